From an optimization exercise on the open Yosys and OpenROAD flow, aimed at small area, a short achievable clock period and few clock cycles; shortcuts taken in it are not production practice. At most, simulation tests tie the RTL to the original design; equivalence was not proved. Order is by start time. A run may have started before the one above it ended, and the first run may already hold edits. Not every run is shown, and edits may drop behaviour that the tests do not exercise. Only the layout flow was run in runs 9 to 12 and 14 to 17; the RTL was not checked for function there.

$ cat design/flow/design.v
`timescale 1ns / 1ps
package cmdp_pkg;
    localparam int JOINT_COUNT_DEF = 6;
    localparam int MAX_JOINTS      = 9;
    localparam int ROW_W = $clog2(MAX_JOINTS + 1);
    localparam int OFF_W = 5;
    localparam logic [OFF_W-1:0] HEAD_LAST_OFF  = 5'd4;
    localparam logic [OFF_W-1:0] JOINT_LAST_OFF = 5'd16;
    localparam logic [OFF_W-1:0] TAIL_LAST_OFF  = 5'd1;
    localparam logic [OFF_W-1:0] OFF_ANGLE      = 5'd3;
    localparam logic [OFF_W-1:0] OFF_START      = 5'd9;
    localparam logic [OFF_W-1:0] OFF_TARGET     = 5'd15;
    localparam logic [7:0] CH_NUL   = 8'h00;
    localparam logic [7:0] CH_TAB   = 8'h09;
    localparam logic [7:0] CH_CR    = 8'h0D;
    localparam logic [7:0] CH_SPACE = 8'h20;
    localparam logic [7:0] CH_PLUS  = 8'h2B;
    localparam logic [7:0] CH_MINUS = 8'h2D;
    localparam logic [7:0] CH_DIG0  = 8'h30;
    localparam logic [7:0] CH_DIG1  = 8'h31;
    localparam logic [7:0] CH_DIG9  = 8'h39;
    localparam logic [7:0] CH_A     = 8'h41;
    localparam logic [7:0] CH_E     = 8'h45;
    localparam logic [7:0] CH_J     = 8'h4A;
    localparam logic [7:0] CH_M     = 8'h4D;
    localparam logic [7:0] CH_O     = 8'h4F;
    localparam logic [7:0] CH_S     = 8'h53;
    localparam logic [7:0] CH_T     = 8'h54;
    localparam logic [7:0] CH_V     = 8'h56;
    localparam logic [31:0] NUM_MAX_POS = 32'h7FFF_FFFF;
    localparam logic [31:0] NUM_MAG_MAX = 32'h8000_0000;
    typedef enum logic [1:0] {
        PH_HEAD,
        PH_JOINT,
        PH_TAIL,
        PH_END
    } phase_t;
    typedef enum logic [1:0] {
        EK_LIT,
        EK_WS,
        EK_NUM
    } elem_kind_t;
    typedef struct packed {
        elem_kind_t kind;
        logic [7:0] lit;
    } elem_t;
    typedef struct packed {
        phase_t           ph;
        logic [OFF_W-1:0] off;
        logic [ROW_W-1:0] jn;
    } pos_t;
    typedef struct packed {
        logic signed [31:0] joint_angle;
        logic [31:0]        start_reload;
        logic [31:0]        target_reload;
    } row_t;
    typedef struct packed {
        logic             en;
        logic             bank;
        logic [ROW_W-1:0] row;
        row_t             data;
    } row_wr_t;
    typedef struct packed {
        logic        valid;
        logic        accepted;
        logic        bank;
        logic [31:0] duration;
    } term_t;
    function automatic logic is_ws(logic [7:0] c);
        is_ws = (c == cmdp_pkg::CH_SPACE) || ((c >= cmdp_pkg::CH_TAB) && (c <= cmdp_pkg::CH_CR));
    endfunction
    function automatic logic is_digit(logic [7:0] c);
        is_digit = (c >= cmdp_pkg::CH_DIG0) && (c <= cmdp_pkg::CH_DIG9);
    endfunction
    function automatic elem_t pat_el(phase_t ph, logic [OFF_W-1:0] off,
                                     logic [ROW_W-1:0] jn);
        elem_t      e;
        logic [7:0] dig;
        dig    = cmdp_pkg::CH_DIG1 + 8'(jn);
        e.kind = cmdp_pkg::EK_WS;
        e.lit  = cmdp_pkg::CH_NUL;
        case (ph)
            cmdp_pkg::PH_HEAD:
            begin
                case (off)
                    5'd0:    begin e.kind = cmdp_pkg::EK_LIT; e.lit = cmdp_pkg::CH_M; end
                    5'd1:    begin e.kind = cmdp_pkg::EK_LIT; e.lit = cmdp_pkg::CH_O; end
                    5'd2:    begin e.kind = cmdp_pkg::EK_LIT; e.lit = cmdp_pkg::CH_V; end
                    5'd3:    begin e.kind = cmdp_pkg::EK_LIT; e.lit = cmdp_pkg::CH_E; end
                    default: e.kind = cmdp_pkg::EK_WS;
                endcase
            end
            cmdp_pkg::PH_JOINT:
            begin
                case (off)
                    5'd0:                 begin e.kind = cmdp_pkg::EK_LIT; e.lit = cmdp_pkg::CH_J; end
                    5'd1, 5'd7, 5'd13:    begin e.kind = cmdp_pkg::EK_LIT; e.lit = dig; end
                    5'd3, 5'd9, 5'd15:    e.kind = cmdp_pkg::EK_NUM;
                    5'd5:                 begin e.kind = cmdp_pkg::EK_LIT; e.lit = cmdp_pkg::CH_S; end
                    5'd6, 5'd12:          begin e.kind = cmdp_pkg::EK_LIT; e.lit = cmdp_pkg::CH_A; end
                    5'd11:                begin e.kind = cmdp_pkg::EK_LIT; e.lit = cmdp_pkg::CH_T; end
                    default:              e.kind = cmdp_pkg::EK_WS;
                endcase
            end
            cmdp_pkg::PH_TAIL:
            begin
                if (off == 5'd0)
                begin
                    e.kind = cmdp_pkg::EK_LIT;
                    e.lit  = cmdp_pkg::CH_T;
                end
                else
                begin
                    e.kind = cmdp_pkg::EK_NUM;
                end
            end
            default:
            begin
                e.kind = cmdp_pkg::EK_WS;
            end
        endcase
        pat_el = e;
    endfunction
    function automatic logic [31:0] add_digit(logic [31:0] acc, logic [7:0] c);
        logic [35:0] t;
        logic [7:0]  d;
        d = c - cmdp_pkg::CH_DIG0;
        t = ({4'b0000, acc} << 3) + ({4'b0000, acc} << 1) + {32'd0, d[3:0]};
        if (t > {4'b0000, cmdp_pkg::NUM_MAG_MAX})
            add_digit = cmdp_pkg::NUM_MAG_MAX;
        else
            add_digit = t[31:0];
    endfunction
endpackage
`timescale 1ns / 1ps
module cmdp_parser
#(
    parameter int JOINT_COUNT = cmdp_pkg::JOINT_COUNT_DEF
)
(
    input  logic        clk,
    input  logic        rst_n,
    input  logic        accept,
    input  logic [7:0]  ch,
    output cmdp_pkg::row_wr_t wr,
    output cmdp_pkg::term_t   term
);
    localparam int NUM_FIELDS = 3 * JOINT_COUNT + 1;
    localparam int FW         = $clog2(NUM_FIELDS + 1);
    cmdp_pkg::pos_t                pos_reg,    pos_next;
    logic [31:0]         acc_reg,    acc_next;
    logic                neg_reg,    neg_next;
    logic                dig_reg,    dig_next;
    logic                sgn_reg,    sgn_next;
    logic [FW-1:0]       fields_reg, fields_next;
    logic                failed_reg, failed_next;
    logic                bank_reg,   bank_next;
    logic signed [31:0]  angle_reg,  angle_next;
    logic [31:0]         start_reg,  start_next;
    logic [31:0]         dur_reg,    dur_next;
    logic                done;
    logic                commit;
    cmdp_pkg::pos_t                commit_pos;
    logic [31:0]         commit_val;
    cmdp_pkg::elem_t               el;
    function automatic cmdp_pkg::pos_t advance(cmdp_pkg::pos_t p);
        cmdp_pkg::pos_t n;
        n     = p;
        n.off = p.off + cmdp_pkg::OFF_W'(1);
        case (p.ph)
            cmdp_pkg::PH_HEAD:
            begin
                if (p.off == cmdp_pkg::HEAD_LAST_OFF)
                begin
                    n.ph  = cmdp_pkg::PH_JOINT;
                    n.off = '0;
                    n.jn  = '0;
                end
            end
            cmdp_pkg::PH_JOINT:
            begin
                if (p.off == cmdp_pkg::JOINT_LAST_OFF)
                begin
                    n.off = '0;
                    if (p.jn == cmdp_pkg::ROW_W'(JOINT_COUNT - 1))
                        n.ph = cmdp_pkg::PH_TAIL;
                    else
                        n.jn = p.jn + cmdp_pkg::ROW_W'(1);
                end
            end
            cmdp_pkg::PH_TAIL:
            begin
                if (p.off == cmdp_pkg::TAIL_LAST_OFF)
                begin
                    n.ph  = cmdp_pkg::PH_END;
                    n.off = '0;
                end
            end
            default:
            begin
                n = p;
            end
        endcase
        advance = n;
    endfunction
    function automatic logic [31:0] number_value(logic [31:0] a, logic n);
        if (n)
            number_value = 32'd0 - a;
        else if (a > cmdp_pkg::NUM_MAX_POS)
            number_value = cmdp_pkg::NUM_MAX_POS;
        else
            number_value = a;
    endfunction
    always_comb
    begin
        pos_next    = pos_reg;
        acc_next    = acc_reg;
        neg_next    = neg_reg;
        dig_next    = dig_reg;
        sgn_next    = sgn_reg;
        fields_next = fields_reg;
        failed_next = failed_reg;
        bank_next   = bank_reg;
        angle_next  = angle_reg;
        start_next  = start_reg;
        dur_next    = dur_reg;
        done        = 1'b0;
        commit      = 1'b0;
        commit_pos  = pos_reg;
        commit_val  = number_value(acc_reg, neg_reg);
        el          = cmdp_pkg::pat_el(pos_reg.ph, pos_reg.off, pos_reg.jn);
        term        = '0;
        if (accept && (ch != cmdp_pkg::CH_NUL))
        begin
            for (int k = 0; k < 3; k++)
            begin
                if (!done)
                begin
                    if (failed_next || (pos_next.ph == cmdp_pkg::PH_END))
                    begin
                        done = 1'b1;
                    end
                    else
                    begin
                        el = cmdp_pkg::pat_el(pos_next.ph, pos_next.off, pos_next.jn);
                        case (el.kind)
                            cmdp_pkg::EK_WS:
                            begin
                                if (cmdp_pkg::is_ws(ch))
                                    done = 1'b1;
                                else
                                    pos_next = advance(pos_next);
                            end
                            cmdp_pkg::EK_NUM:
                            begin
                                if (dig_next)
                                begin
                                    if (cmdp_pkg::is_digit(ch))
                                    begin
                                        acc_next = cmdp_pkg::add_digit(acc_next, ch);
                                        done     = 1'b1;
                                    end
                                    else
                                    begin
                                        commit      = 1'b1;
                                        commit_pos  = pos_next;
                                        commit_val  = number_value(acc_next, neg_next);
                                        acc_next    = '0;
                                        neg_next    = 1'b0;
                                        dig_next    = 1'b0;
                                        sgn_next    = 1'b0;
                                        fields_next = fields_next + FW'(1);
                                        pos_next    = advance(pos_next);
                                    end
                                end
                                else if (sgn_next)
                                begin
                                    if (cmdp_pkg::is_digit(ch))
                                    begin
                                        acc_next = cmdp_pkg::add_digit(acc_next, ch);
                                        dig_next = 1'b1;
                                    end
                                    else
                                    begin
                                        failed_next = 1'b1;
                                    end
                                    done = 1'b1;
                                end
                                else if (cmdp_pkg::is_ws(ch))
                                begin
                                    done = 1'b1;
                                end
                                else if ((ch == cmdp_pkg::CH_PLUS) || (ch == cmdp_pkg::CH_MINUS))
                                begin
                                    sgn_next = 1'b1;
                                    neg_next = (ch == cmdp_pkg::CH_MINUS);
                                    done     = 1'b1;
                                end
                                else if (cmdp_pkg::is_digit(ch))
                                begin
                                    acc_next = cmdp_pkg::add_digit(acc_next, ch);
                                    dig_next = 1'b1;
                                    done     = 1'b1;
                                end
                                else
                                begin
                                    failed_next = 1'b1;
                                    done        = 1'b1;
                                end
                            end
                            default:
                            begin
                                if (ch == el.lit)
                                    pos_next = advance(pos_next);
                                else
                                    failed_next = 1'b1;
                                done = 1'b1;
                            end
                        endcase
                    end
                end
            end
        end
        else if (accept)
        begin
            if (!failed_reg && (pos_reg.ph != cmdp_pkg::PH_END) && (el.kind == cmdp_pkg::EK_NUM) && dig_reg)
            begin
                commit      = 1'b1;
                fields_next = fields_reg + FW'(1);
            end
        end
        if (commit && (commit_pos.ph == cmdp_pkg::PH_JOINT))
        begin
            if (commit_pos.off == cmdp_pkg::OFF_ANGLE)
                angle_next = commit_val;
            if (commit_pos.off == cmdp_pkg::OFF_START)
                start_next = commit_val;
        end
        if (commit && (commit_pos.ph == cmdp_pkg::PH_TAIL))
            dur_next = commit_val;
        wr.en                 = commit && (commit_pos.ph == cmdp_pkg::PH_JOINT) &&
                                (commit_pos.off == cmdp_pkg::OFF_TARGET);
        wr.bank               = bank_reg;
        wr.row                = commit_pos.jn;
        wr.data.joint_angle   = angle_reg;
        wr.data.start_reload  = start_reg;
        wr.data.target_reload = commit_val;
        if (accept && (ch == cmdp_pkg::CH_NUL))
        begin
            term.valid    = 1'b1;
            term.accepted = !failed_reg && (fields_next == FW'(NUM_FIELDS));
            term.bank     = bank_reg;
            term.duration = dur_next;
            pos_next.ph   = cmdp_pkg::PH_HEAD;
            pos_next.off  = '0;
            pos_next.jn   = '0;
            acc_next      = '0;
            neg_next      = 1'b0;
            dig_next      = 1'b0;
            sgn_next      = 1'b0;
            fields_next   = '0;
            failed_next   = 1'b0;
            bank_next     = !bank_reg;
        end
    end
    always_ff @(posedge clk or negedge rst_n)
    begin
        if (!rst_n)
        begin
            pos_reg.ph  <= cmdp_pkg::PH_HEAD;
            pos_reg.off <= '0;
            pos_reg.jn  <= '0;
            acc_reg    <= '0;
            neg_reg    <= 1'b0;
            dig_reg    <= 1'b0;
            sgn_reg    <= 1'b0;
            fields_reg <= '0;
            failed_reg <= 1'b0;
            bank_reg   <= 1'b0;
        end
        else
        begin
            pos_reg    <= pos_next;
            acc_reg    <= acc_next;
            neg_reg    <= neg_next;
            dig_reg    <= dig_next;
            sgn_reg    <= sgn_next;
            fields_reg <= fields_next;
            failed_reg <= failed_next;
            bank_reg   <= bank_next;
        end
    end
    always_ff @(posedge clk)
    begin
        angle_reg <= angle_next;
        start_reg <= start_next;
        dur_reg   <= dur_next;
    end
endmodule
`timescale 1ns / 1ps
module cmdp_store
#(
    parameter int JOINT_COUNT = cmdp_pkg::JOINT_COUNT_DEF
)
(
    input  logic              clk,
    input  logic              rst_n,
    input  cmdp_pkg::row_wr_t wr,
    input  cmdp_pkg::term_t   term,
    output logic              busy,
    output logic              rec_valid,
    input  logic              rec_ready,
    output logic [2:0]        rec_record_index,
    output logic [31:0]       rec_joint_angle,
    output logic [31:0]       rec_start_reload,
    output logic [31:0]       rec_target_reload,
    output logic [31:0]       rec_duration_ms,
    output logic              rec_accepted,
    output logic              rec_last_record
);
    localparam int JW    = (JOINT_COUNT > 1) ? $clog2(JOINT_COUNT) : 1;
    localparam int AW    = JW + 1;
    localparam int DEPTH = 2 ** AW;
    logic [95:0] mem [0:DEPTH-1];
    cmdp_pkg::row_t               rd_data_reg;
    logic               em_active_reg, em_active_next;
    logic [JW-1:0]      em_idx_reg,    em_idx_next;
    logic               em_bank_reg,   em_bank_next;
    logic               em_acc_reg,    em_acc_next;
    logic [31:0]        em_dur_reg,    em_dur_next;
    logic               pend_valid_reg, pend_valid_next;
    logic [JW-1:0]      pend_idx_reg;
    logic               pend_acc_reg;
    logic               pend_last_reg;
    logic [31:0]        pend_dur_reg;
    logic               out_valid_reg, out_valid_next;
    logic [2:0]         out_idx_reg;
    logic signed [31:0] out_angle_reg;
    logic [31:0]        out_start_reg;
    logic [31:0]        out_target_reg;
    logic [31:0]        out_dur_reg;
    logic               out_acc_reg;
    logic               out_last_reg;
    logic               issue;
    logic               issue_last;
    logic [AW-1:0]      waddr;
    logic [AW-1:0]      raddr;
    assign waddr = {wr.bank, wr.row[JW-1:0]};
    assign raddr = {em_bank_reg, em_idx_reg};
    assign busy  = em_active_reg || pend_valid_reg;
    assign issue      = em_active_reg && !pend_valid_reg && (!out_valid_reg || rec_ready);
    assign issue_last = !em_acc_reg || (em_idx_reg == JW'(JOINT_COUNT - 1));
    always_comb
    begin
        em_active_next  = em_active_reg;
        em_idx_next     = em_idx_reg;
        em_bank_next    = em_bank_reg;
        em_acc_next     = em_acc_reg;
        em_dur_next     = em_dur_reg;
        pend_valid_next = issue;
        out_valid_next  = out_valid_reg && !rec_ready;
        if (term.valid)
        begin
            em_active_next = 1'b1;
            em_idx_next    = '0;
            em_bank_next   = term.bank;
            em_acc_next    = term.accepted;
            em_dur_next    = term.duration;
        end
        else if (issue)
        begin
            em_active_next = !issue_last;
            em_idx_next    = em_idx_reg + JW'(1);
        end
        if (pend_valid_reg)
            out_valid_next = 1'b1;
    end
    always_ff @(posedge clk or negedge rst_n)
    begin
        if (!rst_n)
        begin
            em_active_reg  <= 1'b0;
            em_idx_reg     <= '0;
            pend_valid_reg <= 1'b0;
            out_valid_reg  <= 1'b0;
        end
        else
        begin
            em_active_reg  <= em_active_next;
            em_idx_reg     <= em_idx_next;
            pend_valid_reg <= pend_valid_next;
            out_valid_reg  <= out_valid_next;
        end
    end
    always_ff @(posedge clk)
    begin
        em_bank_reg <= em_bank_next;
        em_acc_reg  <= em_acc_next;
        em_dur_reg  <= em_dur_next;
        if (issue)
        begin
            pend_idx_reg  <= em_idx_reg;
            pend_acc_reg  <= em_acc_reg;
            pend_last_reg <= issue_last;
            pend_dur_reg  <= em_dur_reg;
        end
        if (pend_valid_reg)
        begin
            out_idx_reg    <= pend_acc_reg ? 3'(pend_idx_reg) : 3'd0;
            out_angle_reg  <= pend_acc_reg ? rd_data_reg.joint_angle : 32'sd0;
            out_start_reg  <= pend_acc_reg ? rd_data_reg.start_reload : 32'd0;
            out_target_reg <= pend_acc_reg ? rd_data_reg.target_reload : 32'd0;
            out_dur_reg    <= pend_acc_reg ? pend_dur_reg : 32'd0;
            out_acc_reg    <= pend_acc_reg;
            out_last_reg   <= pend_last_reg;
        end
    end
    always_ff @(posedge clk)
    begin
        if (wr.en)
            mem[waddr] <= wr.data;
        if (issue)
            rd_data_reg <= mem[raddr];
    end
    assign rec_valid         = out_valid_reg;
    assign rec_record_index  = out_idx_reg;
    assign rec_joint_angle   = out_angle_reg;
    assign rec_start_reload  = out_start_reg;
    assign rec_target_reload = out_target_reg;
    assign rec_duration_ms   = out_dur_reg;
    assign rec_accepted      = out_acc_reg;
    assign rec_last_record   = out_last_reg;
endmodule
`timescale 1ns / 1ps
module motion_command_text_parser_top
(
    input  logic          clk,
    input  logic          rst_n,
    input  logic          cmd_valid,
    output logic          cmd_ready,
    input  logic [7:0]    cmd_ch,
    output logic          rec_valid,
    input  logic          rec_ready,
    output logic [2:0]    rec_record_index,
    output logic [31:0]   rec_joint_angle,
    output logic [31:0]   rec_start_reload,
    output logic [31:0]   rec_target_reload,
    output logic [31:0]   rec_duration_ms,
    output logic          rec_accepted,
    output logic          rec_last_record
);
    localparam int JOINT_COUNT = cmdp_pkg::JOINT_COUNT_DEF;
    cmdp_pkg::row_wr_t wr;
    cmdp_pkg::term_t   term;
    logic    busy;
    logic    accept;
    assign cmd_ready = !busy || (cmd_ch != cmdp_pkg::CH_NUL);
    assign accept    = cmd_valid && cmd_ready;
    cmdp_parser #(
        .JOINT_COUNT (JOINT_COUNT)
    ) u_parser (
        .clk    (clk),
        .rst_n  (rst_n),
        .accept (accept),
        .ch     (cmd_ch),
        .wr     (wr),
        .term   (term)
    );
    cmdp_store #(
        .JOINT_COUNT (JOINT_COUNT)
    ) u_store (
        .clk   (clk),
        .rst_n (rst_n),
        .wr    (wr),
        .term  (term),
        .busy              (busy),
        .rec_valid         (rec_valid),
        .rec_ready         (rec_ready),
        .rec_record_index  (rec_record_index),
        .rec_joint_angle   (rec_joint_angle),
        .rec_start_reload  (rec_start_reload),
        .rec_target_reload (rec_target_reload),
        .rec_duration_ms   (rec_duration_ms),
        .rec_accepted      (rec_accepted),
        .rec_last_record   (rec_last_record)
    );
endmodule
$ cat design/flow/run.sh
#!/bin/bash
# synth_recipe.tcl (not shown) runs the flow's synth.tcl, then flattens the netlist and writes it again
# the make line also repeats each setting of config.mk as NAME=value (left out here)
make -C /OpenROAD-flow-scripts/flow DESIGN_CONFIG=/design/flow/config.mk WORK_HOME=/design/flow/orfs CLKGATE_MAP_FILE= SYNTH_SCRIPT=/design/flow/synth_recipe.tcl finish
$ cat design/flow/config.mk
export PLATFORM = sky130hd
export DESIGN_NAME = motion_command_text_parser_top
export DESIGN_NICKNAME = motion_command_text_parser_top
export VERILOG_FILES = /design/flow/design.v
export SDC_FILE = /design/flow/constraint.sdc
export NUM_CORES = 4
export LEC_CHECK = 0
export CAP_MARGIN = 20
export CORE_MARGIN = 2
export CORE_UTILIZATION = 40
export SLEW_MARGIN = 20
$ cat design/flow/constraint.sdc
create_clock -name core_clock -period 18.0 [get_ports {clk}]
set_input_delay 3.6000 -clock core_clock [delete_from_list [all_inputs] [get_ports {clk}]]
set_output_delay 3.6000 -clock core_clock [all_outputs]
set_load 0.01 [all_outputs]
==> flow_summary.toml, run 1 <==
[run_status]
status = "complete, no violations"

[die]
ioPinCount = 147
die_x_um = 475
rows = 172
fp.dieArea_mm2 = 0.225
initial_core_util_pct = 40.3
die_y_um = 475
core_area_mm2 = 0.220

[clock_tree]
path_clk_slew_ps = 60
cts_buffers = 195
cts.sinks = 1991
htreeDepth = 4
ctsRootBufferMaster = "clkbuf_16"
cts_tree = "built"
clock_latency_ps = 840
clock_path_buffers = 3

[sta]
slew_violations = 0
fin_crit_sh_pct = 96.6
fin_setup_tns_ps = 0
max_freq_ghz = 0.0575
worst_hold_slack_ps = 418
finalHoldViolations = 0
skew_ps = 31.1
worst_pin_slew_ps = 1160
setup_viol_count_final = 0
slew_headroom_pct = 22.4
period_needed_ps = 17380

[setup_path]
rr_worst_depth = 72
worst_ep_arrival_time_ps = 18100
cp_data_required_time_ps = 18720
worst-setup-path-type = "in2reg"
cp.depth = 72
slowest_stage = "clkdlybuf4s50_1"
cp_common_cell = "buf_4"
critPathLaunchType = "primary input"
crit_buf_inv = 15
critical-path-top-delay-family = "compound AO/OA/AOI/OAI gates"
cp_max_fo = 13
cpPeakStageDelay_ps = 590
crit_path_end_kind = "flip-flop"

[finish]
final_cell_mix = "1900 x edfxtp_1, 480 x mux4_2, 453 x buf_4"
final_layout_size_suffix_gt1_share_pct = 24.3
fill_cells = 18700
final_common_cell = "edfxtp_1"
final_nets = 6266
largest_register_ffs = 1536
syn_to_final_growth_pct = 18.2

[worst_hold_path]
min_path_type = "reg2reg"
hold_depth = 0

[routing]
wl_per_cell_um = 27.1
wl_met2_mm = 117
via_count = 53400
drc = 0
wirelength_mm = 248
vias_per_cell = 5.83
drtPass1Iterations = 6
top_layer = "met5"
ant_nets = 0
drt_iter0_drc = 6375
drt-met1-wl_mm = 107
wl_met3_mm = 17.8

[logic_synthesis]
synth_seq_cells = 1991
synthCells = 5431
synth_edf_count = 1900
synth_cell_type_count = 109
synth-main-ff-cell = "edfxtp_1"
ys_seq_area_share_pct = 66.8
synth_nets = 5675
syn_area_per_cell_um2 = 16.3
synthesis.area_mm2 = 0.0886
yosysWarnings = 2
async_flop_share_pct = 2.96

[place]
hpwl_mm = 156
port_buffers = 146
gp_congestion = 0.916

[global_route]
antenna_found_initial = 11
grt_overflow = 0
grt_pass1_vias = 53200
grt_use_total_pct = 21.8
grt_max_degree = 107
grt_pass1_wl_mm = 361

[job]
maxCapViolCount = 0
-- synthesized netlist by cell type, types with 37 or more instances --
cell type | number | area share (%)
edfxtp_1 | 1900 | 64
mux4_2 | 480 | 12
nand2_1 | 321 | 1.4
nor2_1 | 234 | 0.99
ha_1 | 226 | 3.2
clkbuf_1 | 219 | 0.93
a21oi_1 | 207 | 1.2
o21ai_0 | 186 | 1.1
and2_1 | 181 | 1.3
inv_1 | 133 | 0.56
nand3_1 | 83 | 0.47
nor3_1 | 73 | 0.41
xnor2_1 | 71 | 0.70
dfrtp_1 | 59 | 1.7
a22oi_1 | 52 | 0.44
a31oi_1 | 46 | 0.32
buf_1 | 46 | 0.19
or3_1 | 44 | 0.31
nand2b_1 | 39 | 0.28
a21o_1 | 37 | 0.31
-- kinds of logic (layout without fill, tap and decap cells) --
| kind of cell | Yosys count | in the layout | synth area share (%) |
|---|---|---|---|
| flip-flops | 1991 | 1991 | 66.8 |
| AND/OR/NAND/NOR | 1193 | 1193 | 6.84 |
| AO/OA/AOI/OAI | 969 | 969 | 7.48 |
| multiplexers | 519 | 519 | 12.7 |
| buffers and inverters | 421 | 1177 | 1.83 |
| adder cells (fa/ha/maj) | 233 | 233 | 3.34 |
| XOR/XNOR | 105 | 105 | 1.05 |
| other | 0 | 9 | 0 |
-- worst reg2reg max path: cells and delay by family (launching register included) --
kind | cells | cell delay (ps)
AOI/OAI and AO/OA | 40 | 8050
xor gates and xnor gates | 1 | 160
adders and majority gates | 7 | 2360
buffers and inverters | 16 | 2390
DFF | 1 | 570
and+or+nand+nor | 8 | 1310
-- what timing repair did --
item,in CTS,in global routing
resized for setup,19,64
setup buffers,4,11
pin swaps,6,47
hold buffers,0,0
gates cloned,1,0
setup endpoints to repair,32,32
-- through the flow --
stage          setup WS [ps]  utilization (%)  cells  area (µm²)
2_1_floorplan           2.50                -   5431       88700
3_3_place_gp           -1300             44.6   8766       98000
3_5_place_dp           -1550             44.6   8767       98100
4_1_cts                 7.57             47.5   9134      104000
5_1_grt                 -146             47.6   9145      105000
6_report                 616             47.6   9154      105000
-- routing by layer --
| layer | vias up | track usage [%] |
|---|---|---|
| met3 | 367 | 3.40 |
| li1 | 23100 | - |
| met2 | 2235 | 34.8 |
| met4 | 4 | 6.08 |
| met5 | - | 0 |
| met1 | 27700 | 31.0 |
-- path summary, 6_finish.rpt --
check | from | endpoint | slack, ps
worst min-delay path | u_store.em_dur_reg[25] | u_store.pend_dur_reg[25] | 420
worst min register to register | u_store.em_dur_reg[25] | u_store.pend_dur_reg[25] | 420
min in group asynchronous | rst_n | u_parser.acc_reg[15] | 2870
worst max register to register | u_parser.acc_reg[0] | u_parser.acc_reg[24] | 3030
worst max-delay path | cmd_ch[1] | u_parser.acc_reg[24] | 620
max in group asynchronous | rst_n | u_store.em_idx_reg[2] | 14450
-- cell type report --
type	instances	area [µm²]	share of cell area (%)
repair buffers	681	6520	6.22
flip-flops and latches	1991	59200	56.5
multi-input cells	3019	28600	27.3
inverters	134	503	0.480
clock buffers	243	5220	4.98
well taps	2958	3700	3.53
clock inverters	119	1040	0.992
diodes	9	22.5	0.0215
Testbench counts, summed over its fixed seeds: cycles 74,675.
Power of run 1 is not shown: the default activity estimate is doubtful for this run.
==> run 2, diff against run 1 <==
==> design/flow/design.v (replaced) <==
`timescale 1ns / 1ps
package cmdp_pkg;
    localparam int JOINT_COUNT_DEF = 6;
    localparam logic [7:0] CH_NUL   = 8'h00;
    localparam logic [7:0] CH_PLUS  = 8'h2B;
    localparam logic [7:0] CH_MINUS = 8'h2D;
    localparam logic [7:0] CH_DIG1  = 8'h31;
    localparam logic [7:0] CH_A     = 8'h41;
    localparam logic [7:0] CH_E     = 8'h45;
    localparam logic [7:0] CH_J     = 8'h4A;
    localparam logic [7:0] CH_M     = 8'h4D;
    localparam logic [7:0] CH_O     = 8'h4F;
    localparam logic [7:0] CH_S     = 8'h53;
    localparam logic [7:0] CH_T     = 8'h54;
    localparam logic [7:0] CH_V     = 8'h56;
    localparam logic [4:0] P_M    = 5'd0;    
    localparam logic [4:0] P_O    = 5'd1;    
    localparam logic [4:0] P_V    = 5'd2;    
    localparam logic [4:0] P_E    = 5'd3;    
    localparam logic [4:0] P_J    = 5'd4;    
    localparam logic [4:0] P_JD   = 5'd5;    
    localparam logic [4:0] P_N1   = 5'd6;    
    localparam logic [4:0] P_S    = 5'd7;    
    localparam logic [4:0] P_SA   = 5'd8;    
    localparam logic [4:0] P_SD   = 5'd9;    
    localparam logic [4:0] P_N2   = 5'd10;   
    localparam logic [4:0] P_T    = 5'd11;   
    localparam logic [4:0] P_TA   = 5'd12;   
    localparam logic [4:0] P_TD   = 5'd13;   
    localparam logic [4:0] P_N3   = 5'd14;   
    localparam logic [4:0] P_TT   = 5'd15;   
    localparam logic [4:0] P_N4   = 5'd16;   
    localparam logic [4:0] P_END  = 5'd17;   
    localparam logic [4:0] P_FAIL = 5'd18;   
    function automatic logic is_ws(logic [7:0] c);
        is_ws = (c == 8'h20) || ((c >= 8'h09) && (c <= 8'h0D));
    endfunction
    function automatic logic is_digit(logic [7:0] c);
        is_digit = (c >= 8'h30) && (c <= 8'h39);
    endfunction
endpackage
`timescale 1ns / 1ps
module cmdp_parser
(
    input  logic        clk,
    input  logic        rst_n,
    input  logic        in_v,
    input  logic [7:0]  ch,
    output logic        push,        
    output logic [1:0]  push_lane,   
    output logic        push_bank,
    output logic [31:0] value,       
    output logic        term,        
    output logic        term_acc,
    output logic        term_bank
);
    logic [4:0]  pos_reg,  pos_next;
    logic [2:0]  jn_reg,   jn_next;
    logic        sgn_reg,  sgn_next;    
    logic        dig_reg,  dig_next;    
    logic        neg_reg,  neg_next;
    logic        bank_reg;
    logic [31:0] acc_reg;
    logic        take_digit;
    logic        nul;
    logic        ws;
    logic        digit;
    logic        jdig;
    logic        in_num;
    logic [4:0]  after;        
    logic [7:0]  lit;          
    logic        skip_ws;
    logic [4:0]  lit_next;
    logic [35:0]        t;
    logic [35:0]        a;
    logic [35:0]        sd;
    logic [3:0]         d;
    logic               nd;
    logic [31:0]        acc_new;
    assign nul   = (ch == cmdp_pkg::CH_NUL);
    assign ws    = cmdp_pkg::is_ws(ch);
    assign digit = cmdp_pkg::is_digit(ch);
    assign jdig  = (ch == (cmdp_pkg::CH_DIG1 + {5'd0, jn_reg}));
    assign in_num = (pos_reg == cmdp_pkg::P_N1) || (pos_reg == cmdp_pkg::P_N2) ||
                    (pos_reg == cmdp_pkg::P_N3) || (pos_reg == cmdp_pkg::P_N4);
    always_comb
    begin
        case (pos_reg)
            cmdp_pkg::P_N1: after = cmdp_pkg::P_S;
            cmdp_pkg::P_N2: after = cmdp_pkg::P_T;
            cmdp_pkg::P_N3: after = (jn_reg == 3'd5) ? cmdp_pkg::P_TT : cmdp_pkg::P_J;
            default:        after = cmdp_pkg::P_END;
        endcase
    end
    assign nd      = neg_reg;
    assign d       = ch[3:0];
    assign a       = dig_reg ? {{4{acc_reg[31]}}, acc_reg} : 36'd0;
    assign sd      = nd ? (36'd0 - {32'd0, d}) : {32'd0, d};
    assign t       = (a << 3) + (a << 1) + sd;
    assign acc_new = ((t[35:31] != 5'h00) && (t[35:31] != 5'h1F)) ? {nd, {31{!nd}}} : t[31:0];
    always_comb
    begin
        lit      = cmdp_pkg::CH_DIG1 + {5'd0, jn_reg};
        skip_ws  = 1'b0;
        lit_next = cmdp_pkg::P_FAIL;
        case ((in_num && dig_reg && !digit) ? after : pos_reg)
            cmdp_pkg::P_M:  begin lit = cmdp_pkg::CH_M; lit_next = cmdp_pkg::P_O; end
            cmdp_pkg::P_O:  begin lit = cmdp_pkg::CH_O; lit_next = cmdp_pkg::P_V; end
            cmdp_pkg::P_V:  begin lit = cmdp_pkg::CH_V; lit_next = cmdp_pkg::P_E; end
            cmdp_pkg::P_E:  begin lit = cmdp_pkg::CH_E; lit_next = cmdp_pkg::P_J; end
            cmdp_pkg::P_J:  begin lit = cmdp_pkg::CH_J; lit_next = cmdp_pkg::P_JD; skip_ws = 1'b1; end
            cmdp_pkg::P_JD: lit_next = cmdp_pkg::P_N1;
            cmdp_pkg::P_S:  begin lit = cmdp_pkg::CH_S; lit_next = cmdp_pkg::P_SA; skip_ws = 1'b1; end
            cmdp_pkg::P_SA: begin lit = cmdp_pkg::CH_A; lit_next = cmdp_pkg::P_SD; end
            cmdp_pkg::P_SD: lit_next = cmdp_pkg::P_N2;
            cmdp_pkg::P_T:  begin lit = cmdp_pkg::CH_T; lit_next = cmdp_pkg::P_TA; skip_ws = 1'b1; end
            cmdp_pkg::P_TA: begin lit = cmdp_pkg::CH_A; lit_next = cmdp_pkg::P_TD; end
            cmdp_pkg::P_TD: lit_next = cmdp_pkg::P_N3;
            cmdp_pkg::P_TT: begin lit = cmdp_pkg::CH_T; lit_next = cmdp_pkg::P_N4; skip_ws = 1'b1; end
            default:        ;
        endcase
    end
    always_comb
    begin
        pos_next   = pos_reg;
        jn_next    = jn_reg;
        sgn_next   = sgn_reg;
        dig_next   = dig_reg;
        neg_next   = neg_reg;
        take_digit = 1'b0;
        push       = 1'b0;
        if (in_v && !nul)
        begin
            if (in_num)
            begin
                if (dig_reg)
                begin
                    if (digit)
                        take_digit = 1'b1;
                    else
                    begin
                        push     = (pos_reg != cmdp_pkg::P_N4);
                        dig_next = 1'b0;
                        neg_next = 1'b0;
                        if (pos_reg == cmdp_pkg::P_N3)
                            jn_next = jn_reg + 3'd1;
                        if (pos_reg == cmdp_pkg::P_N4)
                            pos_next = cmdp_pkg::P_END;
                        else if (ws)
                            pos_next = after;
                        else if (ch == lit)
                            pos_next = lit_next;
                        else
                            pos_next = cmdp_pkg::P_FAIL;
                    end
                end
                else if (sgn_reg)
                begin
                    if (digit)
                    begin
                        take_digit = 1'b1;
                        sgn_next   = 1'b0;
                        dig_next   = 1'b1;
                    end
                    else
                        pos_next = cmdp_pkg::P_FAIL;
                end
                else if (ws)
                    ;
                else if ((ch == cmdp_pkg::CH_PLUS) || (ch == cmdp_pkg::CH_MINUS))
                begin
                    sgn_next = 1'b1;
                    neg_next = (ch == cmdp_pkg::CH_MINUS);
                end
                else if (digit)
                begin
                    take_digit = 1'b1;
                    dig_next   = 1'b1;
                end
                else
                    pos_next = cmdp_pkg::P_FAIL;
            end
            else if ((pos_reg == cmdp_pkg::P_END) || (pos_reg == cmdp_pkg::P_FAIL))
                ;
            else if (skip_ws && ws)
                ;
            else if ((pos_reg == cmdp_pkg::P_JD) || (pos_reg == cmdp_pkg::P_SD) ||
                     (pos_reg == cmdp_pkg::P_TD))
                pos_next = jdig ? lit_next : cmdp_pkg::P_FAIL;
            else
                pos_next = (ch == lit) ? lit_next : cmdp_pkg::P_FAIL;
        end
        if (in_v && nul)
        begin
            pos_next = cmdp_pkg::P_M;
            jn_next  = 3'd0;
            sgn_next = 1'b0;
            dig_next = 1'b0;
            neg_next = 1'b0;
        end
    end
    assign term      = in_v && nul;
    assign term_acc  = (pos_reg == cmdp_pkg::P_END) || ((pos_reg == cmdp_pkg::P_N4) && dig_reg);
    assign term_bank = bank_reg;
    assign push_bank = bank_reg;
    assign push_lane = (pos_reg == cmdp_pkg::P_N1) ? 2'd0 :
                       (pos_reg == cmdp_pkg::P_N2) ? 2'd1 : 2'd2;
    assign value     = acc_reg;
    always_ff @(posedge clk or negedge rst_n)
    begin
        if (!rst_n)
        begin
            pos_reg  <= cmdp_pkg::P_M;
            jn_reg   <= 3'd0;
            sgn_reg  <= 1'b0;
            dig_reg  <= 1'b0;
            neg_reg  <= 1'b0;
            bank_reg <= 1'b0;
        end
        else
        begin
            pos_reg  <= pos_next;
            jn_reg   <= jn_next;
            sgn_reg  <= sgn_next;
            dig_reg  <= dig_next;
            neg_reg  <= neg_next;
            if (term)
                bank_reg <= !bank_reg;
        end
    end
    always_ff @(posedge clk)
    begin
        if (take_digit)
            acc_reg <= acc_new;
    end
endmodule
`timescale 1ns / 1ps
module cmdp_store
(
    input  logic        clk,
    input  logic        rst_n,
    input  logic        push,
    input  logic [1:0]  push_lane,
    input  logic        push_bank,
    input  logic [31:0] value,
    input  logic        term,
    input  logic        term_acc,
    input  logic        term_bank,
    input  logic        zero_taken,
    output logic        busy,
    output logic        rec_valid,
    input  logic        rec_ready,
    output logic [2:0]  rec_record_index,
    output logic [31:0] rec_joint_angle,
    output logic [31:0] rec_start_reload,
    output logic [31:0] rec_target_reload,
    output logic [31:0] rec_duration_ms,
    output logic        rec_accepted,
    output logic        rec_last_record
);
    logic [31:0] lane_a0 [0:5];
    logic [31:0] lane_a1 [0:5];
    logic [31:0] lane_a2 [0:5];
    logic [31:0] lane_b0 [0:5];
    logic [31:0] lane_b1 [0:5];
    logic [31:0] lane_b2 [0:5];
    logic        out_valid;
    logic        out_acc;
    logic        sel_a;
    logic        sel_b;
    logic [2:0]  out_idx;
    logic        out_last;
    logic [31:0] out_dur;
    logic        busy_reg;
    logic        take;
    logic        rd_a;
    logic        rd_b;
    logic [2:0]  sh_a;
    logic [2:0]  sh_b;
    logic        valid_next;
    assign take = out_valid && rec_ready;
    assign rd_a = take && sel_a;
    assign rd_b = take && sel_b;
    always_comb
    begin
        for (int l = 0; l < 3; l++)
        begin
            sh_a[l] = rd_a || (push && !push_bank && (push_lane == 2'(l)));
            sh_b[l] = rd_b || (push &&  push_bank && (push_lane == 2'(l)));
        end
    end
    always_ff @(posedge clk)
    begin
        for (int w = 0; w < 6; w++)
        begin
            if (sh_a[0]) lane_a0[w] <= (w == 5) ? value : lane_a0[(w + 1) % 6];
            if (sh_a[1]) lane_a1[w] <= (w == 5) ? value : lane_a1[(w + 1) % 6];
            if (sh_a[2]) lane_a2[w] <= (w == 5) ? value : lane_a2[(w + 1) % 6];
            if (sh_b[0]) lane_b0[w] <= (w == 5) ? value : lane_b0[(w + 1) % 6];
            if (sh_b[1]) lane_b1[w] <= (w == 5) ? value : lane_b1[(w + 1) % 6];
            if (sh_b[2]) lane_b2[w] <= (w == 5) ? value : lane_b2[(w + 1) % 6];
        end
    end
    assign valid_next = term || (out_valid && !(take && out_last));
    always_ff @(posedge clk or negedge rst_n)
    begin
        if (!rst_n)
        begin
            out_valid <= 1'b0;
            busy_reg  <= 1'b0;
        end
        else
        begin
            out_valid <= valid_next;
            busy_reg  <= valid_next || zero_taken;
        end
    end
    always_ff @(posedge clk)
    begin
        if (term)
        begin
            out_acc  <= term_acc;
            sel_a    <= term_acc && !term_bank;
            sel_b    <= term_acc &&  term_bank;
            out_idx  <= 3'd0;
            out_last <= !term_acc;
            out_dur  <= term_acc ? value : 32'd0;
        end
        else if (take)
        begin
            out_idx  <= out_idx + 3'd1;
            out_last <= (out_idx == 3'd4);
        end
    end
    assign busy              = busy_reg;
    assign rec_valid         = out_valid;
    assign rec_record_index  = out_idx;
    assign rec_joint_angle   = ({32{sel_a}} & lane_a0[0]) | ({32{sel_b}} & lane_b0[0]);
    assign rec_start_reload  = ({32{sel_a}} & lane_a1[0]) | ({32{sel_b}} & lane_b1[0]);
    assign rec_target_reload = ({32{sel_a}} & lane_a2[0]) | ({32{sel_b}} & lane_b2[0]);
    assign rec_duration_ms   = out_dur;
    assign rec_accepted      = out_acc;
    assign rec_last_record   = out_last;
endmodule
`timescale 1ns / 1ps
module motion_command_text_parser_top
(
    input  logic          clk,
    input  logic          rst_n,
    input  logic          cmd_valid,
    output logic          cmd_ready,
    input  logic [7:0]    cmd_ch,
    output logic          rec_valid,
    input  logic          rec_ready,
    output logic [2:0]    rec_record_index,
    output logic [31:0]   rec_joint_angle,
    output logic [31:0]   rec_start_reload,
    output logic [31:0]   rec_target_reload,
    output logic [31:0]   rec_duration_ms,
    output logic          rec_accepted,
    output logic          rec_last_record
);
    logic        busy;
    logic        in_v;
    logic [7:0]  in_ch;
    logic        push;
    logic [1:0]  push_lane;
    logic        push_bank;
    logic [31:0] value;
    logic        term;
    logic        term_acc;
    logic        term_bank;
    assign cmd_ready = !busy || (cmd_ch != 8'h00);
    always_ff @(posedge clk or negedge rst_n)
    begin
        if (!rst_n)
            in_v <= 1'b0;
        else
            in_v <= cmd_valid && cmd_ready;
    end
    always_ff @(posedge clk)
        in_ch <= cmd_ch;
    cmdp_parser u_parser (
        .clk       (clk),
        .rst_n     (rst_n),
        .in_v      (in_v),
        .ch        (in_ch),
        .push      (push),
        .push_lane (push_lane),
        .push_bank (push_bank),
        .value     (value),
        .term      (term),
        .term_acc  (term_acc),
        .term_bank (term_bank)
    );
    cmdp_store u_store (
        .clk               (clk),
        .rst_n             (rst_n),
        .push              (push),
        .push_lane         (push_lane),
        .push_bank         (push_bank),
        .value             (value),
        .term              (term),
        .term_acc          (term_acc),
        .term_bank         (term_bank),
        .zero_taken        (cmd_valid && cmd_ready && (cmd_ch == 8'h00)),
        .busy              (busy),
        .rec_valid         (rec_valid),
        .rec_ready         (rec_ready),
        .rec_record_index  (rec_record_index),
        .rec_joint_angle   (rec_joint_angle),
        .rec_start_reload  (rec_start_reload),
        .rec_target_reload (rec_target_reload),
        .rec_duration_ms   (rec_duration_ms),
        .rec_accepted      (rec_accepted),
        .rec_last_record   (rec_last_record)
    );
endmodule
==> flow_summary.toml, run 2 <==
[run_status]
status = "complete, no violations"

[sta]
setup_viol_count_final = 0
skew_ps = 28.0
fin_setup_tns_ps = 0
period_needed_ps = 8660
slew_headroom_pct = 29.5
rsz0062_at_grt = "no"
fin_crit_sh_pct = 48.1
worst_pin_slew_ps = 1060
slew_violations = 0
max_freq_ghz = 0.115
finalHoldViolations = 0

[logic_synthesis]
synth_xor_area_share_pct = 0.894
synth_nets = 2096
synth.most_common_cell = "edfxtp_1"
synth_edf_count = 1220
synth_comb_area_leader = "compound AO/OA/AOI/OAI gates"
synth-main-ff-cell = "edfxtp_1"
synthCells = 2009
synth-simple-area-share_pct = 3.20
async_flop_share_pct = 1.20
synth_seq_cells = 1246
synthesis.area_mm2 = 0.0430
yosysWarnings = 9
ys_seq_area_share_pct = 86.6
synth_largest_area_cell = "edfxtp_1"
synth-compound-area-share_pct = 4.88
synthMuxAreaShare_pct = 0.882
synthAdderAreaFrac_pct = 2.74
synth_area_leaders = "edfxtp_1 85%, a22o_1 2.0%, fa_1 1.5%"
synth_cell_type_count = 79
netlist.area_leader.share_pct = 85.2
netlist_top_cells_count = "1220 x edfxtp_1, 97 x a22o_1, 72 x and2_1"
syn_area_per_cell_um2 = 21.4

[global_route]
grt_pass1_vias = 18600
grt_use_total_pct = 12.9
grt_max_degree = 193
grt_overflow = 0
antenna_found_initial = 2
grt_pass1_wl_mm = 110

[routing]
drt_iter0_drc = 1804
drt-met1-wl_mm = 31.3
via_count = 18300
top_layer = "met4"
drc = 0
drtPass1Iterations = 8
vias_per_cell = 4.88
wl_per_cell_um = 19.1
wl_met3_mm = 3.46
ant_nets = 0
wirelength_mm = 71.4
wl_met2_mm = 34.9

[die]
die_x_um = 332
die_y_um = 332
initial_core_util_pct = 40.3
fp.dieArea_mm2 = 0.110
rows = 120
ioPinCount = 147
core_area_mm2 = 0.107

[finish]
regArea_mm2 = 0.0372
fill_cells = 8630
final_cell_mix = "1220 x edfxtp_1, 146 x clkdlybuf4s50_1, 116 x clkbuf_16"
fin_area_mm2 = 0.0500
final_util_pct = 46.8
final_layout_size_suffix_gt1_share_pct = 9.79
multi_input_area_mm2 = 0.00549
final_common_cell = "edfxtp_1"
final_nets = 2336
syn_to_final_growth_pct = 16.3

[setup_path]
cp_data_required_time_ps = 14400
rr_worst_depth = 17
worst_ep_arrival_time_ps = 5060
critPathLaunchType = "primary input"
cp_max_fo = 2
worst-setup-path-type = "in2out"
crit_path_end_kind = "primary output"
cp-startpoint = "cmd_ch[5]"
r2r-start = "in_ch[0]"

[job]
maxCapViolCount = 0

[clock_tree]
ctsRootBufferMaster = "clkbuf_16"
cts_hold_buf = 0
cts_resized = 0
post_cts_buffers = 0
cts.sinks = 1246
clock_path_buffers = 3
path_clk_slew_ps = 60
cts_tree = "built"
cts_buffers = 116
htreeDepth = 3
clock_latency_ps = 680

[worst_hold_path]
min_from = "u_store.lane_a1[2][24]"
min_path_type = "reg2reg"
hold_depth = 0

[place]
place_area_mm2 = 0.0462
port_buffers = 146
gp_congestion = 0.829
hpwl_mm = 41.1
-- run 2: changes by cell type after synthesis, sizes merged, moves of 54 or more --
cell	delta
ha	-183
nand3	-59
o21ai	-155
mux4	-480
inv	-110
clkbuf	-181
nor3	-57
edfxtp	-680
buf	-54
a22o	+69
a21oi	-155
nand2	-276
nor2	-198
and2	-110
-- run 2: cell families (layout without fill, tap and decap cells) --
family,after synthesis,in the layout
flip-flops,1246,1246
AO/OA/AOI/OAI,285,285
AND/OR/NAND/NOR,249,249
buffers and inverters,76,406
adder cells (fa/ha/maj),75,75
XOR/XNOR,43,43
multiplexers,35,35
other,0,1
-- run 2: worst paths after layout --
check,to,slack (ps)
worst max-delay path,cmd_ready,9340
max in group asynchronous,u_parser.pos_reg[3],14060
worst max register to register,u_parser.acc_reg[14],11950
worst min-delay path,u_store.lane_a1[1][24],400
min in group asynchronous,u_store.busy_reg,3400
worst min register to register,u_store.lane_a1[1][24],400
-- run 2: layout make-up --
cell class | count | area share, %
multi-input combinational | 687 | 11.0
sequential | 1246 | 74.5
clock inverter | 69 | 1.41
antenna | 1 | 0.00501
timing repair buffer | 174 | 3.41
clock buffer | 139 | 5.98
inverter | 24 | 0.180
tap | 1403 | 3.51
-- run 2: worst max-delay path, stage by stage --
cell and delay (ps):
clkdlybuf4s50_1 420, nor4_1 390, nand3_1 150, clkdlybuf4s50_1 500
-- run 2: per-layer routing --
metal / up-vias / GRT usage [%]
li1: 8446 / -
met1: 9237 / 16.9
met2: 431 / 21.4
met3: 142 / 2.59
met4: 0 / 4.49
met5: - / 0
-- run 2: stage by stage --
step,worst slack (ps),hold WS (ps),std cells
floorplan,1840,400,2009
global placement,9260,400,3532
detailed placement,9310,405,3533
CTS,9290,406,3741
global route,9190,397,3742
finish,9340,399,3743
Testbench counts for the RTL of run 2, summed over its fixed seeds: cycles 74,613.
Power of run 2 is not shown: the default activity estimate is doubtful for this run.
==> run 3, diff against run 2 <==
--- a/design/flow/config.mk
+++ b/design/flow/config.mk
@@ -8,4 +8,5 @@
 export CAP_MARGIN = 20
 export CORE_MARGIN = 2
-export CORE_UTILIZATION = 40
+export CORE_UTILIZATION = 70
+export CTS_BUF_LIST = sky130_fd_sc_hd__clkbuf_4
 export SLEW_MARGIN = 20
==> flow_summary.toml, run 3 <==
[clock_tree]
post_cts_buffers = 0
cts_tree = "built"
ctsRootBufferMaster = "clkbuf_4"
path_clk_slew_ps = 70
cts_buffers = 301
htreeDepth = 5
clock_latency_ps = 1080
cts.sinks = 1246
cts_resized = 0
cts_hold_buf = 0
clock_path_buffers = 4

[sta]
slew_violations = 0
fin_crit_sh_pct = 48.2
setup_viol_count_final = 0
slew_headroom_pct = 29.3
rsz0062_at_grt = "no"
max_freq_ghz = 0.115
worst_hold_slack_ps = 335
finalHoldViolations = 0
fin_setup_tns_ps = 0
period_needed_ps = 8670
skew_ps = 104
worst_pin_slew_ps = 1060

[finish]
fin_area_mm2 = 0.0490
syn_to_final_growth_pct = 14.1
regArea_mm2 = 0.0372
final_common_cell = "edfxtp_1"
final_nets = 2522
multi_input_area_mm2 = 0.00549
final_util_pct = 81.1
final_cell_mix = "1220 x edfxtp_1, 425 x clkbuf_4, 146 x clkdlybuf4s50_1"
final_layout_size_suffix_gt1_share_pct = 19.4
fill_cells = 2933

[setup_path]
crit_buf_inv = 2
cp_common_cell = "clkdlybuf4s50_1"
cp_max_fo = 2
cp_data_required_time_ps = 14400
worst-setup-path-type = "in2out"
crit_path_end_kind = "primary output"
critPathLaunchType = "primary input"
cpPeakStageDelay_ps = 510
critical-path-top-delay-family = "buffers and inverters"
slowest_stage = "clkdlybuf4s50_1"
path_cells = "clkdlybuf4s50_1 -> nor4_1 -> nand3_1 -> clkdlybuf4s50_1"
worst_ep_arrival_time_ps = 5070

[place]
hpwl_mm = 38.1
place_area_mm2 = 0.0455
port_buffers = 146
gp_congestion = 0.828

[routing]
ant_nets = 0
drt_iter0_drc = 1484
vias_per_cell = 5.63
wl_per_cell_um = 20.0
via_count = 19200
drc = 0
drtPass1Iterations = 5
wirelength_mm = 68.3

[logic_synthesis]
synthCells = 2009
ys_seq_area_share_pct = 86.6
netlist_top_cells_count = "1220 x edfxtp_1, 97 x a22o_1, 72 x and2_1"
synth_seq_cells = 1246
yosysWarnings = 9
synth_edf_count = 1220
synth_cell_type_count = 79
netlist.area_leader.share_pct = 85.2
synth_nets = 2096
synthesis.area_mm2 = 0.0430
synth_area_leaders = "edfxtp_1 85%, a22o_1 2.0%, fa_1 1.5%"
synth.most_common_cell = "edfxtp_1"
synth-main-ff-cell = "edfxtp_1"
synth_largest_area_cell = "edfxtp_1"
async_flop_share_pct = 1.20
syn_area_per_cell_um2 = 21.4

[die]
die_y_um = 252
fp.dieArea_mm2 = 0.0634
rows = 90
core_area_mm2 = 0.0605
die_x_um = 252
ioPinCount = 147
initial_core_util_pct = 71.1

[worst_hold_path]
min_path_type = "reg2reg"

[run_status]
status = "complete, no violations"

[global_route]
grt_use_total_pct = 22.4
grt_overflow = 0
antenna_found_initial = 3
grt_max_degree = 86
grt_pass1_vias = 20000
grt_pass1_wl_mm = 106

[job]
maxCapViolCount = 0
[run 3: cell counts after synthesis]
No cell type changed its count.
[run 3: area by class of cell]
class	instances	share of cell area, %
Inverter	24	0.186
Clock inverter	72	0.686
Sequential cell	1246	75.9
Tap cell	782	2.00
Timing Repair Buffer	175	3.47
Antenna cell	2	0.0102
Multi-Input combinational cell	687	11.2
Clock buffer	425	6.51
[run 3: worst paths after layout]
kind,startpoint,to,slack (ps),cells past startpoint
setup / recovery,cmd_ch[5],cmd_ready,9330,4
hold / removal,u_store.lane_a2[5][6],u_store.lane_a2[4][6],330,0
setup reg to reg,in_ch[0],u_parser.acc_reg[1],11630,17
hold reg to reg,u_store.lane_a2[5][6],u_store.lane_a2[4][6],330,0
max in group asynchronous,rst_n,in_v,14460,1
min in group asynchronous,rst_n,u_parser.pos_reg[3],3020,1
[run 3: through the flow]
step           cells  setup slack (ps)
2_1_floorplan   2009              1840
3_3_place_gp    2913              9360
3_5_place_dp    2913              9320
4_1_cts         3410              9310
5_1_grt         3413              9200
6_report        3413              9330
[run 3: cell families after synthesis]
kind of cell / synth area share [%]
adder cells (fa/ha/maj): 2.74
multiplexers: 0.882
buffers and inverters: 0.769
flip-flops: 86.6
AND/OR/NAND/NOR: 3.20
AO/OA/AOI/OAI: 4.88
XOR/XNOR: 0.894
[run 3: per-layer routing]
metal / part of all wire, % / wire length (µm) / global-route usage (%) / vias up
li1: - / - / - / 9021
met1: 42 / 28800 / 29.9 / 9468
met2: 50 / 34200 / 35.8 / 599
met3: 5.4 / 3670 / 6.39 / 120
met4: 2.3 / 1580 / 8.45 / 0
met5: 0 / 0 / 0 / -
[run 3: worst register-to-register path: stages, from the launching register on]
cell and delay (ps):
dfxtp_1 530, inv_1 160, ha_1 300, a21oi_4 130, buf_4 580, fa_1 530
ha_1 370, a21oi_1 240, nor2_1 100, o41ai_1 430, a21o_1 200, o211ai_2 140
a31oi_1 270, xor2_1 120, or4_4 540, mux2i_4 630, buf_4 440, mux2_2 380
Power of run 3 is not shown: the default activity estimate is doubtful for this run.
==> run 4, diff against run 3 <==
--- a/design/flow/config.mk
+++ b/design/flow/config.mk
@@ -9,4 +9,4 @@
 export CORE_MARGIN = 2
 export CORE_UTILIZATION = 70
-export CTS_BUF_LIST = sky130_fd_sc_hd__clkbuf_4
+export CTS_BUF_LIST = sky130_fd_sc_hd__clkbuf_8
 export SLEW_MARGIN = 20
==> flow_summary.toml, run 4 <==
[clock_tree]
htreeDepth = 4
clock_path_buffers = 3
path_clk_slew_ps = 60
post_cts_buffers = 0
cts_tree = "built"
clock_latency_ps = 820
cts_hold_buf = 0
ctsRootBufferMaster = "clkbuf_8"
cts.sinks = 1246
cts_resized = 0
cts_buffers = 179

[setup_path]
worst_ep_arrival_time_ps = 5080
cp_data_required_time_ps = 14400
worst-setup-path-type = "in2out"
cp_common_cell = "clkdlybuf4s50_1"
crit_buf_inv = 2
reg2reg_setup_slack_ps = 11680
cpPeakStageDelay_ps = 510
cp_max_fo = 2
crit_path_end_kind = "primary output"
critPathLaunchType = "primary input"
critical-path-top-delay-family = "buffers and inverters"
slowest_stage = "clkdlybuf4s50_1"
path_cells = "clkdlybuf4s50_1 -> nor4_1 -> nand3_1 -> clkdlybuf4s50_1"

[worst_hold_path]
min_path_type = "reg2reg"

[global_route]
grt_pass1_vias = 18900
grt_overflow = 0
grt_pass1_wl_mm = 103
grt_use_total_pct = 21.6
grt_max_degree = 86
antenna_found_initial = 4

[routing]
via_count = 18500
drc = 0
drt_iter0_drc = 1588
vias_per_cell = 5.71
drtPass1Iterations = 5
wl_per_cell_um = 20.8
wirelength_mm = 67.3
ant_nets = 0

[logic_synthesis]
synth_cell_type_count = 79
synth_nets = 2096
synth.most_common_cell = "edfxtp_1"
syn_area_per_cell_um2 = 21.4
yosysWarnings = 9
netlist_top_cells_count = "1220 x edfxtp_1, 97 x a22o_1, 72 x and2_1"
ys_seq_area_share_pct = 86.6
synth_largest_area_cell = "edfxtp_1"
synthesis.area_mm2 = 0.0430
async_flop_share_pct = 1.20
netlist.area_leader.share_pct = 85.2
synth_edf_count = 1220
synth_area_leaders = "edfxtp_1 85%, a22o_1 2.0%, fa_1 1.5%"
synthCells = 2009
synth-main-ff-cell = "edfxtp_1"
synth_seq_cells = 1246

[place]
hpwl_mm = 38.1
port_buffers = 146
gp_congestion = 0.828

[sta]
slew_headroom_pct = 28.9
max_freq_ghz = 0.115
slew_violations = 0
rsz0062_at_grt = "no"
skew_ps = 49.1
fin_setup_tns_ps = 0
worst_pin_slew_ps = 1070
setup_viol_count_final = 0
period_needed_ps = 8680
finalHoldViolations = 0
fin_crit_sh_pct = 48.2

[die]
rows = 90
die_y_um = 252
ioPinCount = 147
die_x_um = 252
fp.dieArea_mm2 = 0.0634
core_area_mm2 = 0.0605
initial_core_util_pct = 71.1

[finish]
final_layout_size_suffix_gt1_share_pct = 11.1
syn_to_final_growth_pct = 13.4
final_common_cell = "edfxtp_1"
final_nets = 2400
regArea_mm2 = 0.0372
multi_input_area_mm2 = 0.00549
final_cell_mix = "1220 x edfxtp_1, 182 x clkbuf_8, 146 x clkdlybuf4s50_1"
fill_cells = 2818

[job]
maxCapViolCount = 0

[run_status]
status = "complete, no violations"
run 4: cell counts after synthesis:
No cell type changed its count.
run 4: layout make-up:
cell class / count / area share, %
clock buffers: 182 / 5.14
flip-flops and latches: 1246 / 76.4
diodes: 1 / 0.00513
multi-input cells: 687 / 11.3
clock inverters: 141 / 1.52
inverters: 24 / 0.187
well taps: 782 / 2.01
repair buffers: 175 / 3.49
run 4: worst paths after layout:
kind	from	endpoint	cells past startpoint
worst max-delay path	cmd_ch[5]	cmd_ready	4
worst min-delay path	u_store.lane_a2[2][5]	u_store.lane_a2[1][5]	0
worst max register to register	in_ch[0]	u_parser.acc_reg[1]	17
worst min register to register	u_store.lane_a2[2][5]	u_store.lane_a2[1][5]	0
max in group asynchronous	rst_n	u_parser.pos_reg[0]	1
min in group asynchronous	rst_n	u_parser.pos_reg[3]	1
run 4: routing by layer:
layer,share of wire [%],global-route usage (%),vias to the layer above
met2,50,34.6,497
met4,2.2,8.33,0
met1,43,29.6,9273
met3,5.2,5.39,103
met5,0,0,-
li1,-,-,8631
run 4: per-stage QoR:
stage | util (%) | hold WS (ps) | instance area [µm²] | worst slack [ps] | std cells
5_1_grt | 80.6 | 391 | 48700 | 9200 | 3238
3_3_place_gp | 75.2 | 400 | 45500 | 9360 | 2913
6_report | 80.6 | 387 | 48700 | 9320 | 3238
3_5_place_dp | 75.2 | 405 | 45500 | 9320 | 2913
4_1_cts | 80.5 | 388 | 48700 | 9310 | 3236
2_1_floorplan | - | 400 | 43000 | 1840 | 2009
run 4: logic make-up after synthesis:
group	synth area share, %
multiplexers	0.882
flip-flops	86.6
adder cells (fa/ha/maj)	2.74
buffers and inverters	0.769
XOR/XNOR	0.894
AO/OA/AOI/OAI	4.88
AND/OR/NAND/NOR	3.20
Power of run 4 is not shown: the default activity estimate is doubtful for this run.
==> run 5, diff against run 4 <==
--- a/design/flow/config.mk
+++ b/design/flow/config.mk
@@ -10,3 +10,5 @@
 export CORE_UTILIZATION = 70
 export CTS_BUF_LIST = sky130_fd_sc_hd__clkbuf_8
+export CTS_CLUSTER_DIAMETER = 60
+export CTS_CLUSTER_SIZE = 20
 export SLEW_MARGIN = 20
==> flow_summary.toml, run 5 <==
[run_status]
status = "complete, no violations"

[routing]
wirelength_mm = 63.8
drtPass1Iterations = 6
vias_per_cell = 5.86
drt_iter0_drc = 1559
drc = 0
ant_nets = 0
via_count = 17700
wl_per_cell_um = 21.2

[die]
die_y_um = 252
ioPinCount = 147
core_area_mm2 = 0.0605
initial_core_util_pct = 71.1
fp.dieArea_mm2 = 0.0634
die_x_um = 252
rows = 90

[finish]
final_nets = 2296
final_cell_mix = "1220 x edfxtp_1, 146 x clkdlybuf4s50_1, 97 x a22o_1"
final_layout_size_suffix_gt1_share_pct = 6.68
fin_area_mm2 = 0.0467
final_common_cell = "edfxtp_1"
syn_to_final_growth_pct = 8.65

[clock_tree]
clock_path_buffers = 3
cts_resized = 0
cts_buffers = 75
ctsRootBufferMaster = "clkbuf_8"
clock_latency_ps = 670
post_cts_buffers = 0
path_clk_slew_ps = 110
htreeDepth = 3
cts.sinks = 1246
cts_hold_buf = 0
cts_tree = "built"

[sta]
max_freq_ghz = 0.115
worst_pin_slew_ps = 1080
slew_headroom_pct = 27.8
fin_setup_tns_ps = 0
skew_ps = 21.3
finalHoldViolations = 0
slew_violations = 0
fin_crit_sh_pct = 48.2
rsz0062_at_grt = "no"
period_needed_ps = 8670
setup_viol_count_final = 0

[logic_synthesis]
syn_area_per_cell_um2 = 21.4
synth_seq_cells = 1246
synth_comb_area_leader = "compound AO/OA/AOI/OAI gates"
synth_xor_area_share_pct = 0.894
synthMuxAreaShare_pct = 0.882
synth-simple-area-share_pct = 3.20
synth_area_leaders = "edfxtp_1 85%, a22o_1 2.0%, fa_1 1.5%"
netlist.area_leader.share_pct = 85.2
synth.most_common_cell = "edfxtp_1"
synthCells = 2009
synth_largest_area_cell = "edfxtp_1"
synthesis.area_mm2 = 0.0430
synth-compound-area-share_pct = 4.88
synth_nets = 2096
synthAdderAreaFrac_pct = 2.74
async_flop_share_pct = 1.20
yosysWarnings = 9
netlist_top_cells_count = "1220 x edfxtp_1, 97 x a22o_1, 72 x and2_1"
synth-main-ff-cell = "edfxtp_1"
synth_edf_count = 1220
synth_cell_type_count = 79
ys_seq_area_share_pct = 86.6

[worst_hold_path]
min_from = "u_store.lane_b0[5][1]"
min_path_type = "reg2reg"

[setup_path]
slowest_stage = "clkdlybuf4s50_1"
critPathLaunchType = "primary input"
cp_data_required_time_ps = 14400
cp_common_cell = "clkdlybuf4s50_1"
cpPeakStageDelay_ps = 510
cp-startpoint = "cmd_ch[5]"
path_cells = "clkdlybuf4s50_1 -> nor4_1 -> nand3_1 -> clkdlybuf4s50_1"
cp_max_fo = 2
worst_ep_arrival_time_ps = 5070
crit_path_end_kind = "primary output"
reg2reg_setup_slack_ps = 11690
r2r-start = "in_ch[1]"
worst-setup-path-type = "in2out"

[global_route]
grtUsageMet2_pct = 34.1
grt_pass1_vias = 17900
grt_busiest_layer = "met2"
grt_overflow = 0
grt_pass1_wl_mm = 99.0
grt_max_degree = 86
grt_use_total_pct = 20.6
antenna_found_initial = 1
grt_use_met3_pct = 2.88
use_met1_pct = 29.2

[job]
maxCapViolCount = 0

[place]
gp_congestion = 0.828
hpwl_mm = 38.1
place_area_mm2 = 0.0455
port_buffers = 146
[run 5: stage by stage]
stage                     setup WS [ps]  std cells  hold WS, ps  util [%]
after floorplan                    1840       2009          400         -
after global placement             9360       2913          400      75.2
after detailed placement           9320       2913          405      75.2
after CTS                          9310       3010          419      77.2
after global routing               9200       3013          422      77.2
final                              9330       3013          418      77.2
[run 5: final timing paths]
path | endpoint | cells past startpoint
worst max-delay path | cmd_ready | 4
worst min-delay path | u_store.lane_b0[4][1] | 0
min in group asynchronous | u_parser.bank_reg | 1
worst max register to register | u_parser.acc_reg[1] | 17
worst min register to register | u_store.lane_b0[4][1] | 0
max in group asynchronous | u_parser.neg_reg | 1
[run 5: logic make-up after synthesis]
group,after synthesis
compound gates,285
xor+xnor,43
fa+ha+maj,75
buf+inv,76
flops,1246
mux,35
simple gates,249
[run 5: cell type report]
cell class	count	area, µm²
inverter	24	91.3
sequential	1246	37200
clock buffer	76	1050
clock inverter	21	146
fill	3111	13800
multi-input combinational	687	5490
antenna	2	5.00
timing repair buffer	175	1700
tap	782	978
[run 5: layer usage]
layer | vias to the layer above | wire, µm
met2 | 369 | 31700
met1 | 8911 | 28100
met4 | 0 | 1470
met5 | - | 0
li1 | 8267 | -
met3 | 106 | 2500
[run 5: critical path: cells and delay by family]
kind | cells | cell delay (ps)
buf+inv | 2 | 940
simple gates | 2 | 530
Power of run 5 is not shown: the default activity estimate is doubtful for this run.
==> run 6, diff against run 5 <==
--- a/design/flow/config.mk
+++ b/design/flow/config.mk
@@ -9,6 +9,6 @@
 export CORE_MARGIN = 2
 export CORE_UTILIZATION = 70
-export CTS_BUF_LIST = sky130_fd_sc_hd__clkbuf_8
-export CTS_CLUSTER_DIAMETER = 60
-export CTS_CLUSTER_SIZE = 20
+export CTS_BUF_LIST = sky130_fd_sc_hd__clkbuf_16
+export CTS_CLUSTER_DIAMETER = 100
+export CTS_CLUSTER_SIZE = 30
 export SLEW_MARGIN = 20
==> flow_summary.toml, run 6 <==
[global_route]
grt_use_total_pct = 21.2
antenna_found_initial = 1
grt_overflow = 0
grt_pass1_vias = 17900
grt_pass1_wl_mm = 101
grt_max_degree = 86

[place]
port_buffers = 146
gp_congestion = 0.828
hpwl_mm = 38.1

[setup_path]
cp_max_fo = 2
critPathLaunchType = "primary input"
cpPeakStageDelay_ps = 510
reg2reg_setup_slack_ps = 11710
path_cells = "clkdlybuf4s50_1 -> nor4_1 -> nand3_1 -> clkdlybuf4s50_1"
slowest_stage = "clkdlybuf4s50_1"
cp_common_cell = "clkdlybuf4s50_1"
cp_data_required_time_ps = 14400
crit_path_end_kind = "primary output"
worst-setup-path-type = "in2out"
worst_ep_arrival_time_ps = 5070

[clock_tree]
cts_resized = 0
clock_path_buffers = 3
cts_buffers = 48
post_cts_buffers = 0
htreeDepth = 2
path_clk_slew_ps = 100
ctsRootBufferMaster = "clkbuf_16"
cts.sinks = 1246
clock_latency_ps = 640
cts_tree = "built"
cts_hold_buf = 0

[logic_synthesis]
netlist.area_leader.share_pct = 85.2
yosysWarnings = 9
synthesis.area_mm2 = 0.0430
synthCells = 2009
synth_area_leaders = "edfxtp_1 85%, a22o_1 2.0%, fa_1 1.5%"
synth_nets = 2096
synth_largest_area_cell = "edfxtp_1"
ys_seq_area_share_pct = 86.6
synth_seq_cells = 1246
syn_area_per_cell_um2 = 21.4
synth.most_common_cell = "edfxtp_1"
synth_cell_type_count = 79
async_flop_share_pct = 1.20
synth-main-ff-cell = "edfxtp_1"
netlist_top_cells_count = "1220 x edfxtp_1, 97 x a22o_1, 72 x and2_1"
synth_edf_count = 1220

[routing]
vias_per_cell = 5.93
via_count = 17700
wirelength_mm = 66.4
wl_per_cell_um = 22.2
drc = 0
ant_nets = 0
drt_iter0_drc = 1591
drtPass1Iterations = 5

[finish]
final_cell_mix = "1220 x edfxtp_1, 146 x clkdlybuf4s50_1, 97 x a22o_1"
fill_cells = 3114
final_layout_size_suffix_gt1_share_pct = 5.45
syn_to_final_growth_pct = 9.08
final_common_cell = "edfxtp_1"
final_nets = 2269

[sta]
fin_setup_tns_ps = 0
fin_crit_sh_pct = 48.2
period_needed_ps = 8670
setup_viol_count_final = 0
skew_ps = 49.5
finalHoldViolations = 0
worst_pin_slew_ps = 1060
max_freq_ghz = 0.115
slew_headroom_pct = 29.4
slew_violations = 0
rsz0062_at_grt = "no"

[die]
initial_core_util_pct = 71.1
die_x_um = 252
core_area_mm2 = 0.0605
die_y_um = 252
fp.dieArea_mm2 = 0.0634
ioPinCount = 147
rows = 90

[job]
maxCapViolCount = 0

[run_status]
status = "complete, no violations"

[worst_hold_path]
min_path_type = "reg2reg"
==> run 6: cell types whose count changed in the layout (fill, tap and decap cells not counted), moves of 2 or more <==
| cell | before | now |
|---|---|---|
| clkbuf_16 | 0 | 50 |
| clkbuf_8 | 76 | 0 |
| clkinv_1 | 2 | 0 |
| inv_1 | 33 | 36 |
| inv_6 | 2 | 0 |
==> run 6: final cells by class <==
type	count	area (µm²)	share of cell area, %
Tap cell	782	978	2.09
Sequential cell	1246	37200	79.4
Clock inverter	19	123	0.262
Antenna cell	2	5.00	0.0107
Timing Repair Buffer	175	1700	3.63
Multi-Input combinational cell	687	5490	11.7
Inverter	24	91.3	0.195
Clock buffer	50	1250	2.67
==> run 6: critical path, delay by kind of cell <==
kind	cells	cell delay (ps)
and+or+nand+nor	2	530
buffers and inverters	2	940
==> run 6: kinds of logic (layout without fill, tap and decap cells) <==
family,after synthesis,in the layout,synth area share (%)
XOR/XNOR,43,43,0.894
AND/OR/NAND/NOR,249,249,3.20
flip-flops,1246,1246,86.6
buffers and inverters,76,268,0.769
AO/OA/AOI/OAI,285,285,4.88
adder cells (fa/ha/maj),75,75,2.74
multiplexers,35,35,0.882
other,0,2,0
==> run 6: path summary, 6_finish.rpt <==
kind / to / cells after the start / startpoint
hold reg to reg: u_store.lane_a2[0][3] / 0 / u_store.lane_a2[1][3]
setup reg to reg: u_parser.acc_reg[1] / 17 / in_ch[0]
setup / recovery: cmd_ready / 4 / cmd_ch[5]
min in group asynchronous: u_parser.pos_reg[3] / 1 / rst_n
hold / removal: u_store.lane_a2[0][3] / 0 / u_store.lane_a2[1][3]
max in group asynchronous: u_parser.pos_reg[0] / 1 / rst_n
==> run 6: stage by stage <==
stage / hold WS, ps / utilization [%] / setup WS (ps) / instances / cell area [µm²]
floorplan: 400 / - / 1840 / 2009 / 43000
global placement: 400 / 75.2 / 9360 / 2913 / 45500
detailed placement: 405 / 75.2 / 9320 / 2913 / 45500
CTS: 422 / 77.5 / 9310 / 2982 / 46800
global route: 426 / 77.5 / 9200 / 2983 / 46900
finish: 416 / 77.5 / 9330 / 2985 / 46900
==> run 6: routing by layer <==
metal	share of wire, %	GRT usage, %	wire length [µm]
met1	43	29.8	28500
met2	51	36.3	34000
met3	3.8	2.72	2500
met4	2.0	5.56	1360
met5	0	0	0
Power of run 6 is not shown: the default activity estimate is doubtful for this run.
==> run 7, diff against run 6 <==
==> design/flow/flow/run.sh (new file) <==
#!/bin/bash
# Own layout flow: the standard ORFS flow (standard.sh, unchanged synthesis),
# with the port buffers made from a plain buffer cell instead of the one
# buffer_ports picks by default. Every input and output port still gets a buffer.
set -euo pipefail
export BUFFER_PORTS_ARGS="-buffer_cell sky130_fd_sc_hd__buf_2"
bash standard.sh > standard.log 2>&1
==> design/flow/standard.sh (new file) <==
#!/bin/bash
# synth_recipe.tcl (not shown) runs the flow's synth.tcl, then flattens the netlist and writes it again
# the make line also repeats each setting of config.mk as NAME=value (left out here)
make -C /OpenROAD-flow-scripts/flow DESIGN_CONFIG=/design/flow/config.mk WORK_HOME=/design/flow/orfs CLKGATE_MAP_FILE= SYNTH_SCRIPT=/design/flow/synth_recipe.tcl "${@:-finish}"
--- a/design/flow/config.mk
+++ b/design/flow/config.mk
@@ -9,6 +9,6 @@
 export CORE_MARGIN = 2
 export CORE_UTILIZATION = 70
-export CTS_BUF_LIST = sky130_fd_sc_hd__clkbuf_16
-export CTS_CLUSTER_DIAMETER = 100
-export CTS_CLUSTER_SIZE = 30
+export CTS_BUF_LIST = sky130_fd_sc_hd__clkbuf_8
+export CTS_CLUSTER_DIAMETER = 60
+export CTS_CLUSTER_SIZE = 20
 export SLEW_MARGIN = 20
removed: design/flow/run.sh
==> flow_summary.toml, run 7 <==
[routing]
vias_per_cell = 5.85
wirelength_mm = 64.5
drc = 0
wl_per_cell_um = 21.4
drtPass1Iterations = 5
via_count = 17700
drt_iter0_drc = 1469
ant_nets = 0

[logic_synthesis]
yosysWarnings = 9
synth_area_leaders = "edfxtp_1 85%, a22o_1 2.0%, fa_1 1.5%"
synth_seq_cells = 1246
synth_nets = 2096
netlist.area_leader.share_pct = 85.2
synth_largest_area_cell = "edfxtp_1"
synth_cell_type_count = 79
synth_edf_count = 1220
async_flop_share_pct = 1.20
netlist_top_cells_count = "1220 x edfxtp_1, 97 x a22o_1, 72 x and2_1"
synthesis.area_mm2 = 0.0430
synth.most_common_cell = "edfxtp_1"
synth-main-ff-cell = "edfxtp_1"
syn_area_per_cell_um2 = 21.4
ys_seq_area_share_pct = 86.6
synthCells = 2009

[finish]
final_common_cell = "edfxtp_1"
final_layout_size_suffix_gt1_share_pct = 13.5
final_util_pct = 76.2
final_cell_mix = "1220 x edfxtp_1, 146 x buf_2, 97 x a22o_1"
syn_to_final_growth_pct = 7.16
final_nets = 2297

[global_route]
grt_max_degree = 85
antenna_found_initial = 4
grt_use_total_pct = 20.8
grt_pass1_vias = 18100
grt_overflow = 0
grt_pass1_wl_mm = 99.2

[sta]
worst_pin_slew_ps = 1100
finalHoldViolations = 0
period_needed_ps = 7970
worst_hold_slack_ps = 411
fin_setup_tns_ps = 0
setup_viol_count_final = 0
slew_headroom_pct = 26.5
skew_ps = 29.7
slew_violations = 0
rsz0062_at_grt = "no"
fin_crit_sh_pct = 44.3
max_freq_ghz = 0.126

[run_status]
status = "complete, no violations"

[place]
hpwl_mm = 38.5
port_buffers = 146
gp_congestion = 0.809

[die]
die_y_um = 252
rows = 90
die_x_um = 252
initial_core_util_pct = 71.1
fp.dieArea_mm2 = 0.0634
core_area_mm2 = 0.0605
ioPinCount = 147

[setup_path]
worst-setup-path-type = "in2out"
crit_path_end_kind = "primary output"
critPathLaunchType = "primary input"
cp_max_fo = 2
rr_worst_depth = 17
cp_data_required_time_ps = 14400
worst_ep_arrival_time_ps = 4370

[worst_hold_path]
hold_depth = 0
min_path_type = "reg2reg"

[clock_tree]
clock_path_buffers = 3
htreeDepth = 3
cts.sinks = 1246
cts_buffers = 75
ctsRootBufferMaster = "clkbuf_8"
cts_hold_buf = 0
clock_latency_ps = 700
cts_tree = "built"
post_cts_buffers = 0
path_clk_slew_ps = 110
cts_resized = 0

[job]
maxCapViolCount = 0
run 7: final timing paths:
path                                  startpoint                    end  slack, ps
setup / recovery                       cmd_ch[5]              cmd_ready      10030
hold / removal             u_store.lane_b0[4][1]  u_store.lane_b0[3][1]        410
setup reg to reg                        in_ch[1]    u_parser.acc_reg[1]      11770
hold reg to reg            u_store.lane_b0[4][1]  u_store.lane_b0[3][1]        410
max in group asynchronous                  rst_n       u_parser.neg_reg      14840
min in group asynchronous                  rst_n    u_parser.pos_reg[4]       2830
run 7: worst max-delay path, stage by stage:
cell	delay, ps
buf_2	100
nor4_1	360
nand3_1	140
buf_2	160
run 7: metal layers:
metal  track usage (%)  vias up  wire (µm)
li1                  -     8291          -
met1              29.0     8880      28000
met2              34.4      391      32000
met3              3.40      111       2900
met4              6.83        2       1610
met5                 0        -         13
run 7: cell type report:
class	instances	area, µm²
repair buffers	176	1000
fillers	3168	14400
flip-flops and latches	1246	37200
diodes	4	10.0
multi-input cells	687	5490
clock inverters	21	159
well taps	782	978
clock buffers	79	1090
inverters	24	91.3
run 7: metrics by stage:
stage	worst slack (ps)	cells	area (µm²)
floorplan	1840	2009	43000
global placement	10050	2913	44700
detailed placement	10030	2913	44700
CTS	10020	3013	46000
global route	9850	3017	46000
finish	10030	3019	46100
run 7: kinds of logic after synthesis:
logic type / count (synthesis) / share of synthesized area [%]
DFF: 1246 / 86.6
AOI/OAI and AO/OA: 285 / 4.88
and+or+nand+nor: 249 / 3.20
buffers and inverters: 76 / 0.769
adders and majority gates: 75 / 2.74
xor gates and xnor gates: 43 / 0.894
muxes: 35 / 0.882
Power of run 7 is not shown: the default activity estimate is doubtful for this run.
==> run 8, diff against run 7 <==
--- a/design/flow/flow/run.sh
+++ b/design/flow/flow/run.sh
@@ -5,3 +5,4 @@
 set -euo pipefail
 export BUFFER_PORTS_ARGS="-buffer_cell sky130_fd_sc_hd__buf_2"
+export SETUP_SLACK_MARGIN=10.3
 bash standard.sh > standard.log 2>&1
==> flow_summary.toml, run 8 <==
[run_status]
status = "complete, no violations"

[finish]
final_layout_size_suffix_gt1_share_pct = 13.6
final_nets = 2295
syn_to_final_growth_pct = 7.17
final_common_cell = "edfxtp_1"
fill_cells = 3199
regArea_mm2 = 0.0372
multi_input_area_mm2 = 0.00552
final_cell_mix = "1220 x edfxtp_1, 142 x buf_2, 97 x a22o_1"

[logic_synthesis]
async_flop_share_pct = 1.20
synth_area_leaders = "edfxtp_1 85%, a22o_1 2.0%, fa_1 1.5%"
synth_nets = 2096
synth_edf_count = 1220
yosysWarnings = 9
netlist.area_leader.share_pct = 85.2
synthCells = 2009
synth-main-ff-cell = "edfxtp_1"
synth_seq_cells = 1246
synth.most_common_cell = "edfxtp_1"
netlist_top_cells_count = "1220 x edfxtp_1, 97 x a22o_1, 72 x and2_1"
synth_cell_type_count = 79
ys_seq_area_share_pct = 86.6
syn_area_per_cell_um2 = 21.4
synth_largest_area_cell = "edfxtp_1"
synthesis.area_mm2 = 0.0430

[clock_tree]
post_cts_buffers = 0
cts_hold_buf = 0
ctsRootBufferMaster = "clkbuf_8"
cts_buffers = 75
clock_latency_ps = 710
cts_tree = "built"
path_clk_slew_ps = 110
htreeDepth = 3
cts.sinks = 1246
clock_path_buffers = 3

[routing]
vias_per_cell = 5.88
drtPass1Iterations = 5
wirelength_mm = 63.8
drt_iter0_drc = 1556
drc = 0
wl_per_cell_um = 21.2
via_count = 17700
ant_nets = 0

[sta]
finalHoldViolations = 0
worst_pin_slew_ps = 1070
max_freq_ghz = 0.127
period_needed_ps = 7880
skew_ps = 37.5
fin_setup_tns_ps = 0
fin_crit_sh_pct = 43.8
setup_viol_count_final = 0
slew_headroom_pct = 28.6
rsz0062_at_grt = "yes"
slew_violations = 0

[place]
hpwl_mm = 37.8
gp_congestion = 0.831
port_buffers = 146

[setup_path]
crit_path_end_kind = "primary output"
slowest_stage = "nor4_4"
cp_max_fo = 2
worst_ep_arrival_time_ps = 4280
cpPeakStageDelay_ps = 290
worst-setup-path-type = "in2out"
critPathLaunchType = "primary input"
cp_data_required_time_ps = 14400
path_cells = "buf_6 -> nor4_4 -> nand3_1 -> buf_2"

[global_route]
grt_overflow = 0
grt_max_degree = 85
grt_pass1_wl_mm = 98.3
grt_pass1_vias = 17700
grt_use_total_pct = 20.5
antenna_found_initial = 2

[die]
ioPinCount = 147
core_area_mm2 = 0.0605
rows = 90
initial_core_util_pct = 71.1
fp.dieArea_mm2 = 0.0634
die_y_um = 252
die_x_um = 252

[job]
maxCapViolCount = 0

[worst_hold_path]
min_path_type = "reg2reg"
-- run 8: area by class of cell --
cell class / count / share of cell area (%)
antenna: 1 / 0.00543
clock buffer: 77 / 2.30
clock inverter: 18 / 0.391
inverter: 24 / 0.198
multi-input combinational: 687 / 12.0
sequential: 1246 / 80.8
tap: 782 / 2.12
timing repair buffer: 174 / 2.15
-- run 8: metrics by stage --
| stage | hold slack, ps | worst slack [ps] | area [µm²] | cells | utilization (%) |
|---|---|---|---|---|---|
| detailed placement | 405 | 9970 | 44700 | 2912 | 74.0 |
| floorplan | 400 | 7010 | 43000 | 2009 | - |
| global placement | 400 | 10050 | 44700 | 2912 | 74.0 |
| CTS | 406 | 10120 | 46000 | 3007 | 76.1 |
| finish | 414 | 10120 | 46100 | 3009 | 76.2 |
| global route | 411 | 10060 | 46100 | 3009 | 76.2 |
-- run 8: repair_timing --
action / CTS / global route
endpoints found under the setup margin: 1 / 1
gates cloned: 0 / 0
pin swaps: 3 / 1
gates resized for setup: 8 / 0
-- run 8: routing by layer --
| layer | GRT usage, % | wire [µm] |
|---|---|---|
| met1 | 29.6 | 28400 |
| met2 | 33.8 | 31400 |
| met3 | 2.89 | 2700 |
| met4 | 5.97 | 1190 |
| met5 | 0 | 0 |
-- run 8: cells by family (layout without fill, tap and decap cells) --
logic type | after synthesis | after routing | synth area share (%)
compound gates | 285 | 285 | 4.88
xor+xnor | 43 | 43 | 0.894
fa+ha+maj | 75 | 75 | 2.74
buf+inv | 76 | 293 | 0.769
flops | 1246 | 1246 | 86.6
mux | 35 | 35 | 0.882
other cells | 0 | 1 | 0
simple gates | 249 | 249 | 3.20
-- run 8: critical path: cells and delay by family --
kind / cells / cell delay, ps
and+or+nand+nor: 2 / 420
buffers and inverters: 2 / 260
-- run 8: path summary, 6_finish.rpt --
kind	from	to	slack (ps)	depth (start not counted)
setup / recovery	cmd_ch[2]	cmd_ready	10120	4
hold / removal	u_store.lane_a2[1][22]	u_store.lane_a2[0][22]	410	0
setup reg to reg	in_ch[0]	u_parser.acc_reg[1]	11700	17
hold reg to reg	u_store.lane_a2[1][22]	u_store.lane_a2[0][22]	410	0
max in group asynchronous	rst_n	u_parser.pos_reg[1]	14870	1
min in group asynchronous	rst_n	u_parser.pos_reg[4]	2820	1
Power of run 8 is not shown: the default activity estimate is doubtful for this run.
==> run 9, diff against run 8 <==
--- a/design/flow/design.v
+++ b/design/flow/design.v
@@ -75,4 +75,6 @@
     logic [35:0]        a;
     logic [35:0]        sd;
+    logic               sat_p;
+    logic               sat_n;
     logic [3:0]         d;
     logic               nd;
@@ -98,5 +100,7 @@
     assign sd      = nd ? (36'd0 - {32'd0, d}) : {32'd0, d};
     assign t       = (a << 3) + (a << 1) + sd;
-    assign acc_new = ((t[35:31] != 5'h00) && (t[35:31] != 5'h1F)) ? {nd, {31{!nd}}} : t[31:0];
+    assign sat_p   = !nd && ((acc_reg > 32'd214748364) || ((acc_reg == 32'd214748364) && (d >= 4'd8)));
+    assign sat_n   =  nd && (($signed(acc_reg) < -32'sd214748364) || (($signed(acc_reg) == -32'sd214748364) && (d == 4'd9)));
+    assign acc_new = (dig_reg && (sat_p || sat_n)) ? {nd, {31{!nd}}} : t[31:0];
     always_comb
     begin
@@ -266,11 +270,11 @@
     logic [31:0] lane_b2 [0:5];
     logic        out_valid;
-    logic        out_acc;
     logic        sel_a;
     logic        sel_b;
     logic [2:0]  out_idx;
-    logic        out_last;
     logic [31:0] out_dur;
     logic        busy_reg;
+    logic        out_acc;
+    logic        out_last;
     logic        take;
     logic        rd_a;
@@ -279,5 +283,7 @@
     logic [2:0]  sh_b;
     logic        valid_next;
-    assign take = out_valid && rec_ready;
+    assign out_acc  = sel_a || sel_b;
+    assign out_last = !out_acc || (out_idx[2] && out_idx[0]);
+    assign take     = out_valid && rec_ready;
     assign rd_a = take && sel_a;
     assign rd_b = take && sel_b;
@@ -320,9 +326,7 @@
         if (term)
         begin
-            out_acc  <= term_acc;
             sel_a    <= term_acc && !term_bank;
             sel_b    <= term_acc &&  term_bank;
             out_idx  <= 3'd0;
-            out_last <= !term_acc;
             out_dur  <= term_acc ? value : 32'd0;
         end
@@ -330,5 +334,4 @@
         begin
             out_idx  <= out_idx + 3'd1;
-            out_last <= (out_idx == 3'd4);
         end
     end
--- a/design/flow/flow/run.sh
+++ b/design/flow/flow/run.sh
@@ -4,5 +4,5 @@
 # buffer_ports picks by default. Every input and output port still gets a buffer.
 set -euo pipefail
-export BUFFER_PORTS_ARGS="-buffer_cell sky130_fd_sc_hd__buf_2"
+export BUFFER_PORTS_ARGS="-buffer_cell sky130_fd_sc_hd__buf_1"
 export SETUP_SLACK_MARGIN=10.3
 bash standard.sh > standard.log 2>&1
--- a/design/flow/config.mk
+++ b/design/flow/config.mk
@@ -10,5 +10,5 @@
 export CORE_UTILIZATION = 70
 export CTS_BUF_LIST = sky130_fd_sc_hd__clkbuf_8
-export CTS_CLUSTER_DIAMETER = 60
-export CTS_CLUSTER_SIZE = 20
+export CTS_CLUSTER_DIAMETER = 50
+export CTS_CLUSTER_SIZE = 16
 export SLEW_MARGIN = 20
==> flow_summary.toml, run 9 <==
[finish]
regArea_mm2 = 0.0372
diodes = 0
final_layout_size_suffix_gt1_share_pct = 8.88
syn_to_final_growth_pct = 8.60
fill_cells = 3051
multi_input_area_mm2 = 0.00531
final_cell_mix = "1218 x edfxtp_1, 141 x buf_1, 103 x clkbuf_8"
final_common_cell = "edfxtp_1"
final_nets = 2304

[logic_synthesis]
synth_nets = 2078
netlist.area_leader.share_pct = 85.8
async_flop_share_pct = 1.21
synth_largest_area_cell = "edfxtp_1"
synth-main-ff-cell = "edfxtp_1"
synth_seq_cells = 1244
synth_cell_type_count = 77
ys_seq_area_share_pct = 87.2
synth_edf_count = 1218
synth_area_leaders = "edfxtp_1 86%, a22o_1 2.0%, fa_1 1.4%"
syn_area_per_cell_um2 = 21.3
netlist_top_cells_count = "1218 x edfxtp_1, 97 x a22o_1, 69 x nand2_1"
synth.most_common_cell = "edfxtp_1"
yosysWarnings = 9
synthCells = 1999
synthesis.area_mm2 = 0.0427

[global_route]
antenna_found_initial = 3
grt_max_degree = 193
grt_pass1_vias = 18400
grt_use_total_pct = 22.8
grt_overflow = 0
grt_pass1_wl_mm = 107

[sta]
finalHoldViolations = 0
worst_pin_slew_ps = 1170
fin_setup_tns_ps = 0
period_needed_ps = 7850
skew_ps = 33.6
fin_crit_sh_pct = 43.6
setup_viol_count_final = 0
slew_headroom_pct = 22.0
slew_violations = 0
max_freq_ghz = 0.127
rsz0062_at_grt = "yes"

[setup_path]
worst-setup-path-type = "in2out"
critPathLaunchType = "primary input"
worst_ep_arrival_time_ps = 4250
path_cells = "buf_8 -> nor4_4 -> nand3_1 -> buf_2"
crit_path_end_kind = "primary output"
slowest_stage = "nor4_4"
cp_data_required_time_ps = 14400
cpPeakStageDelay_ps = 280
cp_max_fo = 2

[run_status]
status = "complete, no violations"

[clock_tree]
path_clk_slew_ps = 100
ctsRootBufferMaster = "clkbuf_8"
cts_tree = "built"
clock_path_buffers = 3
cts_buffers = 99
clock_latency_ps = 720
htreeDepth = 3
cts.sinks = 1244

[place]
port_buffers = 146
hpwl_mm = 40.3
gp_congestion = 0.837

[routing]
ant_nets = 0
drtPass1Iterations = 5
vias_per_cell = 5.99
drc = 0
wirelength_mm = 70.4
wl_per_cell_um = 23.0
via_count = 18300
drt_iter0_drc = 1788

[die]
die_x_um = 251
die_y_um = 251
core_area_mm2 = 0.0602
fp.dieArea_mm2 = 0.0629
ioPinCount = 147
initial_core_util_pct = 70.8
rows = 90

[job]
maxCapViolCount = 0

[worst_hold_path]
min_path_type = "reg2reg"
## run 9: cell types whose count changed after synthesis, sizes merged, moves of 6 or more
| cell | change |
|---|---|
| a21o | +27 |
| nand3 | -9 |
| o21ai | -10 |
| nand2 | +24 |
| o21a | -6 |
| and2 | -8 |
| o211ai | +8 |
| nor3 | -6 |
| a21oi | -18 |
| mux2i | -26 |
| nor4 | +6 |
## run 9: kinds of logic (layout without fill, tap and decap cells)
kind of cell	after synthesis	in the layout	share of synthesized area, %
buf+inv	73	349	0.704
fa+ha+maj	67	67	2.48
xor+xnor	34	34	0.698
flops	1244	1244	87.2
simple gates	272	272	3.38
compound gates	303	303	5.45
mux	6	6	0.144
## run 9: final timing paths
| kind | cells after the start | start | endpoint | slack, ps |
|---|---|---|---|---|
| max | 4 | cmd_ch[0] | cmd_ready | 10150 |
| min | 0 | u_store.lane_a0[3][12] | u_store.lane_a0[2][12] | 400 |
| max reg2reg | 10 | u_parser.pos_reg[2] | u_store.lane_b2[2][18] | 12610 |
| min reg2reg | 0 | u_store.lane_a0[3][12] | u_store.lane_a0[2][12] | 400 |
| max in group asynchronous | 1 | rst_n | u_parser.pos_reg[4] | 14340 |
| min in group asynchronous | 1 | rst_n | u_store.out_valid | 3030 |
## run 9: what timing repair did
| action | 4_1_cts | 5_1_grt |
|---|---|---|
| setup endpoints to repair | 1 | 1 |
| resized for setup | 12 | 5 |
| hold buffers | 0 | 0 |
| pin swaps | 3 | 3 |
| setup buffers | 6 | 1 |
## run 9: worst max-delay path, delay by kind of cell
family        cells  cell delay, ps
buf+inv           2             260
simple gates      2             400
## run 9: final cells by class
type,count,area share (%)
clock buffers,103,3.06
clock inverters,48,1.01
inverters,22,0.178
multi-input cells,682,11.5
flip-flops and latches,1244,80.2
well taps,782,2.11
repair buffers,176,1.93
## run 9: stage by stage
stage	hold slack (ps)	instance area (µm²)	instances	util, %	setup WS [ps]
6_report	402	46300	3057	76.9	10150
5_1_grt	412	46300	3057	76.9	10110
4_1_cts	408	46200	3053	76.7	10140
3_5_place_dp	405	44200	2896	73.4	10060
3_3_place_gp	400	44200	2896	73.4	10070
2_1_floorplan	400	42700	1999	-	7160
## run 9: routing by layer
layer	up-vias	track usage [%]	wire, µm
met5	-	0	0
met4	0	6.07	1550
met3	122	3.73	3850
met2	601	37.3	34800
met1	9229	32.8	30100
li1	8355	-	-
Power of run 9 is not shown: the default activity estimate is doubtful for this run.
==> run 10, diff against run 9 <==
--- a/design/flow/config.mk
+++ b/design/flow/config.mk
@@ -9,6 +9,6 @@
 export CORE_MARGIN = 2
 export CORE_UTILIZATION = 70
-export CTS_BUF_LIST = sky130_fd_sc_hd__clkbuf_8
-export CTS_CLUSTER_DIAMETER = 50
-export CTS_CLUSTER_SIZE = 16
+export CTS_BUF_LIST = sky130_fd_sc_hd__clkbuf_16
+export CTS_CLUSTER_DIAMETER = 60
+export CTS_CLUSTER_SIZE = 24
 export SLEW_MARGIN = 20
==> flow_summary.toml, run 10 <==
[run_status]
status = "complete, no violations"

[logic_synthesis]
synth_nets = 2078
synthCells = 1999
netlist_top_cells_count = "1218 x edfxtp_1, 97 x a22o_1, 69 x nand2_1"
synth-main-ff-cell = "edfxtp_1"
synth.most_common_cell = "edfxtp_1"
synth_cell_type_count = 77
synth_area_leaders = "edfxtp_1 86%, a22o_1 2.0%, fa_1 1.4%"
synth_seq_cells = 1244
synthesis.area_mm2 = 0.0427
netlist.area_leader.share_pct = 85.8
synth_edf_count = 1218
yosysWarnings = 9
synth_largest_area_cell = "edfxtp_1"
async_flop_share_pct = 1.21
syn_area_per_cell_um2 = 21.3
ys_seq_area_share_pct = 87.2

[global_route]
antenna_found_initial = 4
grt_pass1_vias = 18800
use_met1_pct = 34.4
grt_max_degree = 193
grt_overflow = 0
grt_busiest_layer = "met2"
grt_use_met3_pct = 3.15
grt_use_total_pct = 24.1
grt_pass1_wl_mm = 113
grtUsageMet2_pct = 40.0

[sta]
max_freq_ghz = 0.127
skew_ps = 35.6
slew_violations = 0
fin_crit_sh_pct = 43.8
slew_headroom_pct = 16.9
worst_pin_slew_ps = 1250
finalHoldViolations = 0
period_needed_ps = 7890
fin_setup_tns_ps = 0
worst_hold_slack_ps = 411
rsz0062_at_grt = "yes"
setup_viol_count_final = 0

[die]
ioPinCount = 147
core_area_mm2 = 0.0602
die_x_um = 251
rows = 90
die_y_um = 251
fp.dieArea_mm2 = 0.0629
initial_core_util_pct = 70.8

[routing]
drtPass1Iterations = 5
ant_nets = 0
vias_per_cell = 6.16
drc = 0
via_count = 18400
wirelength_mm = 74.5
drt_iter0_drc = 1658
wl_per_cell_um = 24.9

[clock_tree]
path_clk_slew_ps = 90
htreeDepth = 3
cts_tree = "built"
cts.sinks = 1244
clock_path_buffers = 3
clock_latency_ps = 620
ctsRootBufferMaster = "clkbuf_16"
cts_buffers = 67

[setup_path]
critical-path-top-delay-family = "simple AND/OR/NAND/NOR gates"
cp_data_required_time_ps = 14400
cp_max_fo = 2
r2r_end = "u_store.lane_b2[0][17]"
rr_worst_depth = 10
worst-setup-path-type = "in2out"
worst_ep_arrival_time_ps = 4290
critPathLaunchType = "primary input"
reg2reg_setup_slack_ps = 12640
slowest_stage = "nor4_4"
r2r-start = "u_parser.pos_reg[2]"
crit_path_end_kind = "primary output"
path_cells = "buf_8 -> nor4_4 -> nand3_1 -> buf_2"
crit_buf_inv = 2
cpPeakStageDelay_ps = 300

[finish]
stdcell_count = 2995
final_nets = 2270
final_cell_mix = "1218 x edfxtp_1, 141 x buf_1, 97 x a22o_1"
fill_cells = 3070
regArea_mm2 = 0.0372
syn_to_final_growth_pct = 8.65
fin_area_mm2 = 0.0463
final_layout_size_suffix_gt1_share_pct = 6.60
final_common_cell = "edfxtp_1"
multi_input_area_mm2 = 0.00531

[job]
maxCapViolCount = 0

[place]
port_buffers = 146
hpwl_mm = 40.3
dpl.cell_count = 2896
gp_congestion = 0.837
place_area_mm2 = 0.0442

[worst_hold_path]
min_from = "u_store.lane_b2[5][15]"
hold_depth = 0
min_path_type = "reg2reg"
holdPathEnd = "u_store.lane_b2[4][15]"
run 10: cell types whose count changed in the layout (fill, tap and decap cells not counted), moves of 4 or more:
cell and change:
clkinv_1 -5, bufinv_16 -4, clkbuf_8 -103, inv_6 -5, clkinv_2 -6, clkbuf_16 +67
run 10: area by class of cell:
type                       instances  area share, %
sequential                      1244           80.2
antenna                            1        0.00540
tap                              782           2.11
multi-input combinational        682           11.5
clock inverter                    23          0.535
timing repair buffer             174           1.88
clock buffer                      67           3.62
inverter                          22          0.178
run 10: worst max path at each step:
stage | start | to | slack, ps | depth (start not counted)
global placement | cmd_ch[1] | cmd_ready | 10070 | 4
floorplan | u_parser.pos_reg[2] | u_store.lane_a0[0][0] | 7160 | 8
finish | cmd_ch[4] | cmd_ready | 10110 | 4
CTS | cmd_ch[2] | cmd_ready | 10140 | 4
global route | cmd_ch[4] | cmd_ready | 10070 | 4
detailed placement | cmd_ch[1] | cmd_ready | 10060 | 4
run 10: per-stage QoR:
step,setup WS (ps),utilization [%]
final,10110,76.9
after CTS,10140,76.8
after detailed placement,10060,73.4
after global placement,10070,73.4
after global routing,10070,76.9
after floorplan,7160,-
run 10: layer usage:
layer / share of wire (%) / routed length [µm]
met3: 5.3 / 3930
met1: 42 / 31100
met5: 0 / 0
met2: 50 / 37600
met4: 2.4 / 1820
run 10: cell families after synthesis:
| logic type | after synthesis | synth area share [%] |
|---|---|---|
| AO/OA/AOI/OAI | 303 | 5.45 |
| adder cells (fa/ha/maj) | 67 | 2.48 |
| multiplexers | 6 | 0.144 |
| buffers and inverters | 73 | 0.704 |
| XOR/XNOR | 34 | 0.698 |
| AND/OR/NAND/NOR | 272 | 3.38 |
| flip-flops | 1244 | 87.2 |
run 10: what timing repair did:
item	CTS	global route
hold endpoints to repair	0	0
endpoints found under the setup margin	1	1
pin swaps	3	2
hold buffers	0	0
setup buffers	6	0
resized for setup	12	5
Power of run 10 is not shown: the default activity estimate is doubtful for this run.
==> run 11, diff against run 10 <==
==> design/flow/flow/run.sh (replaced) <==
#!/bin/bash
# Own layout flow: the standard ORFS flow (standard.sh, with the standard
# synthesis unchanged) plus:
#  - port buffers made from a plain buffer cell (every port still gets one);
#  - cr.tcl after floorplan: a fast two-level copy of the cmd_ready logic drives
#    the cmd_ready port (the synthesized logic keeps driving the internal loads);
#  - repair_timing asked for extra setup margin;
#  - CTS without dummy loads.
set -euo pipefail
W=$(pwd)
export BUFFER_PORTS_ARGS="-buffer_cell sky130_fd_sc_hd__buf_1"
export SETUP_SLACK_MARGIN=10.4
export POST_FLOORPLAN_TCL="$W/flow/cr.tcl"
export CTS_ARGS="-sink_clustering_enable -repair_clock_nets -buf_list sky130_fd_sc_hd__clkbuf_8 -sink_clustering_size 18 -sink_clustering_max_diameter 55 -dont_use_dummy_load"
bash standard.sh > standard.log 2>&1
==> design/flow/flow/cr.tcl (new file) <==
# Rebuild the cmd_ready output cone as a fast two-level NOR/NAND tree:
#   cmd_ready = ~busy | (cmd_ch != 0) = NAND4(NOR2(c0,c1), NOR2(c2,c3), NOR2(c4,c5), NOR3(c6,c7,~busy))
# The logic synthesis made stays in place for the internal loads of cmd_ready.
set block [ord::get_db_block]
set crnet [$block findNet cmd_ready]
# driver of cmd_ready and its other loads
set drv ""
foreach it [$crnet getITerms] {
  if {[$it isOutputSignal]} { set drv $it }
}
puts "cmd_ready driver: [[$drv getInst] getName] [[[$drv getInst] getMaster] getName]"
set inet [odb::dbNet_create $block cr_internal]
$drv disconnect
$drv connect $inet
foreach it [$crnet getITerms] {
  $it disconnect
  $it connect $inet
}
# busy flop output
set busy ""
foreach inst [$block getInsts] {
  if {[string match "*busy_reg*" [$inst getName]]} { set busy $inst }
}
puts "busy flop: [$busy getName]"
set busynet [[$busy findITerm Q] getNet]
proc mk {block master name} {
  set m [[ord::get_db] findMaster $master]
  return [odb::dbInst_create $block $m $name]
}
proc net {block name} { return [odb::dbNet_create $block $name] }
set nb [net $block cr_busy_n]
set i [mk $block sky130_fd_sc_hd__inv_1 cr_inv]
[$i findITerm A] connect $busynet
[$i findITerm Y] connect $nb
set outs {}
foreach {k a b} {0 0 1 1 2 3 2 4 5} {
  set n [net $block cr_n$k]
  set g [mk $block sky130_fd_sc_hd__nor2_2 cr_nor$k]
  [$g findITerm A] connect [$block findNet "cmd_ch\[$a\]"]
  [$g findITerm B] connect [$block findNet "cmd_ch\[$b\]"]
  [$g findITerm Y] connect $n
  lappend outs $n
}
set n [net $block cr_n3]
set g [mk $block sky130_fd_sc_hd__nor3_2 cr_nor3]
[$g findITerm A] connect [$block findNet "cmd_ch\[6\]"]
[$g findITerm B] connect [$block findNet "cmd_ch\[7\]"]
[$g findITerm C] connect $nb
[$g findITerm Y] connect $n
lappend outs $n
set g [mk $block sky130_fd_sc_hd__nand4_2 cr_nand]
foreach p {A B C D} o $outs { [$g findITerm $p] connect $o }
[$g findITerm Y] connect $crnet
--- a/design/flow/config.mk
+++ b/design/flow/config.mk
@@ -9,6 +9,3 @@
 export CORE_MARGIN = 2
 export CORE_UTILIZATION = 70
-export CTS_BUF_LIST = sky130_fd_sc_hd__clkbuf_16
-export CTS_CLUSTER_DIAMETER = 60
-export CTS_CLUSTER_SIZE = 24
 export SLEW_MARGIN = 20
==> flow_summary.toml, run 11 <==
[setup_path]
crit_buf_inv = 2
cpPeakStageDelay_ps = 150
slowest_stage = "nor3_4"
cp-endpoint = "cmd_ready"
cp.depth = 4
cp-startpoint = "cmd_ch[7]"
critPathLaunchType = "primary input"
cp_data_required_time_ps = 14400
crit_path_end_kind = "primary output"
r2r-start = "u_parser.pos_reg[2]"
critical-path-top-delay-family = "buffers and inverters"
reg2reg_setup_slack_ps = 12490
rr_worst_depth = 10
path_cells = "buf_8 -> nor3_4 -> nand4_2 -> buf_2"
worst-setup-path-type = "in2out"
cp_max_fo = 2
worst_ep_arrival_time_ps = 4090
r2r_end = "u_store.lane_a1[1][28]"

[sta]
period_needed_ps = 7690
finalHoldViolations = 0
rsz0062_at_grt = "yes"
fin_ws_ps = 10310
fin_crit_sh_pct = 42.7
worst_hold_slack_ps = 380
max_freq_ghz = 0.130
worst_pin_slew_ps = 1030
skew_ps = 80.9
setup_viol_count_final = 0
fin_setup_tns_ps = 0
slew_violations = 0
slew_headroom_pct = 31.5

[routing]
drtPass1Iterations = 5
vias_per_cell = 6.05
wirelength_mm = 69.4
drc = 0
via_count = 18100
ant_nets = 0
wl_per_cell_um = 23.2
drt_iter0_drc = 1704

[clock_tree]
clock_latency_ps = 700
path_clk_slew_ps = 100
cts_tree = "built"
cts_buffers = 85
htreeDepth = 3
ctsRootBufferMaster = "clkbuf_8"
clock_path_buffers = 3
cts_hold_buf = 0
cts.sinks = 1244

[logic_synthesis]
synth_edf_count = 1218
synth-main-ff-cell = "edfxtp_1"
synthesis.area_mm2 = 0.0427
netlist_top_cells_count = "1218 x edfxtp_1, 97 x a22o_1, 69 x nand2_1"
synth.most_common_cell = "edfxtp_1"
syn_area_per_cell_um2 = 21.3
yosysWarnings = 9
async_flop_share_pct = 1.21
synthCells = 1999
synth_area_leaders = "edfxtp_1 86%, a22o_1 2.0%, fa_1 1.4%"
synth_cell_type_count = 77
synth_largest_area_cell = "edfxtp_1"
ys_seq_area_share_pct = 87.2
synth_seq_cells = 1244
netlist.area_leader.share_pct = 85.8
synth_nets = 2078

[global_route]
grt_pass1_vias = 18100
grt_use_total_pct = 22.4
grt_max_degree = 193
grt_overflow = 0
grt_pass1_wl_mm = 105
antenna_found_initial = 11

[job]
maxCapViolCount = 0

[die]
rows = 90
fp.dieArea_mm2 = 0.0629
core_area_mm2 = 0.0602
die_y_um = 251
initial_core_util_pct = 70.8
ioPinCount = 147
die_x_um = 251

[finish]
final_common_cell = "edfxtp_1"
final_nets = 2291
fill_cells = 3097
final_cell_mix = "1218 x edfxtp_1, 137 x buf_1, 97 x a22o_1"
fin_area_mm2 = 0.0456
syn_to_final_growth_pct = 7.00
final_layout_size_suffix_gt1_share_pct = 7.06

[place]
port_buffers = 146
hpwl_mm = 40.7
pre_cts_slack_ps = 10200
gp_congestion = 0.863
place_area_mm2 = 0.0443

[run_status]
status = "complete, no violations"

[worst_hold_path]
min_path_type = "reg2reg"
run 11: metal layers:
layer	up-vias	global-route usage (%)	wire, µm
li1	8282	-	-
met1	9091	32.9	29800
met2	603	35.5	33500
met3	121	3.67	4440
met4	2	7.15	1690
met5	-	0	10
run 11: final cells by class:
type / count / area, µm² / area share, %
clock buffer: 85 / 1170 / 2.56
tap: 782 / 978 / 2.14
timing repair buffer: 171 / 857 / 1.88
antenna: 1 / 2.50 / 0.00548
sequential: 1244 / 37200 / 81.4
inverter: 23 / 86.3 / 0.189
multi-input combinational: 687 / 5370 / 11.8
run 11: how the worst min path moves through the flow:
stage,from,to,slack (ps),cells after the start
final,u_store.lane_a1[5][7],u_store.lane_a1[4][7],380,0
after global routing,u_store.lane_a1[5][7],u_store.lane_a1[4][7],390,0
after CTS,u_store.lane_a1[5][7],u_store.lane_a1[4][7],380,0
after detailed placement,u_store.lane_a0[1][18],u_store.lane_a0[0][18],400,0
after global placement,u_store.lane_b0[4][22],u_store.lane_b0[3][22],400,0
after floorplan,u_store.lane_a0[1][0],u_store.lane_a0[0][0],400,0
run 11: cell families after synthesis:
family,after synthesis,synth area share (%)
DFF,1244,87.2
xor gates and xnor gates,34,0.698
muxes,6,0.144
AOI/OAI and AO/OA,303,5.45
and+or+nand+nor,272,3.38
buffers and inverters,73,0.704
adders and majority gates,67,2.48
run 11: timing repair:
item                                    4_1_cts  5_1_grt
pin swaps                                     5        0
resized for setup                            17        0
endpoints found under the setup margin        1        1
setup buffers                                 1        0
endpoints found under the hold margin         0        0
run 11: metrics by stage:
step,std cells,util [%]
floorplan,1999,-
global placement,2903,73.6
detailed placement,2903,73.6
CTS,2989,75.6
global route,2993,75.8
finish,2993,75.8
Power of run 11 is not shown: the default activity estimate is doubtful for this run.
==> run 12, diff against run 11 <==
--- a/design/flow/flow/run.sh
+++ b/design/flow/flow/run.sh
@@ -12,4 +12,4 @@
 export SETUP_SLACK_MARGIN=10.4
 export POST_FLOORPLAN_TCL="$W/flow/cr.tcl"
-export CTS_ARGS="-sink_clustering_enable -repair_clock_nets -buf_list sky130_fd_sc_hd__clkbuf_8 -sink_clustering_size 18 -sink_clustering_max_diameter 55 -dont_use_dummy_load"
+export CTS_ARGS="-sink_clustering_enable -repair_clock_nets -buf_list sky130_fd_sc_hd__clkbuf_8 -sink_clustering_size 16 -sink_clustering_max_diameter 50 -dont_use_dummy_load"
 bash standard.sh > standard.log 2>&1
==> flow_summary.toml, run 12 <==
[run_status]
status = "complete, no violations"

[finish]
final_layout_size_suffix_gt1_share_pct = 7.52
final_common_cell = "edfxtp_1"
fill_cells = 3063
final_nets = 2302
final_cell_mix = "1218 x edfxtp_1, 137 x buf_1, 97 x a22o_1"
syn_to_final_growth_pct = 7.36

[logic_synthesis]
synth-simple-area-share_pct = 3.38
synth.most_common_cell = "edfxtp_1"
synth_xor_area_share_pct = 0.698
synth_seq_cells = 1244
synthesis.area_mm2 = 0.0427
synthMuxAreaShare_pct = 0.144
synth-compound-area-share_pct = 5.45
synth_comb_area_leader = "compound AO/OA/AOI/OAI gates"
synth_largest_area_cell = "edfxtp_1"
yosysWarnings = 9
netlist.area_leader.share_pct = 85.8
synth_cell_type_count = 77
synth-main-ff-cell = "edfxtp_1"
async_flop_share_pct = 1.21
synth_nets = 2078
netlist_top_cells_count = "1218 x edfxtp_1, 97 x a22o_1, 69 x nand2_1"
synthCells = 1999
synthAdderAreaFrac_pct = 2.48
ys_seq_area_share_pct = 87.2
synth_area_leaders = "edfxtp_1 86%, a22o_1 2.0%, fa_1 1.4%"
synth_edf_count = 1218
syn_area_per_cell_um2 = 21.3

[worst_hold_path]
min_path_type = "reg2reg"
min_from = "u_store.lane_a0[5][4]"
hold_depth = 0
holdPathEnd = "u_store.lane_a0[4][4]"

[routing]
drt_iter0_drc = 1645
drt-met1-wl_mm = 30.1
drc = 0
top_layer = "met5"
wirelength_mm = 70.0
wl_met2_mm = 33.9
ant_nets = 0
via_count = 18200
vias_per_cell = 6.05
wl_per_cell_um = 23.3
wl_met3_mm = 4.51
drtPass1Iterations = 5

[sta]
period_needed_ps = 7690
setup_viol_count_final = 0
max_freq_ghz = 0.130
skew_ps = 93.9
finalHoldViolations = 0
fin_crit_sh_pct = 42.7
slew_headroom_pct = 29.7
fin_setup_tns_ps = 0
slew_violations = 0
worst_pin_slew_ps = 1050
rsz0062_at_grt = "yes"

[global_route]
grt_use_total_pct = 22.5
grt_pass1_wl_mm = 105
antenna_found_initial = 11
grt_max_degree = 193
grt_pass1_vias = 18300
grt_overflow = 0

[clock_tree]
clock_latency_ps = 710
htreeDepth = 3
cts_buffers = 96
path_clk_slew_ps = 80
ctsRootBufferMaster = "clkbuf_8"
cts_hold_buf = 0
cts.sinks = 1244
cts_tree = "built"
clock_path_buffers = 3

[die]
die_y_um = 251
rows = 90
ioPinCount = 147
fp.dieArea_mm2 = 0.0629
initial_core_util_pct = 70.8
die_x_um = 251
core_area_mm2 = 0.0602

[setup_path]
crit_path_end_kind = "primary output"
worst-setup-path-type = "in2out"
worst_ep_arrival_time_ps = 4090
cp_data_required_time_ps = 14400
reg2reg_setup_slack_ps = 12460
r2r_end = "u_store.lane_a1[2][28]"
rr_worst_depth = 10
cp_max_fo = 2
r2r-start = "u_parser.pos_reg[2]"
critPathLaunchType = "primary input"

[place]
gp_congestion = 0.863
hpwl_mm = 40.7
port_buffers = 146

[job]
maxCapViolCount = 0
## run 12: cell count changes in the layout (fill, tap and decap cells not counted), sizes merged
cell / change
clkbuf: +11
## run 12: critical path: stages
cell and delay (ps):
buf_8 100, nor3_4 150, nand4_2 80, buf_2 150
## run 12: what timing repair did
action | 4_1_cts | 5_1_grt
cloned | 0 | 0
setup buffers | 1 | 0
pin swaps | 5 | 0
resized for setup | 17 | 0
endpoints found under the setup margin | 1 | 1
## run 12: through the flow
| step | hold WS, ps | utilization (%) | instances | cell area [µm²] | worst slack, ps |
|---|---|---|---|---|---|
| after floorplan | 400 | - | 1999 | 42700 | 7160 |
| after global placement | 400 | 73.6 | 2903 | 44300 | 10200 |
| after detailed placement | 405 | 73.6 | 2903 | 44300 | 10200 |
| after CTS | 373 | 75.8 | 3000 | 45700 | 10310 |
| after global routing | 377 | 76.0 | 3004 | 45800 | 10270 |
| final | 377 | 76.0 | 3004 | 45800 | 10310 |
## run 12: final cells by class
cell class	count	area, µm²	area share [%]
sequential	1244	37200	81.2
multi-input combinational	687	5370	11.7
clock buffer	96	1320	2.89
tap	782	978	2.14
timing repair buffer	171	857	1.87
inverter	23	86.3	0.189
antenna	1	2.50	0.00547
## run 12: cells by family (layout without fill, tap and decap cells)
logic type | count (synthesis) | count (layout)
AOI/OAI and AO/OA | 303 | 303
buffers and inverters | 73 | 290
muxes | 6 | 6
xor gates and xnor gates | 34 | 34
adders and majority gates | 67 | 67
DFF | 1244 | 1244
and+or+nand+nor | 272 | 277
other | 0 | 1
## run 12: worst max path at each step
stage | end | slack (ps) | cells past startpoint | startpoint
2_1_floorplan | u_store.lane_a0[0][0] | 7160 | 8 | u_parser.pos_reg[2]
3_3_place_gp | cmd_ready | 10200 | 4 | cmd_ch[6]
3_5_place_dp | cmd_ready | 10200 | 4 | cmd_ch[6]
4_1_cts | cmd_ready | 10310 | 4 | cmd_ch[7]
5_1_grt | cmd_ready | 10270 | 4 | cmd_ch[7]
6_report | cmd_ready | 10310 | 4 | cmd_ch[7]
## run 12: metal layers
layer  global-route usage (%)  vias to the layer above
met5                        0                        -
met4                     7.17                        2
met3                     3.46                      119
met2                     35.9                      627
met1                     33.1                     9120
li1                         -                     8306
Power of run 12 is not shown: the default activity estimate is doubtful for this run.
==> run 13, diff against run 12 <==
--- a/design/flow/design.v
+++ b/design/flow/design.v
@@ -101,5 +101,5 @@
     assign t       = (a << 3) + (a << 1) + sd;
     assign sat_p   = !nd && ((acc_reg > 32'd214748364) || ((acc_reg == 32'd214748364) && (d >= 4'd8)));
-    assign sat_n   =  nd && (($signed(acc_reg) < -32'sd214748364) || (($signed(acc_reg) == -32'sd214748364) && (d == 4'd9)));
+    assign sat_n   =  nd && ((acc_reg[31] && (acc_reg < 32'hF3333334)) || ((acc_reg == 32'hF3333334) && (d == 4'd9)));
     assign acc_new = (dig_reg && (sat_p || sat_n)) ? {nd, {31{!nd}}} : t[31:0];
     always_comb
--- a/design/flow/flow/run.sh
+++ b/design/flow/flow/run.sh
@@ -12,4 +12,4 @@
 export SETUP_SLACK_MARGIN=10.4
 export POST_FLOORPLAN_TCL="$W/flow/cr.tcl"
-export CTS_ARGS="-sink_clustering_enable -repair_clock_nets -buf_list sky130_fd_sc_hd__clkbuf_8 -sink_clustering_size 16 -sink_clustering_max_diameter 50 -dont_use_dummy_load"
+export CTS_ARGS="-sink_clustering_enable -repair_clock_nets -buf_list sky130_fd_sc_hd__clkbuf_8 -sink_clustering_size 18 -sink_clustering_max_diameter 55 -dont_use_dummy_load"
 bash standard.sh > standard.log 2>&1
==> flow_summary.toml, run 13 <==
[run_status]
status = "complete, no violations"

[logic_synthesis]
synth_seq_cells = 1244
syn_area_per_cell_um2 = 21.4
synth_nets = 2075
synth-main-ff-cell = "edfxtp_1"
synth_cell_type_count = 83
synthCells = 1997
synth_area_leaders = "edfxtp_1 86%, a22o_1 2.0%, fa_1 1.4%"
synth_largest_area_cell = "edfxtp_1"
synthesis.area_mm2 = 0.0427
ys_seq_area_share_pct = 87.1
async_flop_share_pct = 1.21
synth.most_common_cell = "edfxtp_1"
yosysWarnings = 9
synth_edf_count = 1218
netlist.area_leader.share_pct = 85.7
netlist_top_cells_count = "1218 x edfxtp_1, 96 x a22o_1, 64 x and2_1"

[job]
maxCapViolCount = 0

[global_route]
antenna_found_initial = 4
grt_overflow = 0
grt_use_total_pct = 21.8
grt_pass1_wl_mm = 103
grt_max_degree = 193
grt_pass1_vias = 17900

[sta]
slew_violations = 0
period_needed_ps = 7680
slew_headroom_pct = 12.9
rsz0062_at_grt = "yes"
skew_ps = 86.6
max_freq_ghz = 0.130
fin_setup_tns_ps = 0
finalHoldViolations = 0
fin_crit_sh_pct = 42.7
worst_pin_slew_ps = 1310
setup_viol_count_final = 0

[setup_path]
worst_ep_arrival_time_ps = 4080
cp_max_fo = 3
critPathLaunchType = "primary input"
cp_data_required_time_ps = 14400
worst-setup-path-type = "in2out"
r2r_end = "u_parser.acc_reg[31]"
rr_worst_depth = 17
reg2reg_setup_slack_ps = 12570
crit_path_end_kind = "primary output"
r2r-start = "in_ch[0]"

[routing]
drc = 0
via_count = 17800
wirelength_mm = 67.1
vias_per_cell = 5.94
drtPass1Iterations = 5
drt_iter0_drc = 1342
wl_per_cell_um = 22.4
ant_nets = 0

[clock_tree]
path_clk_slew_ps = 100
htreeDepth = 3
clock_path_buffers = 3
ctsRootBufferMaster = "clkbuf_8"
clock_latency_ps = 700
cts_buffers = 83
cts_tree = "built"
cts.sinks = 1244

[worst_hold_path]
hold_depth = 0
holdPathEnd = "u_store.lane_b2[1][4]"
min_path_type = "reg2reg"
min_from = "u_store.lane_b2[2][4]"

[finish]
final_common_cell = "edfxtp_1"
final_nets = 2290
fin_area_mm2 = 0.0456
final_cell_mix = "1218 x edfxtp_1, 143 x buf_1, 96 x a22o_1"
final_util_pct = 75.5
syn_to_final_growth_pct = 6.76
final_layout_size_suffix_gt1_share_pct = 6.97

[die]
initial_core_util_pct = 70.7
core_area_mm2 = 0.0604
fp.dieArea_mm2 = 0.0629
ioPinCount = 147
rows = 90
die_y_um = 251
die_x_um = 251

[place]
gp_congestion = 0.888
place_area_mm2 = 0.0444
port_buffers = 146
hpwl_mm = 39.3
[run 13: logic make-up (layout without fill, tap and decap cells)]
group,count (synthesis),after routing,synth area share [%]
compound gates,300,300,5.37
other cells,0,1,0
xor+xnor,40,40,0.821
simple gates,272,277,3.49
flops,1244,1244,87.1
fa+ha+maj,66,66,2.45
buf+inv,70,278,0.645
mux,5,5,0.120
[run 13: critical path: stages]
cell     delay (ps)
buf_1           120
nor2_2          130
nand4_2          90
buf_2           140
[run 13: timing repair]
action,CTS,global route
hold buffers,0,0
setup buffers,1,0
endpoints found under the setup margin,1,1
resized for setup,5,5
pin swaps,2,2
[run 13: worst max path at each step]
| stage | startpoint | endpoint | slack (ps) | depth (start not counted) |
|---|---|---|---|---|
| 6_report | cmd_ch[4] | cmd_ready | 10320 | 4 |
| 5_1_grt | cmd_ch[4] | cmd_ready | 10290 | 4 |
| 4_1_cts | cmd_ch[7] | cmd_ready | 10310 | 4 |
| 3_5_place_dp | cmd_ch[6] | cmd_ready | 10260 | 4 |
| 3_3_place_gp | cmd_ch[6] | cmd_ready | 10250 | 4 |
| 2_1_floorplan | in_ch[0] | u_store.lane_b0[0][0] | 7450 | 8 |
[run 13: through the flow]
step | setup WS (ps) | std cells | hold slack [ps]
after floorplan | 7450 | 1997 | 400
after global placement | 10250 | 2907 | 400
after detailed placement | 10260 | 2907 | 405
after CTS | 10310 | 2991 | 362
after global routing | 10290 | 2993 | 360
final | 10320 | 2993 | 360
[run 13: area by class of cell]
| type | instances | area (µm²) |
|---|---|---|
| tap | 782 | 978 |
| inverter | 25 | 93.8 |
| clock buffer | 83 | 1140 |
| timing repair buffer | 170 | 797 |
| multi-input combinational | 688 | 5370 |
| sequential | 1244 | 37200 |
| antenna | 1 | 2.50 |
| fill | 3211 | 14800 |
[run 13: per-layer routing]
metal | GRT usage (%) | wire [µm] | up-vias
met5 | 0 | 0 | -
met4 | 6.53 | 1790 | 0
met3 | 3.31 | 3070 | 111
met2 | 34.6 | 32300 | 455
met1 | 32.5 | 29900 | 8929
li1 | - | - | 8291
Testbench counts for the RTL of run 13, summed over its fixed seeds: cycles 74,613.
Power of run 13 is not shown: the default activity estimate is doubtful for this run.
==> run 14, diff against run 13 <==
--- a/design/flow/design.v
+++ b/design/flow/design.v
@@ -72,7 +72,8 @@
     logic        skip_ws;
     logic [4:0]  lit_next;
-    logic [35:0]        t;
-    logic [35:0]        a;
-    logic [35:0]        sd;
+    logic [31:0]        t;
+    logic [31:0]        a;
+    logic [31:0]        sd;
+    logic               clear;
     logic               sat_p;
     logic               sat_n;
@@ -97,10 +98,11 @@
     assign nd      = neg_reg;
     assign d       = ch[3:0];
-    assign a       = dig_reg ? {{4{acc_reg[31]}}, acc_reg} : 36'd0;
-    assign sd      = nd ? (36'd0 - {32'd0, d}) : {32'd0, d};
-    assign t       = (a << 3) + (a << 1) + sd;
+    assign a       = acc_reg;
+    assign sd      = {{28{nd}}, d ^ {4{nd}}};
+    assign t       = (a << 3) + (a << 1) + sd + {31'd0, nd};
     assign sat_p   = !nd && ((acc_reg > 32'd214748364) || ((acc_reg == 32'd214748364) && (d >= 4'd8)));
     assign sat_n   =  nd && ((acc_reg[31] && (acc_reg < 32'hF3333334)) || ((acc_reg == 32'hF3333334) && (d == 4'd9)));
-    assign acc_new = (dig_reg && (sat_p || sat_n)) ? {nd, {31{!nd}}} : t[31:0];
+    assign acc_new = (sat_p || sat_n) ? {nd, {31{!nd}}} : t;
+    assign clear   = push || (in_v && !dig_reg && (pos_reg != cmdp_pkg::P_END));
     always_comb
     begin
@@ -237,4 +239,6 @@
         if (take_digit)
             acc_reg <= acc_new;
+        else if (clear)
+            acc_reg <= 32'd0;
     end
 endmodule
--- a/design/flow/flow/run.sh
+++ b/design/flow/flow/run.sh
@@ -12,4 +12,4 @@
 export SETUP_SLACK_MARGIN=10.4
 export POST_FLOORPLAN_TCL="$W/flow/cr.tcl"
-export CTS_ARGS="-sink_clustering_enable -repair_clock_nets -buf_list sky130_fd_sc_hd__clkbuf_8 -sink_clustering_size 18 -sink_clustering_max_diameter 55 -dont_use_dummy_load"
+export CTS_ARGS="-sink_clustering_enable -repair_clock_nets -buf_list sky130_fd_sc_hd__clkbuf_4 -sink_clustering_size 10 -sink_clustering_max_diameter 40 -dont_use_dummy_load"
 bash standard.sh > standard.log 2>&1
==> flow_summary.toml, run 14 <==
[setup_path]
crit_buf_inv = 2
worst-setup-path-type = "in2out"
r2r-start = "u_parser.pos_reg[4]"
reg2reg_setup_slack_ps = 13050
critPathLaunchType = "primary input"
cp_max_fo = 2
r2r_end = "u_store.lane_a1[3][0]"
worst_ep_arrival_time_ps = 4120
cp-startpoint = "cmd_ch[7]"
cpPeakStageDelay_ps = 170
rr_worst_depth = 8
cp_data_required_time_ps = 14400
crit_path_end_kind = "primary output"
slowest_stage = "nor3_4"
path_cells = "buf_8 -> nor3_4 -> nand4_2 -> buf_2"
cp-endpoint = "cmd_ready"
critical-path-top-delay-family = "simple AND/OR/NAND/NOR gates"
cp.depth = 4

[die]
core_area_mm2 = 0.0602
die_y_um = 251
rows = 90
initial_core_util_pct = 70.6
die_x_um = 251
ioPinCount = 147
fp.dieArea_mm2 = 0.0628

[global_route]
grt_overflow = 0
grt_use_total_pct = 22.4
grt_pass1_wl_mm = 104
grt_pass1_vias = 18400
grt_max_degree = 193
antenna_found_initial = 6

[logic_synthesis]
synth.most_common_cell = "edfxtp_1"
synthMuxAreaShare_pct = 0.124
synth_xor_area_share_pct = 0.844
synth_comb_area_leader = "compound AO/OA/AOI/OAI gates"
syn_area_per_cell_um2 = 21.4
synth_seq_cells = 1244
synthCells = 1992
synth-main-ff-cell = "edfxtp_1"
ys_seq_area_share_pct = 87.4
synth_edf_count = 1218
synthesis.area_mm2 = 0.0425
synth_nets = 2068
synth-compound-area-share_pct = 5.10
synth_largest_area_cell = "edfxtp_1"
async_flop_share_pct = 1.21
yosysWarnings = 9
synthAdderAreaFrac_pct = 2.39
netlist.area_leader.share_pct = 86.0
synth-simple-area-share_pct = 3.46
synth_area_leaders = "edfxtp_1 86%, a22o_1 2.0%, fa_1 1.4%"
synth_cell_type_count = 83
netlist_top_cells_count = "1218 x edfxtp_1, 97 x a22o_1, 75 x nor2_1"

[sta]
max_freq_ghz = 0.129
fin_ws_ps = 10280
fin_setup_tns_ps = 0
fin_crit_sh_pct = 42.9
skew_ps = 74.0
worst_pin_slew_ps = 1070
period_needed_ps = 7720
finalHoldViolations = 0
slew_violations = 0
rsz0062_at_grt = "yes"
setup_viol_count_final = 0
slew_headroom_pct = 28.5

[clock_tree]
cts_tree = "built"
clock_path_buffers = 3
cts_buffers = 154
clock_latency_ps = 970
cts.sinks = 1244
ctsRootBufferMaster = "clkbuf_4"
path_clk_slew_ps = 100
cts_hold_buf = 0
htreeDepth = 4

[finish]
final_nets = 2357
final_cell_mix = "1218 x edfxtp_1, 154 x clkbuf_4, 137 x buf_1"
final_layout_size_suffix_gt1_share_pct = 10.4
syn_to_final_growth_pct = 6.83
fin_area_mm2 = 0.0454
final_common_cell = "edfxtp_1"

[routing]
drc = 0
drt_iter0_drc = 1591
wl_per_cell_um = 22.3
via_count = 18400
wirelength_mm = 68.2
drtPass1Iterations = 5
vias_per_cell = 5.99
ant_nets = 0

[place]
place_area_mm2 = 0.0442
pre_cts_slack_ps = 10200
gp_congestion = 0.896
hpwl_mm = 39.4
port_buffers = 146

[run_status]
status = "complete, no violations"

[worst_hold_path]
min_path_type = "reg2reg"

[job]
maxCapViolCount = 0
-- run 14: cell count changes after synthesis, sizes merged, moves of 8 or more --
| cell | change |
|---|---|
| nor4 | +10 |
| a21oi | +17 |
| a21o | -22 |
| a31oi | -8 |
| nand3 | +10 |
| nor2 | +29 |
| o21ai | +17 |
| and2 | -30 |
-- run 14: repair_timing --
action	in CTS	in global routing
setup buffers	1	0
resized for setup	17	0
pin swaps	5	0
cloned	0	0
endpoints found under the setup margin	1	1
-- run 14: stage by stage --
step	instances	hold slack, ps	utilization, %
2_1_floorplan	1992	400	-
3_3_place_gp	2905	400	73.4
3_5_place_dp	2905	405	73.4
4_1_cts	3060	338	75.4
5_1_grt	3064	347	75.4
6_report	3064	361	75.4
-- run 14: cell families (layout without fill, tap and decap cells) --
family,after synthesis,count (layout)
AO/OA/AOI/OAI,295,295
buffers and inverters,64,346
multiplexers,5,5
other,0,3
adder cells (fa/ha/maj),64,64
XOR/XNOR,41,41
AND/OR/NAND/NOR,279,284
flip-flops,1244,1244
-- run 14: cell type report --
class / count / area (µm²)
repair buffers: 173 / 812
fillers: 3346 / 14800
well taps: 782 / 978
multi-input cells: 689 / 5250
diodes: 3 / 7.51
inverters: 19 / 71.3
clock buffers: 154 / 1160
flip-flops and latches: 1244 / 37200
-- run 14: how the worst min path moves through the flow --
stage	to	slack, ps	from	cells past startpoint
after detailed placement	u_store.lane_a0[0][12]	400	u_store.lane_a0[1][12]	0
after floorplan	u_store.lane_a0[0][0]	400	u_store.lane_a0[1][0]	0
final	u_store.lane_a2[4][6]	360	u_store.lane_a2[5][6]	0
after CTS	u_store.lane_a2[4][6]	340	u_store.lane_a2[5][6]	0
after global placement	u_store.lane_b1[3][7]	400	u_store.lane_b1[4][7]	0
after global routing	u_store.lane_a2[4][6]	350	u_store.lane_a2[5][6]	0
-- run 14: per-layer routing --
layer | vias to the layer above | part of all wire, % | track usage (%)
met5 | - | 0.025 | 0.618
met4 | 2 | 2.3 | 7.49
met3 | 132 | 6.7 | 6.02
met2 | 580 | 48 | 34.3
met1 | 9145 | 43 | 32.3
li1 | 8493 | - | -
Power of run 14 is not shown: the default activity estimate is doubtful for this run.
==> run 15, diff against run 14 <==
--- a/design/flow/flow/run.sh
+++ b/design/flow/flow/run.sh
@@ -12,4 +12,4 @@
 export SETUP_SLACK_MARGIN=10.4
 export POST_FLOORPLAN_TCL="$W/flow/cr.tcl"
-export CTS_ARGS="-sink_clustering_enable -repair_clock_nets -buf_list sky130_fd_sc_hd__clkbuf_4 -sink_clustering_size 10 -sink_clustering_max_diameter 40 -dont_use_dummy_load"
+export CTS_ARGS="-sink_clustering_enable -repair_clock_nets -buf_list sky130_fd_sc_hd__clkbuf_16 -sink_clustering_size 24 -sink_clustering_max_diameter 60 -dont_use_dummy_load"
 bash standard.sh > standard.log 2>&1
==> flow_summary.toml, run 15 <==
[run_status]
status = "complete, no violations"

[die]
fp.dieArea_mm2 = 0.0628
ioPinCount = 147
die_y_um = 251
core_area_mm2 = 0.0602
rows = 90
die_x_um = 251
initial_core_util_pct = 70.6

[clock_tree]
clock_path_buffers = 3
clock_latency_ps = 620
cts_hold_buf = 0
cts.sinks = 1244
ctsRootBufferMaster = "clkbuf_16"
cts_tree = "built"
cts_buffers = 67
path_clk_slew_ps = 80
htreeDepth = 3

[finish]
syn_to_final_growth_pct = 8.04
final_nets = 2270
fill_cells = 3224
final_layout_size_suffix_gt1_share_pct = 6.80
stdcell_count = 2975
final_cell_mix = "1218 x edfxtp_1, 137 x buf_1, 97 x a22o_1"
final_common_cell = "edfxtp_1"

[logic_synthesis]
async_flop_share_pct = 1.21
synth-main-ff-cell = "edfxtp_1"
synth_largest_area_cell = "edfxtp_1"
synth_seq_cells = 1244
synth_xor_area_share_pct = 0.844
synthesis.area_mm2 = 0.0425
synth_nets = 2068
synth.most_common_cell = "edfxtp_1"
syn_area_per_cell_um2 = 21.4
synthAdderAreaFrac_pct = 2.39
synth_comb_area_leader = "compound AO/OA/AOI/OAI gates"
synth-simple-area-share_pct = 3.46
yosysWarnings = 9
synth_area_leaders = "edfxtp_1 86%, a22o_1 2.0%, fa_1 1.4%"
synthMuxAreaShare_pct = 0.124
synthCells = 1992
netlist.area_leader.share_pct = 86.0
ys_seq_area_share_pct = 87.4
synth_cell_type_count = 83
netlist_top_cells_count = "1218 x edfxtp_1, 97 x a22o_1, 75 x nor2_1"
synth_edf_count = 1218
synth-compound-area-share_pct = 5.10

[sta]
fin_crit_sh_pct = 42.9
fin_setup_tns_ps = 0
max_freq_ghz = 0.130
worst_pin_slew_ps = 1080
setup_viol_count_final = 0
period_needed_ps = 7720
rsz0062_at_grt = "yes"
skew_ps = 69.8
slew_headroom_pct = 28.2
finalHoldViolations = 0
slew_violations = 0

[worst_hold_path]
min_path_type = "reg2reg"

[routing]
wirelength_mm = 69.5
drtPass1Iterations = 6
vias_per_cell = 6.07
ant_nets = 0
drc = 0
wl_per_cell_um = 23.4
drt_iter0_drc = 1622
via_count = 18100

[setup_path]
critical-path-top-delay-family = "simple AND/OR/NAND/NOR gates"
cp_data_required_time_ps = 14400
crit_path_end_kind = "primary output"
slowest_stage = "nor3_4"
worst-setup-path-type = "in2out"
cp_max_fo = 2
path_cells = "buf_8 -> nor3_4 -> nand4_2 -> buf_2"
cpPeakStageDelay_ps = 170
worst_ep_arrival_time_ps = 4120
critPathLaunchType = "primary input"
crit_buf_inv = 2

[place]
gp_congestion = 0.896
hpwl_mm = 39.4
port_buffers = 146
dpl.cell_count = 2905

[global_route]
grtUsageMet2_pct = 35.7
antenna_found_initial = 3
grt_busiest_layer = "met2"
grt_use_met3_pct = 4.50
grt_pass1_wl_mm = 105
grt_overflow = 0
use_met1_pct = 32.9
grt_max_degree = 193
grt_use_total_pct = 22.5
grt_pass1_vias = 17800

[job]
maxCapViolCount = 0
## run 15: metal layers
| metal | share of wire (%) | vias to the layer above |
|---|---|---|
| met2 | 48 | 521 |
| met1 | 43 | 9165 |
| met5 | 0 | - |
| li1 | - | 8268 |
| met4 | 2.5 | 0 |
| met3 | 6.0 | 100 |
## run 15: path summary, 6_finish.rpt
kind,from,endpoint,slack (ps),cells after the start
worst max-delay path,cmd_ch[7],cmd_ready,10280,4
worst min-delay path,u_store.lane_a2[5][6],u_store.lane_a2[4][6],370,0
worst max register to register,u_parser.pos_reg[4],u_store.lane_a1[1][18],13010,8
worst min register to register,u_store.lane_a2[5][6],u_store.lane_a2[4][6],370,0
max in group asynchronous,rst_n,u_parser.sgn_reg,14660,1
min in group asynchronous,rst_n,u_store.out_valid,2970,1
## run 15: through the flow
| stage | util, % | area (µm²) | hold WS, ps | setup WS [ps] |
|---|---|---|---|---|
| finish | 76.3 | 46000 | 368 | 10280 |
| global route | 76.3 | 46000 | 377 | 10260 |
| CTS | 76.2 | 45900 | 363 | 10310 |
| detailed placement | 73.4 | 44200 | 405 | 10200 |
| global placement | 73.4 | 44200 | 400 | 10200 |
| floorplan | - | 42600 | 400 | 7370 |
## run 15: repair_timing
action	in CTS	in global routing
endpoints found under the setup margin	1	1
setup buffers	1	0
pin swaps	5	0
resized for setup	17	0
## run 15: final cells by class
type,count,area (µm²),area share (%)
sequential,1244,37200,80.9
multi-input combinational,689,5250,11.4
clock buffer,67,1680,3.65
tap,782,978,2.13
timing repair buffer,173,812,1.77
inverter,19,71.3,0.155
antenna,1,2.50,0.00544
## run 15: logic make-up after synthesis
group	after synthesis
AOI/OAI and AO/OA	295
xor gates and xnor gates	41
adders and majority gates	64
buffers and inverters	64
DFF	1244
muxes	5
and+or+nand+nor	279
Power of run 15 is not shown: the default activity estimate is doubtful for this run.
==> run 16, diff against run 15 <==
--- a/design/flow/flow/run.sh
+++ b/design/flow/flow/run.sh
@@ -12,4 +12,4 @@
 export SETUP_SLACK_MARGIN=10.4
 export POST_FLOORPLAN_TCL="$W/flow/cr.tcl"
-export CTS_ARGS="-sink_clustering_enable -repair_clock_nets -buf_list sky130_fd_sc_hd__clkbuf_16 -sink_clustering_size 24 -sink_clustering_max_diameter 60 -dont_use_dummy_load"
+export CTS_ARGS="-sink_clustering_enable -repair_clock_nets -buf_list sky130_fd_sc_hd__clkbuf_4 -sink_clustering_size 10 -sink_clustering_max_diameter 40 -dont_use_dummy_load"
 bash standard.sh > standard.log 2>&1
--- a/design/flow/config.mk
+++ b/design/flow/config.mk
@@ -8,4 +8,4 @@
 export CAP_MARGIN = 20
 export CORE_MARGIN = 2
-export CORE_UTILIZATION = 70
+export CORE_UTILIZATION = 85
 export SLEW_MARGIN = 20
==> flow_summary.toml, run 16 <==
[logic_synthesis]
synthesis.area_mm2 = 0.0425
yosysWarnings = 9
synth-main-ff-cell = "edfxtp_1"
synth_area_leaders = "edfxtp_1 86%, a22o_1 2.0%, fa_1 1.4%"
synth_edf_count = 1218
netlist.area_leader.share_pct = 86.0
ys_seq_area_share_pct = 87.4
synth_seq_cells = 1244
netlist_top_cells_count = "1218 x edfxtp_1, 97 x a22o_1, 75 x nor2_1"
synth_nets = 2068
async_flop_share_pct = 1.21
synthCells = 1992
synth_largest_area_cell = "edfxtp_1"
synth.most_common_cell = "edfxtp_1"
syn_area_per_cell_um2 = 21.4
synth_cell_type_count = 83

[die]
rows = 81
die_x_um = 228
initial_core_util_pct = 86.5
ioPinCount = 147
die_y_um = 228

[run_status]
status = "aborted with a tool error"
stop_stage = "detailed placement"
tool.error = "[ERROR DPL-0033] detailed placement checks failed during check placement."

[place]
hpwl_mm = 60.4
port_buffers = 146
gp_congestion = 0.884
## run 16: cell counts after synthesis
No cell type changed its count.
## run 16: worst max path at each step
| stage | startpoint | endpoint | slack [ps] | cells after the start |
|---|---|---|---|---|
| after floorplan | in_ch[1] | u_store.lane_a0[0][0] | 7370 | 6 |
| after global placement | cmd_ch[6] | cmd_ready | 10210 | 4 |
## run 16: stage by stage
step                    setup slack, ps  hold slack [ps]  instances  cell area [µm²]
after floorplan                    7370              400       1992            42600
after global placement            10210              400       2788            44100
## run 16: kinds of logic after synthesis
family,after synthesis,share of synthesized area (%)
flip-flops,1244,87.4
AO/OA/AOI/OAI,295,5.10
AND/OR/NAND/NOR,279,3.46
buffers and inverters,64,0.703
adder cells (fa/ha/maj),64,2.39
XOR/XNOR,41,0.844
multiplexers,5,0.124
==> run 17, diff against run 16 <==
--- a/design/flow/flow/run.sh
+++ b/design/flow/flow/run.sh
@@ -12,4 +12,4 @@
 export SETUP_SLACK_MARGIN=10.4
 export POST_FLOORPLAN_TCL="$W/flow/cr.tcl"
-export CTS_ARGS="-sink_clustering_enable -repair_clock_nets -buf_list sky130_fd_sc_hd__clkbuf_4 -sink_clustering_size 10 -sink_clustering_max_diameter 40 -dont_use_dummy_load"
+export CTS_ARGS="-sink_clustering_enable -repair_clock_nets -buf_list sky130_fd_sc_hd__clkbuf_4 -sink_clustering_size 14 -sink_clustering_max_diameter 40 -dont_use_dummy_load"
 bash standard.sh > standard.log 2>&1
==> flow_summary.toml, run 17 <==
[logic_synthesis]
synth_area_leaders = "edfxtp_1 86%, a22o_1 2.0%, fa_1 1.4%"
async_flop_share_pct = 1.21
synth_nets = 2068
netlist.area_leader.share_pct = 86.0
synthAdderAreaFrac_pct = 2.39
yosysWarnings = 9
synth_cell_type_count = 83
synthCells = 1992
netlist_top_cells_count = "1218 x edfxtp_1, 97 x a22o_1, 75 x nor2_1"
synth_xor_area_share_pct = 0.844
synth_largest_area_cell = "edfxtp_1"
synth_seq_cells = 1244
ys_seq_area_share_pct = 87.4
synth-compound-area-share_pct = 5.10
synth_comb_area_leader = "compound AO/OA/AOI/OAI gates"
synthMuxAreaShare_pct = 0.124
synth.most_common_cell = "edfxtp_1"
syn_area_per_cell_um2 = 21.4
synth-main-ff-cell = "edfxtp_1"
synth_edf_count = 1218
synth-simple-area-share_pct = 3.46
synthesis.area_mm2 = 0.0425

[place]
port_buffers = 146
gp_congestion = 0.884
hpwl_mm = 60.4

[run_status]
tool.error = "[ERROR DPL-0033] detailed placement checks failed during check placement."
stop_stage = "detailed placement"
status = "aborted with a tool error"

[die]
initial_core_util_pct = 86.5
die_x_um = 228
ioPinCount = 147
rows = 81
die_y_um = 228
-- run 17: cells by family after synthesis --
kind of cell,Yosys count
adder cells (fa/ha/maj),64
XOR/XNOR,41
flip-flops,1244
multiplexers,5
AND/OR/NAND/NOR,279
AO/OA/AOI/OAI,295
buffers and inverters,64
-- run 17: per-stage QoR --
stage          hold slack, ps  cells  worst slack, ps  area (µm²)
2_1_floorplan             400   1992             7370       42600
3_3_place_gp              400   2788            10210       44100
-- run 17: worst max-delay path by stage --
stage | cells past startpoint | from | endpoint
after floorplan | 6 | in_ch[1] | u_store.lane_a0[0][0]
after global placement | 4 | cmd_ch[6] | cmd_ready

## static timing again, ports no longer ideal
The flow's constraints put no driver on any port. The routed layouts listed below were extracted and timed again, unchanged, in two steps.
Step 1, drivers: a clkbuf_16 drives clk and a buf_2 each remaining input, both assumed.
Step 2, shift: input delay + t, output delay - t, t = (earliest + latest rising clock arrival at the registers) / 2. This alone moves slack from input paths to output paths.
Three values: ideal, step 1, step 2; two values: the first two.
| run | t (ns) | setup slack, ns | worst setup path at the end | slew at the worst register clock pin (ns) |
|---|---|---|---|---|
| run 1 | 0.913 | 0.616 / 0.678 / -0.235 | input to register | 0.07 / 0.07 |
| run 2 | 0.736 | 9.336 / 9.316 / 9.316 | input to output | 0.07 / 0.07 |
| run 3 | 1.089 | 9.333 / 9.307 / 9.307 | input to output | 0.09 / 0.09 |
| run 4 | 0.855 | 9.320 / 9.294 / 9.294 | input to output | 0.09 / 0.09 |
| run 5 | 0.723 | 9.330 / 9.305 / 9.305 | input to output | 0.12 / 0.12 |
| run 6 | 0.675 | 9.329 / 9.302 / 9.302 | input to output | 0.11 / 0.11 |
| run 7 | 0.740 | 10.032 / 10.008 / 10.008 | input to output | 0.11 / 0.11 |
| run 8 | 0.748 | 10.122 / 10.089 / 10.089 | input to output | 0.12 / 0.12 |
| run 9 | 0.763 | 10.146 / 10.107 / 10.107 | input to output | 0.10 / 0.10 |
| run 10 | 0.669 | 10.115 / 10.071 / 10.071 | input to output | 0.10 / 0.10 |
| run 11 | 0.720 | 10.314 / 10.273 / 10.273 | input to output | 0.11 / 0.11 |
| run 12 | 0.720 | 10.314 / 10.273 / 10.273 | input to output | 0.10 / 0.10 |
| run 13 | 0.719 | 10.321 / 10.282 / 10.282 | input to output | 0.11 / 0.11 |
| run 14 | 0.997 | 10.276 / 10.232 / 10.232 | input to output | 0.10 / 0.10 |
| run 15 | 0.650 | 10.282 / 10.238 / 10.238 | input to output | 0.11 / 0.11 |
Met with ideal ports but missed after step 2: setup timing in run 1. The setup slack of run 1, which loses most, moves by +0.062 ns with the drivers and by -0.851 ns with both steps.
